What follows belongs to an exercise in optimizing a design on an open flow for small area; a production flow would make more cautious choices. Where RTL was checked, it was by simulation tests only, not by an equivalence proof against the original. Order is by start time. A run may have started before the one above it ended, and the first run may already hold edits. Some runs may be left out. An edit can pass the tests and still lose a function that they never use. Only the layout flow was run in runs 9 to 12; the RTL was not checked for function there. No driver is modelled on the clock port, so clocking that relies on it looks cheaper here than on a real chip.

[design/flow/constraint.sdc]
create_clock -name core_clock -period 8.0 [get_ports {clk}]
set_input_delay 1.6000 -clock core_clock [delete_from_list [all_inputs] [get_ports {clk}]]
set_output_delay 1.6000 -clock core_clock [all_outputs]
set_load 0.01 [all_outputs]
[design/flow/design.v]
package cpuPkg;
    localparam int XLEN = 32;
    localparam logic [6:0] OP_R      = 7'b0110011;
    localparam logic [6:0] OP_IMM    = 7'b0010011;
    localparam logic [6:0] OP_LOAD   = 7'b0000011;
    localparam logic [6:0] OP_STORE  = 7'b0100011;
    localparam logic [6:0] OP_JAL    = 7'b1101111;
    localparam logic [6:0] OP_JALR   = 7'b1100111;
    localparam logic [6:0] OP_BRANCH = 7'b1100011;
endpackage
`timescale 1ns/10ps
module regFile (
    input  logic       clk,
    input  logic [4:0] rs1,
    input  logic [4:0] rs2,
    input  logic [4:0] rd,
    input  logic       we,
    input  logic       wbit,
    output logic       abit,
    output logic       bbit
);
    logic [31:0] head;
    assign head[0] = 1'b0;
    for (genvar r = 1; r < 32; r++) begin : ring
        logic [31:0] q;
        always_ff @(posedge clk) begin
            q <= {(we && rd == 5'(r)) ? wbit : q[0], q[31:1]};
        end
        assign head[r] = q[0];
    end
    assign abit = head[rs1];
    assign bbit = head[rs2];
endmodule
`timescale 1ns/10ps
import cpuPkg::*;
module cpuTop (
    input  logic        clk,
    input  logic        rst,
    output logic        memReq,
    output logic        memWe,
    output logic [31:0] memAddr,
    output logic [31:0] memWdata,
    input  logic        memAck,
    input  logic [31:0] memRdata,
    output logic        halted
);
    typedef enum logic [2:0] {
        S_INIT, S_FETCH, S_ALIGN1, S_PASS1, S_DATA, S_ALIGN2, S_PASS2, S_HALT
    } stateT;
    stateT       state;
    logic [4:0]  cnt;
    logic        reqQ;
    logic [31:0] addrQ;
    logic [31:0] wdataQ;
    logic [31:0] pcRing;
    logic [4:0]  rdQ;
    logic        wr2Q;
    logic        ld2Q;
    logic        copy2Q;
    logic        stQ;
    logic        carryQ;
    logic        incQ;
    logic        ltQ;
    logic        neqQ;
    logic        first;
    logic        last;
    logic        inInit;
    logic        inPass1;
    logic        inPass2;
    assign first = (cnt == 5'd0);
    assign last = (cnt == 5'd31);
    assign inInit = (state == S_INIT);
    assign inPass1 = (state == S_PASS1);
    assign inPass2 = (state == S_PASS2);
    logic [6:0] op;
    logic [2:0] f3;
    logic isOp, isOpImm, isLoad, isStore, isJal, isJalr, isBranch, isLegal, isSlt;
    assign op = memRdata[6:0];
    assign f3 = memRdata[14:12];
    assign isOp = (op == OP_R);
    assign isOpImm = (op == OP_IMM);
    assign isLoad = (op == OP_LOAD);
    assign isStore = (op == OP_STORE);
    assign isJal = (op == OP_JAL);
    assign isJalr = (op == OP_JALR);
    assign isBranch = (op == OP_BRANCH);
    assign isLegal = isOp | isOpImm | isLoad | isStore | isJal | isJalr | isBranch;
    assign isSlt = (isOp | isOpImm) && f3 == 3'b010;
    logic [4:0] idx;
    logic       idxZero;
    logic       serBit;
    always_comb begin
        idx = 5'd31;
        idxZero = 1'b0;
        if (inPass2) begin
            idx = cnt;
        end else begin
            if (cnt <= 5'd10) idx = cnt + 5'd20;
            if ((isStore || isBranch) && cnt <= 5'd4) idx = cnt + 5'd7;
            if ((isBranch || isJal) && first) idxZero = 1'b1;
            if (cnt == 5'd11) begin
                if (isBranch) idx = 5'd7;
                else if (isJal) idx = 5'd20;
            end
            if (isJal && cnt >= 5'd12 && cnt <= 5'd19) idx = cnt;
        end
    end
    assign serBit = memRdata[idx] & !idxZero;
    logic aBit;
    logic bBit;
    logic pcBit;
    logic wbit;
    logic we;
    regFile regs (
        .clk(clk), .rs1(memRdata[19:15]), .rs2(memRdata[24:20]), .rd(rdQ),
        .we(we), .wbit(wbit), .abit(aBit), .bbit(bBit)
    );
    assign pcBit = addrQ[0];
    logic x;
    logic y;
    logic yy;
    logic sub;
    logic cin;
    logic sum;
    logic aluRes;
    assign x = (isJal || isBranch) ? pcBit : aBit;
    assign y = isOp ? bBit : serBit;
    assign sub = isOp && f3 == 3'b000 && memRdata[30];
    assign yy = y ^ sub;
    assign cin = first ? sub : carryQ;
    assign sum = x ^ yy ^ cin;
    always_comb begin
        case (f3)
            3'b100:  aluRes = x ^ y;
            3'b110:  aluRes = x | y;
            3'b111:  aluRes = x & y;
            default: aluRes = sum;
        endcase
    end
    logic cy;
    logic diff;
    logic ltIn;
    logic ltFinal;
    logic neqFinal;
    logic taken;
    assign cy = isBranch ? bBit : y;
    assign diff = aBit ^ cy;
    assign ltIn = first ? 1'b0 : ltQ;
    assign ltFinal = diff ? aBit : ltIn;
    assign neqFinal = (first ? 1'b0 : neqQ) | diff;
    always_comb begin
        case (f3)
            3'b000:  taken = !neqFinal;
            3'b001:  taken = neqFinal;
            3'b100:  taken = ltFinal;
            3'b101:  taken = !ltFinal;
            default: taken = 1'b0;
        endcase
        taken = taken && isBranch;
    end
    logic incBit;
    assign incBit = pcBit ^ incQ;
    always_ff @(posedge clk) begin
        carryQ <= (x & yy) | (x & cin) | (yy & cin);
        incQ <= (cnt == 5'd1) | (pcBit & incQ & !last);
        ltQ <= diff ? (last ? aBit : cy) : ltIn;
        neqQ <= neqFinal;
    end
    always_comb begin
        if (inPass1) begin
            we = ((isOp || isOpImm) && !isSlt) || isJal || isJalr;
            wbit = (isJal || isJalr) ? incBit : aluRes;
        end else begin
            we = inPass2 && wr2Q;
            wbit = ld2Q ? serBit : (first & ltQ);
        end
    end
    logic addrIn;
    always_comb begin
        if (inPass1) begin
            if (isLoad || isStore || isJal || isJalr) addrIn = sum && !(first && isJalr);
            else addrIn = incBit;
        end else if (inPass2) begin
            addrIn = copy2Q ? pcRing[0] : addrQ[0];
        end else begin
            addrIn = 1'b0;
        end
    end
    always_ff @(posedge clk) begin
        if (inInit || inPass1 || inPass2) addrQ <= {addrIn, addrQ[31:1]};
        if (inPass1) wdataQ <= {bBit, wdataQ[31:1]};
        pcRing <= {inPass1 ? (isBranch ? sum : incBit) : pcRing[0], pcRing[31:1]};
    end
    always_ff @(posedge clk) begin
        if (rst) begin
            state <= S_INIT;
            cnt <= 5'd0;
            reqQ <= 1'b0;
        end else begin
            cnt <= cnt + 5'd1;
            case (state)
                S_INIT: if (last) state <= S_FETCH;
                S_FETCH, S_DATA: begin
                    if (!reqQ) begin
                        if (!memAck) reqQ <= 1'b1;
                    end else if (memAck) begin
                        if (state == S_FETCH && !isLegal) begin
                            reqQ <= 1'b0;
                            state <= S_HALT;
                        end else if (state == S_FETCH) begin
                            state <= last ? S_PASS1 : S_ALIGN1;
                        end else begin
                            state <= last ? S_PASS2 : S_ALIGN2;
                        end
                    end
                end
                S_ALIGN1: if (last) state <= S_PASS1;
                S_ALIGN2: if (last) state <= S_PASS2;
                S_PASS1: if (last) begin
                    reqQ <= 1'b0;
                    if (isLoad || isStore) state <= S_DATA;
                    else if (isSlt || taken) state <= S_PASS2;
                    else state <= S_FETCH;
                end
                S_PASS2: if (last) begin
                    reqQ <= 1'b0;
                    state <= S_FETCH;
                end
                default: state <= S_HALT;
            endcase
        end
    end
    always_ff @(posedge clk) begin
        if (state == S_FETCH && reqQ && memAck) rdQ <= memRdata[11:7];
        if (inPass1 && last) begin
            wr2Q <= isLoad || isSlt;
            ld2Q <= isLoad;
            copy2Q <= isLoad || isStore || taken;
            stQ <= isStore;
        end
    end
    assign memReq = reqQ;
    assign memWe = stQ && state == S_DATA;
    assign memAddr = addrQ;
    assign memWdata = wdataQ;
    assign halted = (state == S_HALT);
endmodule
[design/flow/run.sh]
#!/bin/bash
# synth_recipe.tcl (not shown) runs the flow's synth.tcl, then flattens the netlist and writes it again
# the make line also repeats each setting of config.mk as NAME=value (left out here)
make -C /OpenROAD-flow-scripts/flow DESIGN_CONFIG=/design/flow/config.mk WORK_HOME=/design/flow/orfs CLKGATE_MAP_FILE= SYNTH_SCRIPT=/design/flow/synth_recipe.tcl finish
[design/flow/config.mk]
export PLATFORM = sky130hd
export DESIGN_NAME = cpuTop
export DESIGN_NICKNAME = cpuTop
export VERILOG_FILES = /design/flow/design.v
export SDC_FILE = /design/flow/constraint.sdc
export NUM_CORES = 4
export LEC_CHECK = 0
export CAP_MARGIN = 20
export CORE_MARGIN = 2
export CORE_UTILIZATION = 40
export SLEW_MARGIN = 20
==> impl_metrics.tcl, run 1 <==
set metrics [dict create \
    cts_buffer_depth 3 \
    seqCellArea_um2 22950 \
    synth_top_cell_by_area "dfxtp_1" \
    grt_max_degree 33 \
    finalNetCount 1737 \
    antenna_found_initial 1 \
    ys_seq_elements 1110 \
    skew_ns 0.01996 \
    drt_iter0_markers 731 \
    layout_common_cells "dfxtp_1, clkdlybuf4s50_1, clkbuf_16" \
    worstPathArrival_ns 7.15 \
    layout_min_cycle_time_ns 6.590 \
    hold_buffers 0 \
    end_kind "register" \
    drtAntennaViolNets 0 \
    drc_errors 0 \
    avgRoutedWirePerCell_um 14.65 \
    drive_gt1_share_pct 13.45 \
    final_common_cell "dfxtp_1" \
    initial_core_util_pct 40.38 \
    cts_made_buffers 93 \
    cts_setup_buffers 0 \
    vias 11028 \
    via_per_inst 4.209 \
    synth_area_leaders "dfxtp_1, edfxtp_1, mux2_2, mux4_2, nand2_1" \
    hold_violations 0 \
    cts_tree "built" \
    portBuffers 101 \
    path_class "in2reg" \
    finalSetupViolations 0 \
    worst_ep_required_time_ns 8.56 \
    area_delta_synth_final_pct 19.83 \
    final.period_utilization_pct 82.38 \
    core_area_um2 64350 \
    status "timing/DRC/antenna clean" \
    clock-root-buffer "clkbuf_16" \
    grt_pass1_vias 10883 \
    rsz0062_at_grt "false" \
    tightest_slew_ns 0.7672 \
    fill_cells 5341 \
    seq_area_frac_synth_pct 88.34 \
    cts_resized 0 \
    place_area_um2 27920 \
    pin_count 102 \
    syn_area_per_cell_um2 17.12 \
    fin_ws_ns 1.410 \
    firstDrtPassIters 5 \
    die_area_um2 67010 \
    yosysTopAreaCellShare_pct 79.90 \
    final.setup.tns_ns 0 \
    die_w_um 258.9 \
    cp_max_fo 31 \
    hold_ws_ns 0.3137 \
    place_congestion 0.8211 \
    ys_warn_count 2 \
    worstHoldPathType "reg2reg" \
    routed_wl_mm 38.38 \
    critPathLaunchType "primary input" \
    synth_ff_type "dfxtp_1" \
    place_ws_ns 0.5049 \
    syn-num-nets 1567 \
    rows 93 \
    multi_input_area_um2 2808 \
    clk_pin_slew_worst_paths_ns 0.06 \
    gr-usage-all-layers_pct 11.68 \
    die_h_um 258.9 \
    htree_num_levels 3 \
    max_slew_margin_pct 48.69 \
    grt_pass1_wl_mm 60.46 \
    max_freq_mhz 151.7 \
    synth.cell_area_um2 25980 \
    synth-edff-count 73 \
    worstSkewPairLatency_ns 0.63 \
    async_flop_share_pct 0 \
    maxCapViolations 0 \
    hpwl_mm 23.75 \
    cts_sinks 1110 \
    gr-total-overflow 0 \
    netlist-cell-type-count 87 \
    finish.instance_area_um2 31130 \
    drv_slew 0 \
    synthCells 1518 \
]
registers in the layout, summed over array words and instances (netlist names), 3 cells and up:
name and cells:
addrQ 32, cnt 5, pcRing 32, rdQ 5, regs.ring.q 992, state 3
wdataQ 32
logic make-up (layout without fill, tap and decap cells):
group | Yosys count | in the layout | synth area share [%]
flip-flops | 1110 | 1110 | 88.34
AO/OA/AOI/OAI | 99 | 99 | 2.653
AND/OR/NAND/NOR | 179 | 179 | 3.646
other | 0 | 3 | 0
adder cells (fa/ha/maj) | 15 | 15 | 0.7416
multiplexers | 64 | 64 | 3.506
buffers and inverters | 45 | 289 | 0.9149
XOR/XNOR | 6 | 6 | 0.2023
per-layer routing:
layer | part of all wire [%] | up-vias | global-route usage, %
met2 | 40 | 282 | 16.53
met1 | 50 | 5265 | 16.38
met5 | 0 | - | 0
met3 | 6.1 | 99 | 3.550
li1 | - | 5382 | -
met4 | 3.6 | 0 | 5.411
Yosys cell counts, types with 5 or more instances:
cell type  number
dfxtp_1      1037
edfxtp_1       73
nand2_1        50
nor2_1         41
mux2_2         36
a21oi_1        24
o21ai_0        19
mux4_2         18
inv_1          17
nand3_1        15
ha_1           13
nor3_1         11
mux2i_1        10
buf_2           7
nand4_1         6
nor2b_1         6
a21o_1          5
a31oi_1         5
buf_6           5
clkbuf_1        5
xnor2_1         5
worst paths after layout:
path	start	end	slack, ns	cells after the start
worst max-delay path	memRdata[3]	regs.ring[18].q[31]$_DFF_P_	1.41	21
worst min-delay path	regs.ring[27].q[14]$_DFF_P_	regs.ring[27].q[13]$_DFF_P_	0.31	0
worst max register to register	cnt[2]$_SDFF_PP0_	regs.ring[18].q[31]$_DFF_P_	2.23	22
worst min register to register	regs.ring[27].q[14]$_DFF_P_	regs.ring[27].q[13]$_DFF_P_	0.31	0
per-stage QoR:
stage / utilization (%) / cells
after floorplan: - / 1518
after global placement: 43.36 / 2447
after detailed placement: 43.39 / 2448
after CTS: 48.36 / 2617
after global routing: 48.37 / 2617
final: 48.38 / 2620
critical path: stages:
cell and delay (ns):
clkdlybuf4s50_1 0.60, nand4bb_1 0.50, nor3_2 0.36, a21boi_1 0.16, or2_1 0.40, nand2_1 0.18
nand2_1 0.07, a221oi_1 0.32, o31a_1 0.25, nand3_1 0.15, mux2_2 0.32, inv_1 0.09
mux2i_1 0.11, fa_1 0.55, nor2b_1 0.16, a31oi_1 0.14, o21ai_0 0.11, nor2_1 0.10
a211oi_1 0.07, a21oi_4 0.56, mux2_2 0.28
cell type report:
type                       count  share of cell area, %
antenna                        3                0.02411
multi-input combinational    363                  9.018
clock buffer                 133                  8.878
inverter                      17                 0.2050
timing repair buffer         103                  3.320
sequential                  1110                  73.72
clock inverter                36                  1.399
tap                          855                  3.436
Power of run 1 is not shown: the default activity estimate is doubtful for this run.
==> run 2, diff against run 1 <==
--- a/design/flow/config.mk
+++ b/design/flow/config.mk
@@ -10,2 +10,5 @@
 export CORE_UTILIZATION = 40
+export CTS_BUF_LIST = sky130_fd_sc_hd__clkbuf_16
+export CTS_CLUSTER_DIAMETER = 60
+export CTS_CLUSTER_SIZE = 30
 export SLEW_MARGIN = 20
==> impl_metrics.tcl, run 2 <==
set metrics [dict create \
    status "timing/DRC/antenna clean" \
    die_h_um 258.9 \
    critical_path.max_stage_delay_ns 0.61 \
    via_per_inst 4.218 \
    drv_slew 0 \
    async_flop_share_pct 0 \
    final.period_utilization_pct 82.54 \
    max_freq_mhz 151.4 \
    firstDrtPassIters 5 \
    synth_area_leaders "dfxtp_1, edfxtp_1, mux2_2, mux4_2, nand2_1" \
    ys_warn_count 2 \
    hold_violations 0 \
    cts_made_buffers 49 \
    pin_count 102 \
    die_w_um 258.9 \
    cts_tree "built" \
    tightest_slew_ns 0.7739 \
    place_congestion 0.8211 \
    routed_wl_mm 37.36 \
    critPathLaunchType "primary input" \
    crit_chain "clkdlybuf4s50_1, nand4bb_1, nor4_2, nand3_1, a21o_1, and2_4, mux2_2, nor2_1, o311ai_1, nand3_1, mux2_2, inv_1, mux2i_1, fa_1, nor2b_1, a31oi_1, o21ai_0, nor2_1, a211oi_1, a21oi_4, mux2_2" \
    worstSkewPairLatency_ns 0.63 \
    cp-startpoint "memRdata[3]" \
    cts_buffer_depth 3 \
    worst_ep_required_time_ns 8.55 \
    drc_errors 0 \
    cts_resized 0 \
    hold_depth 0 \
    worstHoldPathType "reg2reg" \
    gr-total-overflow 0 \
    worstPathArrival_ns 7.16 \
    cts_sinks 1110 \
    drive_gt1_share_pct 8.965 \
    synth_ff_type "dfxtp_1" \
    cp_max_fo 31 \
    critPathSlowestCell "clkdlybuf4s50_1" \
    ys_seq_elements 1110 \
    largest-register "regs.ring.q" \
    path_class "in2reg" \
    clock-root-buffer "clkbuf_16" \
    avgRoutedWirePerCell_um 14.84 \
    max_slew_margin_pct 48.24 \
    area_delta_synth_final_pct 13.33 \
    syn-num-nets 1567 \
    netlist-cell-type-count 87 \
    hpwl_mm 23.75 \
    grt_pass1_vias 10327 \
    clk_pin_slew_worst_paths_ns 0.10 \
    final_common_cell "dfxtp_1" \
    cts_setup_buffers 0 \
    layout_common_cells "dfxtp_1, clkdlybuf4s50_1, edfxtp_1" \
    initial_core_util_pct 40.38 \
    hold_buffers 0 \
    grt_max_degree 33 \
    synth.cell_area_um2 25980 \
    layout_min_cycle_time_ns 6.603 \
    vias 10620 \
    skew_ns 0.03742 \
    grt_pass1_wl_mm 58.02 \
    fill_cells 5505 \
    worstRegToRegCells 22 \
    rows 93 \
    portBuffers 101 \
    syn_area_per_cell_um2 17.12 \
    finalNetCount 1693 \
    htree_num_levels 2 \
    synth-edff-count 73 \
    yosys-top-cells-count "dfxtp_1, edfxtp_1, nand2_1" \
    synth_top_cell_by_area "dfxtp_1" \
    finalSetupViolations 0 \
    maxCapViolations 0 \
    yosysTopAreaCellShare_pct 79.90 \
    end_kind "register" \
    synth_most_common_cell "dfxtp_1" \
    path_common_cell "mux2_2" \
    gr-usage-all-layers_pct 11.14 \
    final.setup.tns_ns 0 \
    drt_iter0_markers 729 \
    synthCells 1518 \
    hold_start "regs.ring[2].q[4]$_DFF_P_" \
    hold_ws_ns 0.3218 \
    core_area_um2 64350 \
    seq_area_frac_synth_pct 88.34 \
    antenna_found_initial 3 \
    die_area_um2 67010 \
    largest_reg_flops 992 \
    rr_startpoint "cnt[2]$_SDFF_PP0_" \
    rsz0062_at_grt "false" \
    drtAntennaViolNets 0 \
]
[run 2: final cells by class]
type	instances	area [um2]	share of cell area, %
inverters	17	63.81	0.2167
well taps	855	1070	3.633
repair buffers	103	1033	3.510
clock inverters	20	290.3	0.9858
clock buffers	49	1226	4.164
flip-flops and latches	1110	22950	77.95
multi-input cells	363	2808	9.535
diodes	1	2.502	0.008498
[run 2: critical path: cells and delay by family]
| family | cells | cell delay [ns] |
|---|---|---|
| AND/OR/NAND/NOR | 8 | 1.75 |
| AO/OA/AOI/OAI | 6 | 1.58 |
| multiplexers | 4 | 0.95 |
| buffers and inverters | 2 | 0.70 |
| adder cells (fa/ha/maj) | 1 | 0.55 |
[run 2: per-stage QoR]
| step | util (%) | setup WS [ns] | area [um2] | std cells |
|---|---|---|---|---|
| floorplan | - | 2.159 | 25980 | 1518 |
| global placement | 43.36 | 0.6284 | 27900 | 2447 |
| detailed placement | 43.39 | 0.5049 | 27920 | 2448 |
| CTS | 45.74 | 1.151 | 29440 | 2517 |
| global route | 45.76 | 0.9979 | 29440 | 2517 |
| finish | 45.76 | 1.397 | 29450 | 2518 |
[run 2: worst paths after layout]
check	to	slack (ns)
max	regs.ring[10].q[31]$_DFF_P_	1.40
min	regs.ring[2].q[3]$_DFF_P_	0.32
max reg2reg	regs.ring[10].q[31]$_DFF_P_	2.21
min reg2reg	regs.ring[2].q[3]$_DFF_P_	0.32
[run 2: logic make-up after synthesis]
kind of cell,share of synthesized area [%]
mux,3.506
compound gates,2.653
simple gates,3.646
fa+ha+maj,0.7416
buf+inv,0.9149
xor+xnor,0.2023
flops,88.34
[run 2: per-layer routing]
layer  GRT usage (%)  wire length, um
met3           2.651             2218
met5               0                0
met1           16.06            19320
met4           4.737             1227
met2           16.01            14600
Power of run 2 is not shown: the default activity estimate is doubtful for this run.
==> run 3, diff against run 2 <==
--- a/design/flow/config.mk
+++ b/design/flow/config.mk
@@ -11,4 +11,4 @@
 export CTS_BUF_LIST = sky130_fd_sc_hd__clkbuf_16
-export CTS_CLUSTER_DIAMETER = 60
-export CTS_CLUSTER_SIZE = 30
+export CTS_CLUSTER_DIAMETER = 50
+export CTS_CLUSTER_SIZE = 40
 export SLEW_MARGIN = 20
==> impl_metrics.tcl, run 3 <==
set metrics [dict create \
    hold_buffers 0 \
    core_area_um2 64350 \
    cts_setup_buffers 0 \
    synth-edff-count 73 \
    drv_slew 0 \
    status "timing/DRC/antenna clean" \
    grt_pass1_vias 10534 \
    final_common_cell "dfxtp_1" \
    worstHoldPathType "reg2reg" \
    synth_most_common_cell "dfxtp_1" \
    cts_tree "built" \
    gr-total-overflow 0 \
    cp_max_fo 31 \
    seq_area_frac_synth_pct 88.34 \
    clock-root-buffer "clkbuf_16" \
    path_class "in2reg" \
    cts_sinks 1110 \
    worstSkewPairLatency_ns 0.64 \
    ys_seq_elements 1110 \
    tightest_slew_ns 0.7602 \
    end_kind "register" \
    finalSetupViolations 0 \
    yosys-top-cells-count "dfxtp_1, edfxtp_1, nand2_1" \
    htree_num_levels 3 \
    pin_count 102 \
    drive_gt1_share_pct 12.09 \
    yosysTopAreaCellShare_pct 79.90 \
    grt_pass1_wl_mm 59.33 \
    routed_wl_mm 37.95 \
    place_congestion 0.8211 \
    vias 10806 \
    initial_core_util_pct 40.38 \
    final.period_utilization_pct 83.14 \
    fill_cells 5396 \
    largest-register "regs.ring.q" \
    layout_common_cells "dfxtp_1, clkdlybuf4s50_1, edfxtp_1" \
    via_per_inst 4.195 \
    async_flop_share_pct 0 \
    synth_top_cell_by_area "dfxtp_1" \
    netlist-cell-type-count 87 \
    rows 93 \
    synth_ff_type "dfxtp_1" \
    die_w_um 258.9 \
    grt_max_degree 38 \
    area_delta_synth_final_pct 17.72 \
    drc_errors 0 \
    syn-num-nets 1567 \
    antenna_found_initial 2 \
    avgRoutedWirePerCell_um 14.73 \
    largest_reg_flops 992 \
    drt_iter0_markers 819 \
    max_slew_margin_pct 49.16 \
    max_freq_mhz 150.4 \
    hpwl_mm 23.75 \
    finalNetCount 1713 \
    rsz0062_at_grt "false" \
    die_h_um 258.9 \
    worst_ep_required_time_ns 8.54 \
    final.setup.tns_ns 0 \
    cts_made_buffers 69 \
    skew_ns 0.05358 \
    maxCapViolations 0 \
    hold_violations 0 \
    synth.cell_area_um2 25980 \
    critPathLaunchType "primary input" \
    drtAntennaViolNets 0 \
    portBuffers 101 \
    syn_area_per_cell_um2 17.12 \
    synth_area_leaders "dfxtp_1, edfxtp_1, mux2_2, mux4_2, nand2_1" \
    worstPathArrival_ns 7.19 \
    gr-usage-all-layers_pct 11.44 \
    clk_pin_slew_worst_paths_ns 0.12 \
    firstDrtPassIters 5 \
    cts_buffer_depth 3 \
    ys_warn_count 2 \
    cts_resized 0 \
    synthCells 1518 \
    die_area_um2 67010 \
    layout_min_cycle_time_ns 6.651 \
]
## run 3: routing by layer
layer,wire length (um),GRT usage [%]
met3,2369,3.326
met2,14980,16.15
met4,1062,4.592
met1,19540,16.43
met5,0,0
## run 3: worst paths after layout
check                                    from                          end  slack [ns]  depth (start not counted)
setup reg to reg            cnt[2]$_SDFF_PP0_  regs.ring[18].q[31]$_DFF_P_        2.14                         22
setup / recovery                  memRdata[3]  regs.ring[18].q[31]$_DFF_P_        1.35                         21
hold / removal    regs.ring[24].q[21]$_DFF_P_  regs.ring[24].q[20]$_DFF_P_        0.29                          0
hold reg to reg   regs.ring[24].q[21]$_DFF_P_  regs.ring[24].q[20]$_DFF_P_        0.29                          0
## run 3: per-stage QoR
stage | setup WS, ns | hold slack (ns) | instances | utilization [%] | cell area, um2
global route | 0.9777 | 0.2993 | 2575 | 47.53 | 30580
global placement | 0.6284 | 0.3096 | 2447 | 43.36 | 27900
detailed placement | 0.5049 | 0.3121 | 2448 | 43.39 | 27920
floorplan | 2.159 | 0.3096 | 1518 | - | 25980
CTS | 1.135 | 0.2953 | 2575 | 47.52 | 30580
finish | 1.349 | 0.2895 | 2576 | 47.53 | 30590
## run 3: layout make-up
class	count	area, um2	share of cell area (%)
Tap cell	855	1070	3.498
Multi-Input combinational cell	363	2808	9.180
Antenna cell	1	2.502	0.008182
Timing Repair Buffer	103	1033	3.379
Inverter	17	63.81	0.2086
Clock buffer	71	1777	5.809
Clock inverter	56	879.6	2.876
Sequential cell	1110	22950	75.04
## run 3: critical path: stages
cell and delay (ns):
clkdlybuf4s50_1 0.61, nand4bb_1 0.51, nor4_2 0.39, nand3_1 0.12, a21o_1 0.24, and2_4 0.21
mux2_2 0.23, nor2_1 0.04, o311ai_1 0.47, nand3_1 0.22, mux2_2 0.33, inv_1 0.09
mux2i_1 0.11, fa_1 0.55, nor2b_1 0.16, a31oi_1 0.14, o21ai_0 0.11, nor2_1 0.10
a211oi_1 0.07, a21oi_4 0.59, mux2_2 0.29
## run 3: cell families after synthesis
kind of cell,Yosys count,synth area share (%)
AO/OA/AOI/OAI,99,2.653
XOR/XNOR,6,0.2023
adder cells (fa/ha/maj),15,0.7416
buffers and inverters,45,0.9149
flip-flops,1110,88.34
multiplexers,64,3.506
AND/OR/NAND/NOR,179,3.646
Power of run 3 is not shown: the default activity estimate is doubtful for this run.
==> run 4, diff against run 3 <==
--- a/design/flow/config.mk
+++ b/design/flow/config.mk
@@ -7,8 +7,10 @@
 export LEC_CHECK = 0
+export ABC_AREA = 1
 export CAP_MARGIN = 20
 export CORE_MARGIN = 2
-export CORE_UTILIZATION = 40
+export CORE_UTILIZATION = 60
 export CTS_BUF_LIST = sky130_fd_sc_hd__clkbuf_16
-export CTS_CLUSTER_DIAMETER = 50
-export CTS_CLUSTER_SIZE = 40
+export CTS_CLUSTER_DIAMETER = 80
+export CTS_CLUSTER_SIZE = 35
+export PLACE_DENSITY = 0.75
 export SLEW_MARGIN = 20
==> impl_metrics.tcl, run 4 <==
set metrics [dict create \
    status "timing/DRC/antenna clean" \
    area_delta_synth_final_pct 10.62 \
    final.setup.tns_ns 0 \
    synth-edff-count 73 \
    tightest_slew_ns 0.7893 \
    finalSetupViolations 0 \
    place_congestion 0.8569 \
    worst_ep_required_time_ns 8.49 \
    largest-register "regs.ring.q" \
    vias 11159 \
    cts_buffer_depth 3 \
    worstHoldPathType "reg2reg" \
    ys_seq_elements 1110 \
    synthCells 1685 \
    cts_tree "built" \
    hold_buffers 0 \
    antenna_found_initial 2 \
    cts_resized 0 \
    yosys-top-cells-count "dfxtp_1, nand2_1, nand3_1" \
    core_area_um2 42890 \
    worstRegToRegCells 24 \
    die_w_um 211.9 \
    skew_ns 0.01771 \
    routed_wl_mm 40.19 \
    clk_pin_slew_worst_paths_ns 0.12 \
    portBuffers 101 \
    ys_warn_count 2 \
    avgRoutedWirePerCell_um 16.72 \
    firstDrtPassIters 6 \
    drive_gt1_share_pct 5.006 \
    hpwl_mm 25.47 \
    fill_cells 2853 \
    seq_area_frac_synth_pct 88.48 \
    end_kind "register" \
    hold_violations 0 \
    layout_min_cycle_time_ns 5.701 \
    drt_iter0_markers 757 \
    drv_slew 0 \
    async_flop_share_pct 0 \
    cts_sinks 1110 \
    worstSkewPairLatency_ns 0.59 \
    drc_errors 0 \
    worstPathArrival_ns 6.20 \
    multi_input_area_um2 2557 \
    final_common_cell "dfxtp_1" \
    place_area_um2 27620 \
    seqCellArea_um2 22950 \
    die_area_um2 44910 \
    cts_setup_buffers 0 \
    yosysTopAreaCellShare_pct 80.03 \
    rr_startpoint "cnt[0]$_SDFF_PP0_" \
    synth_ff_type "dfxtp_1" \
    max_freq_mhz 175.4 \
    rsz0062_at_grt "false" \
    cp-startpoint "memRdata[20]" \
    initial_core_util_pct 60.49 \
    htree_num_levels 2 \
    rr_endpoint "regs.ring[10].q[31]$_DFF_P_" \
    clock-root-buffer "clkbuf_16" \
    finish.instance_area_um2 28700 \
    max_slew_margin_pct 47.21 \
    via_per_inst 4.644 \
    drtAntennaViolNets 0 \
    layout_common_cells "dfxtp_1, nand2_1, clkdlybuf4s50_1" \
    rows 76 \
    pin_count 102 \
    grt_pass1_wl_mm 61.66 \
    gr-usage-all-layers_pct 18.07 \
    cts_made_buffers 38 \
    synth_most_common_cell "dfxtp_1" \
    maxCapViolations 0 \
    synth_top_cell_by_area "dfxtp_1" \
    critPathLaunchType "primary input" \
    synth.cell_area_um2 25940 \
    cp_max_fo 31 \
    grt_max_degree 39 \
    syn_area_per_cell_um2 15.40 \
    final.period_utilization_pct 71.26 \
    grt_pass1_vias 11098 \
    syn-num-nets 1734 \
    path_class "in2reg" \
    hold_ws_ns 0.3294 \
    netlist-cell-type-count 46 \
    place_ws_ns 1.785 \
    largest_reg_flops 992 \
    gr-total-overflow 0 \
    insertedDiodeCount 0 \
    synth_area_leaders "dfxtp_1, edfxtp_1, nand3_1, nand2_1, o21ai_0" \
    ff2ff_setup_slack_ns 3.60 \
    die_h_um 211.9 \
    critPathCapture "regs.ring[7].q[31]$_DFF_P_" \
    finalNetCount 1858 \
    fin_ws_ns 2.299 \
]
==> run 4: cell count changes in the layout (fill, tap and decap cells not counted), moves of 31 or more <==
cell / before / now
nand2_1: 50 / 109
nand3_1: 15 / 84
inv_1: 18 / 83
o21ai_0: 18 / 63
mux2_2: 36 / 0
clkbuf_16: 71 / 40
==> run 4: logic make-up (layout without fill, tap and decap cells) <==
logic type	Yosys count	count (layout)	synth area share, %
flip-flops	1110	1110	88.48
AND/OR/NAND/NOR	294	294	5.465
AO/OA/AOI/OAI	145	145	3.232
buffers and inverters	111	244	1.707
adder cells (fa/ha/maj)	14	14	0.7042
multiplexers	9	9	0.3473
XOR/XNOR	2	2	0.06754
==> run 4: routing by layer <==
layer / GRT usage [%] / share of wire, % / vias up / wire [um]
met5: 0 / 0 / - / 0
met2: 28.85 / 46 / 175 / 18670
met4: 5.949 / 2.5 / 0 / 995
met3: 2.744 / 3.4 / 62 / 1379
met1: 25.56 / 48 / 5311 / 19140
li1: - / - / 5611 / -
==> run 4: worst min path at each step <==
stage,slack [ns],cells after the start,end,start
final,0.33,0,regs.ring[19].q[28]$_DFF_P_,regs.ring[19].q[29]$_DFF_P_
after global routing,0.33,0,regs.ring[5].q[18]$_DFF_P_,regs.ring[5].q[19]$_DFF_P_
after CTS,0.33,0,regs.ring[29].q[12]$_DFF_P_,regs.ring[29].q[13]$_DFF_P_
after detailed placement,0.31,0,pcRing[24]$_DFF_P_,pcRing[25]$_DFF_P_
after global placement,0.31,0,regs.ring[13].q[0]$_DFF_P_,regs.ring[13].q[1]$_DFF_P_
after floorplan,0.31,0,pcRing[0]$_DFF_P_,pcRing[1]$_DFF_P_
==> run 4: critical path, cell delays in order <==
cell	delay (ns)
clkdlybuf4s50_1	0.98
inv_1	0.44
o21ai_0	0.27
o2bb2ai_1	0.09
o211ai_1	0.17
nand2_1	0.07
o21ai_0	0.49
nand2_1	0.17
nand2_1	0.15
o21ai_0	0.13
fa_1	0.55
inv_1	0.06
o21ai_0	0.17
o21ai_0	0.13
a2bb2oi_2	0.13
buf_4	0.33
nand2_1	0.10
o21a_1	0.12
==> run 4: metrics by stage <==
stage,instances,util [%]
after detailed placement,2354,64.39
final,2403,66.91
after floorplan,1685,-
after CTS,2403,66.91
after global placement,2354,64.39
after global routing,2403,66.91
==> run 4: cell type report <==
class | count | area share [%]
flip-flops and latches | 1110 | 79.98
well taps | 585 | 2.551
inverters | 91 | 1.190
repair buffers | 104 | 3.601
multi-input cells | 464 | 8.912
clock buffers | 40 | 3.488
clock inverters | 9 | 0.2747
Power of run 4 is not shown: the default activity estimate is doubtful for this run.
==> run 5, diff against run 4 <==
==> design/flow/flow/run.sh (new file) <==
#!/bin/bash
# The standard layout (standard.sh), with two changes:
#  - ports are buffered with buf_1 instead of the default buffer cell;
#  - clock tree synthesis without dummy loads.
# Each tool's output goes to standard.log in this folder; ORFS's own per-step
# logs stay under orfs/logs/.
set -o pipefail
export BUFFER_PORTS_ARGS="-buffer_cell sky130_fd_sc_hd__buf_1"
export CTS_ARGS="-sink_clustering_enable -repair_clock_nets -dont_use_dummy_load -buf_list {sky130_fd_sc_hd__clkbuf_8 sky130_fd_sc_hd__clkbuf_16} -sink_clustering_size 35 -sink_clustering_max_diameter 80"
bash standard.sh > standard.log 2>&1
==> design/flow/standard.sh (new file) <==
#!/bin/bash
# synth_recipe.tcl (not shown) runs the flow's synth.tcl, then flattens the netlist and writes it again
# the make line also repeats each setting of config.mk as NAME=value (left out here)
make -C /OpenROAD-flow-scripts/flow DESIGN_CONFIG=/design/flow/config.mk WORK_HOME=/design/flow/orfs CLKGATE_MAP_FILE= SYNTH_SCRIPT=/design/flow/synth_recipe.tcl "${@:-finish}"
--- a/design/flow/config.mk
+++ b/design/flow/config.mk
@@ -11,5 +11,2 @@
 export CORE_UTILIZATION = 60
-export CTS_BUF_LIST = sky130_fd_sc_hd__clkbuf_16
-export CTS_CLUSTER_DIAMETER = 80
-export CTS_CLUSTER_SIZE = 35
 export PLACE_DENSITY = 0.75
removed: design/flow/run.sh
==> impl_metrics.tcl, run 5 <==
set metrics [dict create \
    layout_min_cycle_time_ns 5.058 \
    path_common_cell "o21ai_0" \
    worstPathArrival_ns 5.52 \
    hold_depth 0 \
    gr-total-overflow 0 \
    worstRegToRegCells 24 \
    path_class "in2reg" \
    insertedDiodeCount 0 \
    worst_ep_required_time_ns 8.46 \
    worstSkewPairLatency_ns 0.59 \
    die_w_um 211.9 \
    die_area_um2 44910 \
    drive_gt1_share_pct 4.754 \
    cts_resized 0 \
    hpwl_mm 25.14 \
    routed_wl_mm 39.74 \
    syn-num-nets 1734 \
    cts_sinks 1110 \
    gr-usage-all-layers_pct 17.94 \
    async_flop_share_pct 0 \
    ys_warn_count 2 \
    layout_common_cells "dfxtp_1, nand2_1, buf_1" \
    seq_area_frac_synth_pct 88.48 \
    htree_num_levels 2 \
    core_area_um2 42890 \
    synth_top_cell_by_area "dfxtp_1" \
    max_freq_mhz 197.7 \
    hold_violations 0 \
    yosysTopAreaCellShare_pct 80.03 \
    yosys-top-cells-count "dfxtp_1, nand2_1, nand3_1" \
    rows 76 \
    place_congestion 0.8866 \
    die_h_um 211.9 \
    grt_pass1_wl_mm 61.31 \
    cp_max_fo 31 \
    cts_setup_buffers 0 \
    synth-edff-count 73 \
    maxCapViolations 0 \
    largest-register "regs.ring.q" \
    cts_made_buffers 38 \
    synth_ff_type "dfxtp_1" \
    drtAntennaViolNets 0 \
    cts_tree "built" \
    vias 11109 \
    grt_pass1_vias 11152 \
    final.setup.tns_ns 0 \
    hold_buffers 0 \
    syn_area_per_cell_um2 15.40 \
    synth_area_leaders "dfxtp_1, edfxtp_1, nand3_1, nand2_1, o21ai_0" \
    status "timing/DRC/antenna clean" \
    synth_most_common_cell "dfxtp_1" \
    finalSetupViolations 0 \
    critPathSlowestCell "buf_1" \
    fill_cells 2947 \
    tightest_slew_ns 0.7703 \
    antenna_found_initial 1 \
    portBuffers 101 \
    drc_errors 0 \
    clk_pin_slew_worst_paths_ns 0.11 \
    clock-root-buffer "clkbuf_16" \
    critical_path.max_stage_delay_ns 0.57 \
    synth.cell_area_um2 25940 \
    max_slew_margin_pct 48.64 \
    crit_chain "buf_1, inv_1, o21ai_0, o2bb2ai_1, o211ai_1, nand2_1, o21ai_0, nand2_1, nand2_1, o21ai_0, fa_1, inv_1, o21ai_0, o21ai_0, a2bb2oi_2, buf_4, nand2_1, o21a_1" \
    crit_buf_inv 4 \
    critPathLaunchType "primary input" \
    ys_seq_elements 1110 \
    critPathTopFamily "compound AO/OA/AOI/OAI gates" \
    final.period_utilization_pct 63.22 \
    drv_slew 0 \
    avgRoutedWirePerCell_um 16.60 \
    pin_count 102 \
    area_delta_synth_final_pct 7.775 \
    worstHoldPathType "reg2reg" \
    initial_core_util_pct 60.49 \
    cts_buffer_depth 3 \
    cp_num_cells 18 \
    finalNetCount 1860 \
    synthCells 1685 \
    drt_iter0_markers 723 \
    final_common_cell "dfxtp_1" \
    skew_ns 0.05676 \
    grt_max_degree 38 \
    largest_reg_flops 992 \
    netlist-cell-type-count 46 \
    end_kind "register" \
    via_per_inst 4.640 \
    rsz0062_at_grt "false" \
    firstDrtPassIters 5 \
]
run 5: cell count changes in the layout (fill, tap and decap cells not counted):
cell	delta
buf_1	+101
clkdlybuf4s50_1	-101
inv_1	-4
clkbuf_16	-2
inv_6	-2
buf_4	+1
buf_8	+1
clkinv_16	-1
clkinv_2	-1
inv_8	-1
run 5: stage by stage:
step	util [%]	hold slack, ns	instances	setup WS [ns]	instance area, um2
3_3_place_gp	62.94	0.3097	2355	2.536	26990
2_1_floorplan	-	0.3096	1685	2.545	25940
5_1_grt	65.19	0.2639	2394	2.504	27960
3_5_place_dp	62.97	0.3121	2356	2.403	27010
6_report	65.19	0.2613	2394	2.942	27960
4_1_cts	65.19	0.2653	2394	3.016	27960
run 5: final timing paths:
path,startpoint,end,slack [ns]
max,memRdata[20],regs.ring[4].q[31]$_DFF_P_,2.94
max reg2reg,cnt[0]$_SDFF_PP0_,regs.ring[26].q[31]$_DFF_P_,3.62
min reg2reg,regs.ring[3].q[19]$_DFF_P_,regs.ring[3].q[18]$_DFF_P_,0.26
min,regs.ring[3].q[19]$_DFF_P_,regs.ring[3].q[18]$_DFF_P_,0.26
run 5: layout make-up:
cell class | count | area, um2 | area share, %
clock buffer | 38 | 950.9 | 3.401
timing repair buffer | 106 | 424.2 | 1.517
sequential | 1110 | 22950 | 82.09
inverter | 91 | 341.6 | 1.222
multi-input combinational | 464 | 2557 | 9.147
tap | 585 | 732.0 | 2.618
run 5: logic make-up (layout without fill, tap and decap cells):
kind of cell	Yosys count	in the layout	synth area share, %
flops	1110	1110	88.48
compound gates	145	145	3.232
mux	9	9	0.3473
fa+ha+maj	14	14	0.7042
xor+xnor	2	2	0.06754
simple gates	294	294	5.465
buf+inv	111	235	1.707
run 5: routing by layer:
layer / GRT usage [%] / share of wire (%) / wire, um
met2: 28.78 / 46 / 18100
met5: 0 / 0.028 / 11
met4: 6.751 / 3.2 / 1274
met3: 2.789 / 3.2 / 1268
met1: 24.85 / 48 / 19080
Power of run 5 is not shown: the default activity estimate is doubtful for this run.
==> run 6, diff against run 5 <==
--- a/design/flow/flow/run.sh
+++ b/design/flow/flow/run.sh
@@ -8,3 +8,3 @@
 export BUFFER_PORTS_ARGS="-buffer_cell sky130_fd_sc_hd__buf_1"
-export CTS_ARGS="-sink_clustering_enable -repair_clock_nets -dont_use_dummy_load -buf_list {sky130_fd_sc_hd__clkbuf_8 sky130_fd_sc_hd__clkbuf_16} -sink_clustering_size 35 -sink_clustering_max_diameter 80"
+export CTS_ARGS="-sink_clustering_enable -repair_clock_nets -dont_use_dummy_load -buf_list sky130_fd_sc_hd__clkbuf_16 -sink_clustering_size 35 -sink_clustering_max_diameter 80"
 bash standard.sh > standard.log 2>&1
==> impl_metrics.tcl, run 6 <==
set metrics [dict create \
    drc_errors 0 \
    muxShareOfSynthArea_pct 0.3473 \
    gr-usage-all-layers_pct 17.94 \
    layout_common_cells "dfxtp_1, nand2_1, buf_1" \
    holdPathEnd "regs.ring[3].q[18]$_DFF_P_" \
    portBuffers 101 \
    synth.cell_area_um2 25940 \
    drive_gt1_share_pct 4.754 \
    maxCapViolations 0 \
    place_congestion 0.8866 \
    vias 11109 \
    final.setup.tns_ns 0 \
    hold_start "regs.ring[3].q[19]$_DFF_P_" \
    path_class "in2reg" \
    seq_area_frac_synth_pct 88.48 \
    cts_setup_buffers 0 \
    hold_violations 0 \
    yosys.area_share.simple_pct 5.465 \
    hold_depth 0 \
    worstHoldPathType "reg2reg" \
    largest-register "regs.ring.q" \
    worst_ep_required_time_ns 8.46 \
    rr_endpoint "regs.ring[26].q[31]$_DFF_P_" \
    status "timing/DRC/antenna clean" \
    clock-root-buffer "clkbuf_16" \
    core_area_um2 42890 \
    drt_iter0_markers 723 \
    grt_max_degree 38 \
    place_ws_ns 2.403 \
    netlist-cell-type-count 46 \
    cts_made_buffers 38 \
    max_freq_mhz 197.7 \
    pin_count 102 \
    synth_most_common_cell "dfxtp_1" \
    worstSkewPairLatency_ns 0.59 \
    tightest_slew_ns 0.7703 \
    synth-edff-count 73 \
    gr-total-overflow 0 \
    via_per_inst 4.640 \
    htree_num_levels 2 \
    hpwl_mm 25.14 \
    synthAdderAreaFrac_pct 0.7042 \
    drv_slew 0 \
    die_h_um 211.9 \
    syn_area_per_cell_um2 15.40 \
    drtAntennaViolNets 0 \
    ff2ff_setup_slack_ns 3.62 \
    yosysTopAreaCellShare_pct 80.03 \
    worstPathArrival_ns 5.52 \
    fin_ws_ns 2.942 \
    firstDrtPassIters 5 \
    max_slew_margin_pct 48.64 \
    cp_max_fo 31 \
    die_w_um 211.9 \
    cts_resized 0 \
    area_delta_synth_final_pct 7.775 \
    die_area_um2 44910 \
    clk_pin_slew_worst_paths_ns 0.11 \
    layout_min_cycle_time_ns 5.058 \
    synth_compound_area_share_pct 3.232 \
    synthXorXnorAreaFrac_pct 0.06753 \
    synthCells 1685 \
    insertedDiodeCount 0 \
    end_kind "register" \
    finalSetupViolations 0 \
    synth_ff_type "dfxtp_1" \
    cts_sinks 1110 \
    rows 76 \
    async_flop_share_pct 0 \
    initial_core_util_pct 60.49 \
    ys_warn_count 2 \
    cts_tree "built" \
    final.period_utilization_pct 63.22 \
    grt_pass1_vias 11152 \
    hold_buffers 0 \
    final_util_pct 65.19 \
    finalNetCount 1860 \
    routed_wl_mm 39.74 \
    antenna_found_initial 1 \
    ys_seq_elements 1110 \
    critPathLaunchType "primary input" \
    rsz0062_at_grt "false" \
    avgRoutedWirePerCell_um 16.60 \
    syn-num-nets 1734 \
    grt_pass1_wl_mm 61.31 \
    final_common_cell "dfxtp_1" \
    skew_ns 0.05676 \
    yosys-top-cells-count "dfxtp_1, nand2_1, nand3_1" \
    synth_top_cell_by_area "dfxtp_1" \
    synth_area_leaders "dfxtp_1, edfxtp_1, nand3_1, nand2_1, o21ai_0" \
    largest_reg_flops 992 \
    synth_comb_area_leader "simple AND/OR/NAND/NOR gates" \
    worstRegToRegCells 24 \
    cts_buffer_depth 3 \
    rr_startpoint "cnt[0]$_SDFF_PP0_" \
]
-- run 6: cell counts in the layout (fill, tap and decap cells not counted) --
No cell type changed its count.
-- run 6: per-stage QoR --
stage | std cells | cell area (um2) | hold WS, ns
2_1_floorplan | 1685 | 25940 | 0.3096
3_3_place_gp | 2355 | 26990 | 0.3097
3_5_place_dp | 2356 | 27010 | 0.3121
4_1_cts | 2394 | 27960 | 0.2653
5_1_grt | 2394 | 27960 | 0.2639
6_report | 2394 | 27960 | 0.2613
-- run 6: critical path, cell delays in order --
cell,delay [ns]
buf_1,0.57
inv_1,0.41
o21ai_0,0.26
o2bb2ai_1,0.09
o211ai_1,0.18
nand2_1,0.07
o21ai_0,0.38
nand2_1,0.16
nand2_1,0.15
o21ai_0,0.12
fa_1,0.54
inv_1,0.05
o21ai_0,0.14
o21ai_0,0.11
a2bb2oi_2,0.13
buf_4,0.34
nand2_1,0.10
o21a_1,0.11
-- run 6: worst max-delay path by stage --
| stage | endpoint | startpoint | cells after the start | slack (ns) |
|---|---|---|---|---|
| floorplan | halted | state[1]$_SDFFE_PP0P_ | 5 | 2.55 |
| global route | regs.ring[4].q[31]$_DFF_P_ | memRdata[20] | 18 | 2.50 |
| detailed placement | regs.ring[4].q[31]$_DFF_P_ | memRdata[20] | 18 | 2.40 |
| finish | regs.ring[4].q[31]$_DFF_P_ | memRdata[20] | 18 | 2.94 |
| global placement | regs.ring[7].q[31]$_DFF_P_ | memRdata[20] | 18 | 2.54 |
| CTS | regs.ring[4].q[31]$_DFF_P_ | memRdata[20] | 18 | 3.02 |
-- run 6: cell families after synthesis --
group                    after synthesis
flip-flops                          1110
AND/OR/NAND/NOR                      294
AO/OA/AOI/OAI                        145
buffers and inverters                111
adder cells (fa/ha/maj)               14
multiplexers                           9
XOR/XNOR                               2
-- run 6: metal layers --
| layer | GRT usage, % | part of all wire (%) | vias to the layer above |
|---|---|---|---|
| met5 | 0 | 0.028 | - |
| met4 | 6.751 | 3.2 | 2 |
| met3 | 2.789 | 3.2 | 69 |
| met2 | 28.78 | 46 | 193 |
| met1 | 24.85 | 48 | 5233 |
| li1 | - | - | 5612 |
-- run 6: cell type report --
class / instances / area [um2]
clock buffers: 38 / 950.9
fillers: 2947 / 14930
inverters: 91 / 341.6
multi-input cells: 464 / 2557
flip-flops and latches: 1110 / 22950
well taps: 585 / 732.0
repair buffers: 106 / 424.2
Power of run 6 is not shown: the default activity estimate is doubtful for this run.
==> run 7, diff against run 6 <==
--- a/design/flow/flow/run.sh
+++ b/design/flow/flow/run.sh
@@ -8,3 +8,3 @@
 export BUFFER_PORTS_ARGS="-buffer_cell sky130_fd_sc_hd__buf_1"
-export CTS_ARGS="-sink_clustering_enable -repair_clock_nets -dont_use_dummy_load -buf_list sky130_fd_sc_hd__clkbuf_16 -sink_clustering_size 35 -sink_clustering_max_diameter 80"
+export CTS_ARGS="-sink_clustering_enable -repair_clock_nets -dont_use_dummy_load -buf_list sky130_fd_sc_hd__clkbuf_8 -sink_clustering_size 22 -sink_clustering_max_diameter 60"
 bash standard.sh > standard.log 2>&1
==> impl_metrics.tcl, run 7 <==
set metrics [dict create \
    largest-register "regs.ring.q" \
    drive_gt1_share_pct 5.847 \
    rows 76 \
    layout_common_cells "dfxtp_1, nand2_1, buf_1" \
    grt_max_degree 38 \
    largest_reg_flops 992 \
    grt_pass1_wl_mm 59.79 \
    layout_min_cycle_time_ns 4.981 \
    end_kind "register" \
    final_common_cell "dfxtp_1" \
    netlist-cell-type-count 46 \
    pin_count 102 \
    insertedDiodeCount 0 \
    clk_pin_slew_worst_paths_ns 0.12 \
    firstDrtPassIters 5 \
    die_area_um2 44910 \
    yosys-top-cells-count "dfxtp_1, nand2_1, nand3_1" \
    fin_ws_ns 3.019 \
    rsz0062_at_grt "false" \
    worst_ep_required_time_ns 8.52 \
    clock-root-buffer "clkbuf_8" \
    cp_max_fo 31 \
    finalSetupViolations 0 \
    final.setup.tns_ns 0 \
    cts_made_buffers 59 \
    hold_violations 0 \
    hpwl_mm 25.14 \
    worstHoldPathType "reg2reg" \
    die_h_um 211.9 \
    place_ws_ns 2.403 \
    worstSkewPairLatency_ns 0.69 \
    gr-usage-all-layers_pct 17.38 \
    skew_ns 0.09745 \
    synthCells 1685 \
    synth_ff_type "dfxtp_1" \
    path_class "in2reg" \
    place_congestion 0.8866 \
    synth_area_leaders "dfxtp_1, edfxtp_1, nand3_1, nand2_1, o21ai_0" \
    drv_slew 0 \
    status "timing/DRC/antenna clean" \
    core_area_um2 42890 \
    synth_most_common_cell "dfxtp_1" \
    synth_top_cell_by_area "dfxtp_1" \
    maxCapViolations 0 \
    die_w_um 211.9 \
    synth-edff-count 73 \
    finalNetCount 1881 \
    antenna_found_initial 1 \
    tightest_slew_ns 0.7616 \
    syn-num-nets 1734 \
    avgRoutedWirePerCell_um 15.99 \
    cts_setup_buffers 0 \
    drt_iter0_markers 711 \
    drtAntennaViolNets 0 \
    htree_num_levels 2 \
    cts_buffer_depth 3 \
    yosysTopAreaCellShare_pct 80.03 \
    cts_sinks 1110 \
    max_slew_margin_pct 49.22 \
    worstPathArrival_ns 5.50 \
    cts_tree "built" \
    ys_seq_elements 1110 \
    async_flop_share_pct 0 \
    seq_area_frac_synth_pct 88.48 \
    drc_errors 0 \
    area_delta_synth_final_pct 7.240 \
    via_per_inst 4.651 \
    portBuffers 101 \
    initial_core_util_pct 60.49 \
    ys_warn_count 2 \
    critPathLaunchType "primary input" \
    final.period_utilization_pct 62.27 \
    gr-total-overflow 0 \
    routed_wl_mm 38.61 \
    cts_resized 0 \
    syn_area_per_cell_um2 15.40 \
    vias 11231 \
    max_freq_mhz 200.7 \
    grt_pass1_vias 11149 \
    hold_buffers 0 \
    synth.cell_area_um2 25940 \
]
## run 7: cell counts after synthesis
No cell type changed its count.
## run 7: routing by layer
metal	GRT usage [%]	up-vias	part of all wire, %
met4	7.844	2	3.6
met1	24.21	5297	49
met3	3.086	77	3.8
li1	-	5642	-
met5	0	-	0.018
met2	26.85	213	44
## run 7: final timing paths
| check | from | endpoint | slack [ns] | cells after the start |
|---|---|---|---|---|
| min reg2reg | regs.ring[20].q[15]$_DFF_P_ | regs.ring[20].q[14]$_DFF_P_ | 0.26 | 0 |
| min | regs.ring[20].q[15]$_DFF_P_ | regs.ring[20].q[14]$_DFF_P_ | 0.26 | 0 |
| max reg2reg | cnt[0]$_SDFF_PP0_ | regs.ring[26].q[31]$_DFF_P_ | 3.61 | 24 |
| max | memRdata[20] | regs.ring[4].q[31]$_DFF_P_ | 3.02 | 18 |
## run 7: worst max-delay path: stages
cell and delay (ns):
buf_1 0.56, inv_1 0.40, o21ai_0 0.26, o2bb2ai_1 0.09, o211ai_1 0.19, nand2_1 0.07, o21ai_0 0.37, nand2_1 0.15
nand2_1 0.15, o21ai_0 0.13, fa_1 0.55, inv_1 0.05, o21ai_0 0.14, o21ai_0 0.10, a2bb2oi_2 0.13, buf_4 0.35
nand2_1 0.10, o21a_1 0.11
## run 7: cell families (layout without fill, tap and decap cells)
group / after synthesis / count (layout) / share of synthesized area, %
XOR/XNOR: 2 / 2 / 0.06754
multiplexers: 9 / 9 / 0.3473
AND/OR/NAND/NOR: 294 / 294 / 5.465
adder cells (fa/ha/maj): 14 / 14 / 0.7042
AO/OA/AOI/OAI: 145 / 145 / 3.232
buffers and inverters: 111 / 256 / 1.707
flip-flops: 1110 / 1110 / 88.48
## run 7: final cells by class
type,instances,area [um2]
fill,2959,15070
clock buffer,59,812.0
sequential,1110,22950
multi-input combinational,464,2557
inverter,91,341.6
timing repair buffer,106,424.2
tap,585,732.0
## run 7: metrics by stage
step / instances / hold slack (ns) / instance area, um2 / utilization, %
finish: 2415 / 0.2591 / 27820 / 64.87
global route: 2415 / 0.2565 / 27820 / 64.87
CTS: 2415 / 0.2552 / 27820 / 64.87
detailed placement: 2356 / 0.3121 / 27010 / 62.97
global placement: 2355 / 0.3097 / 26990 / 62.94
floorplan: 1685 / 0.3096 / 25940 / -
Power of run 7 is not shown: the default activity estimate is doubtful for this run.
==> run 8, diff against run 7 <==
--- a/design/flow/flow/run.sh
+++ b/design/flow/flow/run.sh
@@ -8,3 +8,3 @@
 export BUFFER_PORTS_ARGS="-buffer_cell sky130_fd_sc_hd__buf_1"
-export CTS_ARGS="-sink_clustering_enable -repair_clock_nets -dont_use_dummy_load -buf_list sky130_fd_sc_hd__clkbuf_8 -sink_clustering_size 22 -sink_clustering_max_diameter 60"
+export CTS_ARGS="-sink_clustering_enable -repair_clock_nets -dont_use_dummy_load -buf_list sky130_fd_sc_hd__clkbuf_4 -sink_clustering_size 12 -sink_clustering_max_diameter 40"
 bash standard.sh > standard.log 2>&1
==> impl_metrics.tcl, run 8 <==
set metrics [dict create \
    die_h_um 211.9 \
    syn-num-nets 1734 \
    final.setup.tns_ns 0 \
    worst_ep_required_time_ns 8.71 \
    drive_gt1_share_pct 8.205 \
    met3_usage_pct 4.480 \
    gr-usage-all-layers_pct 17.68 \
    rows 76 \
    portBuffers 101 \
    die_area_um2 44910 \
    cts_buffer_depth 3 \
    drc_errors 0 \
    maxCapViolations 0 \
    multi_input_area_um2 2557 \
    cts_made_buffers 106 \
    tightest_slew_ns 0.7106 \
    pin_count 102 \
    hold_violations 0 \
    avgRoutedWirePerCell_um 15.63 \
    cts_tree "built" \
    cts_resized 0 \
    htree_num_levels 3 \
    area_delta_synth_final_pct 7.206 \
    yosys-top-cells-count "dfxtp_1, nand2_1, nand3_1" \
    fill_cells 2987 \
    firstDrtPassIters 5 \
    synth_area_leaders "dfxtp_1, edfxtp_1, nand3_1, nand2_1, o21ai_0" \
    rsz0062_at_grt "false" \
    finalNetCount 1928 \
    synth-edff-count 73 \
    netlist-cell-type-count 46 \
    met1_usage_pct 24.30 \
    skew_ns 0.06950 \
    worstPathArrival_ns 5.45 \
    worstSkewPairLatency_ns 0.86 \
    worstHoldPathType "reg2reg" \
    drv_slew 0 \
    hold_buffers 0 \
    final_common_cell "dfxtp_1" \
    hpwl_mm 25.14 \
    drt_iter0_markers 670 \
    synth_top_cell_by_area "dfxtp_1" \
    synth_most_common_cell "dfxtp_1" \
    initial_core_util_pct 60.49 \
    drtAntennaViolNets 0 \
    muxShareOfSynthArea_pct 0.3473 \
    cp_max_fo 31 \
    die_w_um 211.9 \
    grt_max_degree 38 \
    syn_area_per_cell_um2 15.40 \
    cts_sinks 1110 \
    vias 11438 \
    seq_area_frac_synth_pct 88.48 \
    cts_setup_buffers 0 \
    synthAdderAreaFrac_pct 0.7042 \
    largest_reg_flops 992 \
    grt_pass1_vias 11541 \
    synth_comb_area_leader "simple AND/OR/NAND/NOR gates" \
    clock-root-buffer "clkbuf_4" \
    end_kind "register" \
    seqCellArea_um2 22950 \
    status "timing/DRC/antenna clean" \
    layout_min_cycle_time_ns 4.740 \
    place_congestion 0.8866 \
    synth.cell_area_um2 25940 \
    core_area_um2 42890 \
    yosys.area_share.simple_pct 5.465 \
    critPathLaunchType "primary input" \
    finalSetupViolations 0 \
    async_flop_share_pct 0 \
    antenna_found_initial 3 \
    grt_pass1_wl_mm 60.65 \
    path_class "in2reg" \
    clk_pin_slew_worst_paths_ns 0.11 \
    largest-register "regs.ring.q" \
    final.period_utilization_pct 59.25 \
    gr-total-overflow 0 \
    ys_seq_elements 1110 \
    synthCells 1685 \
    grt_busiest_layer "met2" \
    via_per_inst 4.640 \
    routed_wl_mm 38.54 \
    met2_usage_pct 26.98 \
    max_slew_margin_pct 52.63 \
    yosysTopAreaCellShare_pct 80.03 \
    max_freq_mhz 211.0 \
    layout_common_cells "dfxtp_1, nand2_1, clkbuf_4" \
    final_util_pct 64.85 \
    synth_ff_type "dfxtp_1" \
    synthXorXnorAreaFrac_pct 0.06753 \
    synth_compound_area_share_pct 3.232 \
    ys_warn_count 2 \
]
-- run 8: stage by stage --
| stage | std cells | area, um2 | setup slack, ns | hold WS, ns |
|---|---|---|---|---|
| 2_1_floorplan | 1685 | 25940 | 2.545 | 0.3096 |
| 3_3_place_gp | 2355 | 26990 | 2.536 | 0.3097 |
| 3_5_place_dp | 2356 | 27010 | 2.403 | 0.3121 |
| 4_1_cts | 2462 | 27800 | 3.331 | 0.2674 |
| 5_1_grt | 2465 | 27810 | 2.838 | 0.2828 |
| 6_report | 2465 | 27810 | 3.260 | 0.2800 |
-- run 8: cell families (layout without fill, tap and decap cells) --
| kind of cell | Yosys count | count (layout) |
|---|---|---|
| AO/OA/AOI/OAI | 145 | 145 |
| XOR/XNOR | 2 | 2 |
| adder cells (fa/ha/maj) | 14 | 14 |
| buffers and inverters | 111 | 303 |
| flip-flops | 1110 | 1110 |
| multiplexers | 9 | 9 |
| other | 0 | 3 |
| AND/OR/NAND/NOR | 294 | 294 |
-- run 8: routing by layer --
metal	up-vias	part of all wire (%)
met5	-	0.029
met1	5358	49
met3	73	3.9
met2	214	45
li1	5791	-
met4	2	2.8
-- run 8: cell type report --
cell class | count | area share [%]
antenna | 3 | 0.02699
clock buffer | 106 | 2.861
inverter | 91 | 1.228
multi-input combinational | 464 | 9.196
sequential | 1110 | 82.53
tap | 585 | 2.632
timing repair buffer | 106 | 1.525
-- run 8: worst max-delay path: stages --
cell and delay, ns:
buf_1 0.53, inv_1 0.40, o21ai_0 0.26, o2bb2ai_1 0.09
o211ai_1 0.19, nand2_1 0.07, o21ai_0 0.35, nand2_1 0.16
nand2_1 0.15, o21ai_0 0.13, fa_1 0.55, inv_1 0.05
o21ai_0 0.14, o21ai_0 0.10, a2bb2oi_2 0.12, buf_4 0.33
nand2_1 0.10, o21a_1 0.11
-- run 8: worst paths after layout --
path | startpoint | end | slack, ns | cells after the start
min | regs.ring[8].q[20]$_DFF_P_ | regs.ring[8].q[19]$_DFF_P_ | 0.28 | 0
max reg2reg | cnt[0]$_SDFF_PP0_ | regs.ring[26].q[31]$_DFF_P_ | 3.63 | 24
min reg2reg | regs.ring[8].q[20]$_DFF_P_ | regs.ring[8].q[19]$_DFF_P_ | 0.28 | 0
max | memRdata[20] | regs.ring[4].q[31]$_DFF_P_ | 3.26 | 18
Power of run 8 is not shown: the default activity estimate is doubtful for this run.
==> run 9, diff against run 8 <==
--- a/design/flow/design.v
+++ b/design/flow/design.v
@@ -56,6 +56,6 @@
     logic [4:0]  rdQ;
-    logic        wr2Q;
-    logic        ld2Q;
-    logic        copy2Q;
-    logic        stQ;
+    logic [1:0]  kindQ;
+    logic        wr2;
+    logic        ld2;
+    logic        copy2;
     logic        carryQ;
@@ -88,22 +88,26 @@
     assign isSlt = (isOp | isOpImm) && f3 == 3'b010;
-    logic [4:0] idx;
-    logic       idxZero;
-    logic       serBit;
-    always_comb begin
-        idx = 5'd31;
-        idxZero = 1'b0;
+    logic ldBit;
+    logic hiBit;
+    logic loBit;
+    logic serBit;
+    assign ldBit = memRdata[cnt];
+    assign hiBit = memRdata[5'd20 + {1'b0, cnt[3:0]}];
+    assign loBit = memRdata[5'd7 + {2'b0, cnt[2:0]}];
+    always_comb begin
         if (inPass2) begin
-            idx = cnt;
-        end else begin
-            if (cnt <= 5'd10) idx = cnt + 5'd20;
-            if ((isStore || isBranch) && cnt <= 5'd4) idx = cnt + 5'd7;
-            if ((isBranch || isJal) && first) idxZero = 1'b1;
-            if (cnt == 5'd11) begin
-                if (isBranch) idx = 5'd7;
-                else if (isJal) idx = 5'd20;
-            end
-            if (isJal && cnt >= 5'd12 && cnt <= 5'd19) idx = cnt;
-        end
-    end
-    assign serBit = memRdata[idx] & !idxZero;
+            serBit = ldBit;
+        end else if (cnt == 5'd0) begin
+            serBit = (isBranch || isJal) ? 1'b0 : (isStore ? memRdata[7] : memRdata[20]);
+        end else if (cnt <= 5'd4) begin
+            serBit = (isStore || isBranch) ? loBit : hiBit;
+        end else if (cnt <= 5'd10) begin
+            serBit = hiBit;
+        end else if (cnt == 5'd11) begin
+            serBit = isBranch ? memRdata[7] : (isJal ? memRdata[20] : memRdata[31]);
+        end else if (cnt <= 5'd19) begin
+            serBit = isJal ? ldBit : memRdata[31];
+        end else begin
+            serBit = memRdata[31];
+        end
+    end
     logic aBit;
@@ -168,2 +172,5 @@
     end
+    assign wr2 = !kindQ[0];
+    assign ld2 = kindQ == 2'b00;
+    assign copy2 = kindQ != 2'b10;
     always_comb begin
@@ -173,4 +180,4 @@
         end else begin
-            we = inPass2 && wr2Q;
-            wbit = ld2Q ? serBit : (first & ltQ);
+            we = inPass2 && wr2;
+            wbit = ld2 ? serBit : (first & ltQ);
         end
@@ -183,3 +190,3 @@
         end else if (inPass2) begin
-            addrIn = copy2Q ? pcRing[0] : addrQ[0];
+            addrIn = copy2 ? pcRing[0] : addrQ[0];
         end else begin
@@ -234,11 +241,6 @@
         if (state == S_FETCH && reqQ && memAck) rdQ <= memRdata[11:7];
-        if (inPass1 && last) begin
-            wr2Q <= isLoad || isSlt;
-            ld2Q <= isLoad;
-            copy2Q <= isLoad || isStore || taken;
-            stQ <= isStore;
-        end
+        if (inPass1) kindQ <= {!isLoad && !isStore, !isLoad && !isSlt};
     end
     assign memReq = reqQ;
-    assign memWe = stQ && state == S_DATA;
+    assign memWe = kindQ == 2'b01 && state == S_DATA;
     assign memAddr = addrQ;
==> impl_metrics.tcl, run 9 <==
set metrics [dict create \
    synth.cell_area_um2 25800 \
    finalSetupViolations 0 \
    rows 75 \
    final.setup.tns_ns 0 \
    max_freq_mhz 218.0 \
    cts_buffer_depth 3 \
    grt_pass1_wl_mm 60.82 \
    cts_resized 0 \
    status "timing/DRC/antenna clean" \
    tightest_slew_ns 1.072 \
    layout_min_cycle_time_ns 4.587 \
    via_per_inst 4.761 \
    skew_ns 0.1148 \
    hold_depth 0 \
    drtAntennaViolNets 0 \
    maxCapViolations 0 \
    worst_ep_required_time_ns 8.77 \
    hold_ws_ns 0.2648 \
    final_common_cell "dfxtp_1" \
    synth_ff_type "dfxtp_1" \
    yosys-top-cells-count "dfxtp_1, nand2_1, edfxtp_1, inv_1, nor2_1" \
    synth_top_cell_by_area "dfxtp_1" \
    largest_reg_flops 992 \
    grt_pass1_vias 11358 \
    area_delta_synth_final_pct 6.964 \
    seq_area_frac_synth_pct 88.73 \
    hold_start "pcRing[11]$_DFF_P_" \
    cts_tree "built" \
    firstDrtPassIters 6 \
    synth-edff-count 71 \
    drive_gt1_share_pct 8.275 \
    antenna_found_initial 2 \
    critPathLaunchType "register" \
    core_area_um2 42230 \
    hold_violations 0 \
    synthCells 1679 \
    worstHoldPathType "reg2reg" \
    die_h_um 211.4 \
    netlist-cell-type-count 45 \
    finalNetCount 1923 \
    cp_max_fo 31 \
    die_area_um2 44680 \
    rsz0062_at_grt "false" \
    initial_core_util_pct 61.10 \
    routed_wl_mm 39.32 \
    syn_area_per_cell_um2 15.37 \
    rr_endpoint "regs.ring[28].q[31]$_DFF_P_" \
    place_congestion 0.8288 \
    grt_max_degree 41 \
    fill_cells 2960 \
    cts_made_buffers 109 \
    vias 11518 \
    ys_seq_elements 1108 \
    yosysTopAreaCellShare_pct 80.47 \
    drv_slew 0 \
    synth_most_common_cell "dfxtp_1" \
    drc_errors 0 \
    worstRegToRegCells 23 \
    place_area_um2 26760 \
    largest-register "regs.ring.q" \
    finish.instance_area_um2 27600 \
    rr_startpoint "cnt[0]$_SDFF_PP0_" \
    final.period_utilization_pct 57.34 \
    syn-num-nets 1727 \
    drt_iter0_markers 591 \
    htree_num_levels 3 \
    async_flop_share_pct 0 \
    end_kind "register" \
    gr-usage-all-layers_pct 18.01 \
    hpwl_mm 25.71 \
    clock-root-buffer "clkbuf_4" \
    portBuffers 101 \
    avgRoutedWirePerCell_um 16.25 \
    worstPathArrival_ns 5.35 \
    clk_pin_slew_worst_paths_ns 0.11 \
    gr-total-overflow 0 \
    hold_buffers 0 \
    ff2ff_setup_slack_ns 3.41 \
    fin_ws_ns 3.413 \
    die_w_um 211.4 \
    place_ws_ns 2.686 \
    ys_warn_count 2 \
    synth_area_leaders "dfxtp_1, edfxtp_1, nand2_1, inv_1, nor2_1" \
    holdPathEnd "pcRing[10]$_DFF_P_" \
    cts_sinks 1108 \
    pin_count 102 \
    cts_setup_buffers 0 \
    max_slew_margin_pct 28.44 \
    path_class "reg2reg" \
    worstSkewPairLatency_ns 0.90 \
    layout_common_cells "dfxtp_1, nand2_1, clkbuf_4" \
]
-- run 9: cell count changes in the layout (fill, tap and decap cells not counted), moves of 8 or more --
cell     delta
inv_1       -8
nand2_1    +27
nand3_1    -35
nor2_1      +9
o21ai_0    -18
o21ai_1    +19
-- run 9: layer usage --
metal  up-vias  global-route usage, %  part of all wire (%)
li1       5757                      -                     -
met1      5456                  25.12                    48
met2       233                  27.67                    45
met3        72                  4.361                   4.5
met4         0                  6.605                   2.2
met5         -                      0                     0
-- run 9: cell type report --
| type | instances | area, um2 | share of cell area (%) |
|---|---|---|---|
| Inverter | 85 | 319.1 | 1.156 |
| Timing Repair Buffer | 104 | 401.6 | 1.455 |
| Sequential cell | 1108 | 22890 | 82.95 |
| Clock buffer | 109 | 818.3 | 2.965 |
| Multi-Input combinational cell | 467 | 2474 | 8.964 |
| Tap cell | 539 | 674.4 | 2.444 |
| Antenna cell | 7 | 17.52 | 0.06347 |
-- run 9: kinds of logic (layout without fill, tap and decap cells) --
| logic type | after synthesis | after routing | share of synthesized area, % |
|---|---|---|---|
| mux | 11 | 11 | 0.4268 |
| fa+ha+maj | 13 | 13 | 0.6595 |
| other cells | 0 | 7 | 0 |
| xor+xnor | 1 | 1 | 0.03395 |
| buf+inv | 104 | 298 | 1.722 |
| simple gates | 292 | 292 | 5.039 |
| flops | 1108 | 1108 | 88.73 |
| compound gates | 150 | 150 | 3.390 |
-- run 9: how the worst max path moves through the flow --
| stage | startpoint | end | slack [ns] |
|---|---|---|---|
| floorplan | state[0]$_SDFFE_PP0P_ | halted | 2.88 |
| global placement | memRdata[20] | regs.ring[3].q[31]$_DFF_P_ | 2.78 |
| detailed placement | memRdata[20] | regs.ring[28].q[31]$_DFF_P_ | 2.69 |
| CTS | cnt[0]$_SDFF_PP0_ | regs.ring[28].q[31]$_DFF_P_ | 3.37 |
| global route | cnt[0]$_SDFF_PP0_ | regs.ring[26].q[31]$_DFF_P_ | 2.96 |
| finish | cnt[0]$_SDFF_PP0_ | regs.ring[28].q[31]$_DFF_P_ | 3.41 |
-- run 9: critical path: stages (launching register included) --
cell and delay, ns:
dfxtp_1 1.05, inv_2 0.41, nand2_1 0.15, nand3_1 0.18, nand3_1 0.14, nand2_1 0.06, o21ai_1 0.19, nand3_1 0.09
nand2_1 0.06, nand2_1 0.04, nand2_1 0.06, nand2_1 0.05, nand2_1 0.07, nand2_2 0.07, nand3_2 0.08, nand2_1 0.10
o21ai_0 0.24, fa_1 0.49, inv_1 0.08, o21ai_0 0.08, a31oi_1 0.22, o21ai_2 0.08, buf_4 0.24, o31ai_1 0.24
-- run 9: metrics by stage --
stage                     util (%)  instances
after global routing         65.35       2419
final                        65.35       2419
after detailed placement     63.37       2303
after CTS                    65.31       2412
after floorplan                  -       1679
after global placement       63.37       2303
Power of run 9 is not shown: the default activity estimate is doubtful for this run.
==> run 10, diff against run 9 <==
--- a/design/flow/design.v
+++ b/design/flow/design.v
@@ -92,5 +92,9 @@
     logic serBit;
+    logic [15:0] hiField;
+    logic [7:0]  loField;
+    assign hiField = {{4{memRdata[31]}}, memRdata[31:20]};
+    assign loField = memRdata[14:7];
     assign ldBit = memRdata[cnt];
-    assign hiBit = memRdata[5'd20 + {1'b0, cnt[3:0]}];
-    assign loBit = memRdata[5'd7 + {2'b0, cnt[2:0]}];
+    assign hiBit = hiField[cnt[3:0]];
+    assign loBit = loField[cnt[2:0]];
     always_comb begin
--- a/design/flow/flow/run.sh
+++ b/design/flow/flow/run.sh
@@ -8,3 +8,3 @@
 export BUFFER_PORTS_ARGS="-buffer_cell sky130_fd_sc_hd__buf_1"
-export CTS_ARGS="-sink_clustering_enable -repair_clock_nets -dont_use_dummy_load -buf_list sky130_fd_sc_hd__clkbuf_4 -sink_clustering_size 12 -sink_clustering_max_diameter 40"
+export CTS_ARGS="-sink_clustering_enable -repair_clock_nets -dont_use_dummy_load -buf_list sky130_fd_sc_hd__clkbuf_4 -sink_clustering_size 13 -sink_clustering_max_diameter 40"
 bash standard.sh > standard.log 2>&1
==> impl_metrics.tcl, run 10 <==
set metrics [dict create \
    status "timing/DRC/antenna clean" \
    hold_violations 0 \
    routed_wl_mm 38.69 \
    antenna_found_initial 6 \
    htree_num_levels 3 \
    seq_area_frac_synth_pct 88.88 \
    synth-edff-count 71 \
    syn_area_per_cell_um2 15.34 \
    critPathCapture "regs.ring[20].q[31]$_DFF_P_" \
    gr-total-overflow 0 \
    max_slew_margin_pct 37.80 \
    cts_resized 0 \
    worstHoldPathType "reg2reg" \
    drive_gt1_share_pct 8.097 \
    clk_pin_slew_worst_paths_ns 0.12 \
    largest_reg_flops 992 \
    syn-num-nets 1723 \
    end_kind "register" \
    critPathLaunchType "primary input" \
    synth_most_common_cell "dfxtp_1" \
    maxCapViolations 0 \
    rr_startpoint "cnt[0]$_SDFF_PP0_" \
    cts_made_buffers 102 \
    worstSkewPairLatency_ns 0.86 \
    die_w_um 211.2 \
    drc_errors 0 \
    rows 75 \
    cts_sinks 1108 \
    firstDrtPassIters 5 \
    drv_slew 0 \
    cp-startpoint "memRdata[20]" \
    die_h_um 211.2 \
    largest-register "regs.ring.q" \
    worstPathArrival_ns 5.29 \
    cts_setup_buffers 0 \
    cts_tree "built" \
    yosysTopAreaCellShare_pct 80.60 \
    dpl.cell_count 2302 \
    hpwl_mm 25.57 \
    synthCells 1679 \
    layout.cells.non_filler 2410 \
    synth_ff_type "dfxtp_1" \
    gr-usage-all-layers_pct 17.80 \
    netlist-cell-type-count 45 \
    hold_buffers 0 \
    cp_max_fo 31 \
    worst_ep_required_time_ns 8.72 \
    grt_max_degree 41 \
    area_delta_synth_final_pct 6.796 \
    final_common_cell "dfxtp_1" \
    place_area_um2 26720 \
    core_area_um2 42130 \
    path_class "in2reg" \
    ff2ff_setup_slack_ns 4.09 \
    cts_buffer_depth 3 \
    yosys-top-cells-count "dfxtp_1, nand2_1, inv_1" \
    synth_top_cell_by_area "dfxtp_1" \
    final.setup.tns_ns 0 \
    grt_pass1_vias 11280 \
    finalSetupViolations 0 \
    avgRoutedWirePerCell_um 16.05 \
    synth_area_leaders "dfxtp_1, edfxtp_1, nand2_1, o21ai_0, inv_1" \
    portBuffers 101 \
    layout_min_cycle_time_ns 4.567 \
    grt_pass1_wl_mm 60.04 \
    skew_ns 0.1140 \
    finish.instance_area_um2 27510 \
    finalNetCount 1911 \
    ys_seq_elements 1108 \
    rr_endpoint "regs.ring[20].q[31]$_DFF_P_" \
    async_flop_share_pct 0 \
    drtAntennaViolNets 0 \
    rsz0062_at_grt "false" \
    ys_warn_count 2 \
    via_per_inst 4.759 \
    vias 11470 \
    pin_count 102 \
    final.period_utilization_pct 57.09 \
    synth.cell_area_um2 25760 \
    worstRegToRegCells 21 \
    layout_common_cells "dfxtp_1, nand2_1, clkbuf_4" \
    clock-root-buffer "clkbuf_4" \
    drt_iter0_markers 627 \
    tightest_slew_ns 0.9330 \
    die_area_um2 44600 \
    place_congestion 0.8173 \
    max_freq_mhz 219.0 \
    initial_core_util_pct 61.13 \
]
## run 10: cell types whose count changed in the layout (fill, tap and decap cells not counted), sizes merged, moves of 2 or more
cell and delta:
clkbuf -7, inv +9, ha -4, nand4 +6
o21a -3, nor2 +4, a41oi -2, nand2 -2
nor3 -2, o21ai +3, nand3 -5, o32ai +2
a211oi -3
## run 10: layout make-up
type | count | area [um2]
Fill cell | 2963 | 14630
Inverter | 94 | 362.8
Clock buffer | 102 | 765.7
Tap cell | 539 | 674.4
Antenna cell | 6 | 15.01
Timing Repair Buffer | 104 | 401.6
Multi-Input combinational cell | 457 | 2394
Sequential cell | 1108 | 22890
## run 10: cells by family after synthesis
group | synth area share, %
buffers and inverters | 1.865
muxes | 0.3886
xor gates and xnor gates | 0.03401
AOI/OAI and AO/OA | 3.216
and+or+nand+nor | 5.149
DFF | 88.88
adders and majority gates | 0.4664
## run 10: stage by stage
stage | setup slack, ns | hold WS [ns] | util (%)
after detailed placement | 2.609 | 0.3121 | 63.43
after global placement | 2.688 | 0.3097 | 63.43
after CTS | 3.591 | 0.2767 | 65.24
final | 3.433 | 0.2756 | 65.28
after floorplan | 3.706 | 0.3096 | -
after global routing | 3.110 | 0.2637 | 65.28
## run 10: how the worst min path moves through the flow
| stage | from | endpoint | slack (ns) | cells past startpoint |
|---|---|---|---|---|
| detailed placement | regs.ring[17].q[1]$_DFF_P_ | regs.ring[17].q[0]$_DFF_P_ | 0.31 | 0 |
| CTS | regs.ring[2].q[20]$_DFF_P_ | regs.ring[2].q[19]$_DFF_P_ | 0.28 | 0 |
| floorplan | pcRing[1]$_DFF_P_ | pcRing[0]$_DFF_P_ | 0.31 | 0 |
| global route | regs.ring[19].q[9]$_DFF_P_ | regs.ring[19].q[8]$_DFF_P_ | 0.26 | 0 |
| global placement | regs.ring[7].q[1]$_DFF_P_ | regs.ring[7].q[0]$_DFF_P_ | 0.31 | 0 |
| finish | regs.ring[2].q[20]$_DFF_P_ | regs.ring[2].q[19]$_DFF_P_ | 0.28 | 0 |
## run 10: worst max-delay path, stage by stage
cell	delay [ns]
buf_1	0.67
inv_2	0.29
o21ai_0	0.23
o32ai_1	0.10
o211ai_1	0.17
nand3b_1	0.10
nand2_1	0.15
inv_1	0.08
nand2_1	0.09
nand2_1	0.12
xnor2_1	0.21
fa_1	0.51
a21oi_1	0.17
nor2_1	0.07
o21ai_2	0.18
buf_4	0.34
nand2_1	0.09
o21a_1	0.11
## run 10: per-layer routing
metal  vias up  global-route usage [%]  part of all wire (%)
met5         -                       0                 0.059
met4         4                   7.139                   2.5
met3        73                   4.698                   5.4
met2       278                   26.40                    44
met1      5381                   25.13                    48
li1       5734                       -                     -
Power of run 10 is not shown: the default activity estimate is doubtful for this run.
==> run 11, diff against run 10 <==
--- a/design/flow/design.v
+++ b/design/flow/design.v
@@ -53,9 +53,6 @@
     logic [31:0] addrQ;
-    logic [31:0] wdataQ;
-    logic [31:0] pcRing;
+    logic [31:0] wdataNQ;    
     logic [4:0]  rdQ;
     logic [1:0]  kindQ;
-    logic        wr2;
-    logic        ld2;
-    logic        copy2;
+    logic        storeData;
     logic        carryQ;
@@ -121,4 +118,6 @@
     logic we;
+    logic [4:0] rs2Sel;
+    assign rs2Sel = inPass2 ? rdQ : memRdata[24:20];
     regFile regs (
-        .clk(clk), .rs1(memRdata[19:15]), .rs2(memRdata[24:20]), .rd(rdQ),
+        .clk(clk), .rs1(memRdata[19:15]), .rs2(rs2Sel), .rd(rdQ),
         .we(we), .wbit(wbit), .abit(aBit), .bbit(bBit)
@@ -176,12 +175,14 @@
     end
-    assign wr2 = !kindQ[0];
-    assign ld2 = kindQ == 2'b00;
-    assign copy2 = kindQ != 2'b10;
+    assign storeData = isStore && memRdata[24:20] != 5'd0;
     always_comb begin
         if (inPass1) begin
-            we = ((isOp || isOpImm) && !isSlt) || isJal || isJalr;
-            wbit = (isJal || isJalr) ? incBit : aluRes;
-        end else begin
-            we = inPass2 && wr2;
-            wbit = ld2 ? serBit : (first & ltQ);
+            we = ((isOp || isOpImm) && !isSlt) || isJal || isJalr || isStore;
+            wbit = (isJal || isJalr || isStore) ? incBit : aluRes;
+        end else begin
+            we = inPass2 && kindQ != 2'b10;
+            case (kindQ)
+                2'b00:   wbit = serBit;
+                2'b01:   wbit = !wdataNQ[0];
+                default: wbit = first & ltQ;
+            endcase
         end
@@ -194,3 +195,7 @@
         end else if (inPass2) begin
-            addrIn = copy2 ? pcRing[0] : addrQ[0];
+            case (kindQ)
+                2'b01:   addrIn = bBit;
+                2'b11:   addrIn = addrQ[0];
+                default: addrIn = !wdataNQ[0];
+            endcase
         end else begin
@@ -201,4 +206,5 @@
         if (inInit || inPass1 || inPass2) addrQ <= {addrIn, addrQ[31:1]};
-        if (inPass1) wdataQ <= {bBit, wdataQ[31:1]};
-        pcRing <= {inPass1 ? (isBranch ? sum : incBit) : pcRing[0], pcRing[31:1]};
+        if (inPass1 || inPass2) begin
+            wdataNQ <= {!(storeData ? bBit : (isBranch ? sum : incBit)), wdataNQ[31:1]};
+        end
     end
@@ -244,9 +250,11 @@
     always_ff @(posedge clk) begin
-        if (state == S_FETCH && reqQ && memAck) rdQ <= memRdata[11:7];
-        if (inPass1) kindQ <= {!isLoad && !isStore, !isLoad && !isSlt};
+        if (state == S_FETCH && reqQ && memAck) rdQ <= isStore ? memRdata[24:20] : memRdata[11:7];
+        if (inPass1) begin
+            kindQ <= {!isLoad && !storeData, !isLoad && !(isStore && !storeData) && !isBranch};
+        end
     end
     assign memReq = reqQ;
-    assign memWe = kindQ == 2'b01 && state == S_DATA;
+    assign memWe = (kindQ == 2'b01 || kindQ == 2'b10) && state == S_DATA;
     assign memAddr = addrQ;
-    assign memWdata = wdataQ;
+    assign memWdata = ~(wdataNQ | {32{kindQ == 2'b10}});
     assign halted = (state == S_HALT);
--- a/design/flow/flow/run.sh
+++ b/design/flow/flow/run.sh
@@ -8,3 +8,3 @@
 export BUFFER_PORTS_ARGS="-buffer_cell sky130_fd_sc_hd__buf_1"
-export CTS_ARGS="-sink_clustering_enable -repair_clock_nets -dont_use_dummy_load -buf_list sky130_fd_sc_hd__clkbuf_4 -sink_clustering_size 13 -sink_clustering_max_diameter 40"
+export CTS_ARGS="-sink_clustering_enable -repair_clock_nets -dont_use_dummy_load -buf_list sky130_fd_sc_hd__clkbuf_4 -sink_clustering_size 12 -sink_clustering_max_diameter 40"
 bash standard.sh > standard.log 2>&1
==> impl_metrics.tcl, run 11 <==
set metrics [dict create \
    status "timing/DRC/antenna clean" \
    fin_ws_ns 3.425 \
    rows 75 \
    top_regs "regs.ring.q x992, addrQ x32, wdataNQ x32" \
    pin_count 102 \
    core_area_um2 41950 \
    rsz0062_at_grt "false" \
    clk_pin_slew_worst_paths_ns 0.10 \
    die_w_um 210.1 \
    finish.instance_area_um2 27250 \
    place_congestion 0.8449 \
    clock-root-buffer "clkbuf_4" \
    yosys.area_share.simple_pct 5.962 \
    max_freq_mhz 218.6 \
    rr_startpoint "state[2]$_SDFFE_PP0P_" \
    final.setup.tns_ns 0 \
    worstHoldPathType "reg2reg" \
    initial_core_util_pct 60.78 \
    die_area_um2 44160 \
    max_slew_margin_pct 49.83 \
    gr-usage-all-layers_pct 17.95 \
    worstPathArrival_ns 5.28 \
    syn_area_per_cell_um2 14.70 \
    end_kind "register" \
    drtAntennaViolNets 0 \
    async_flop_share_pct 0 \
    synthXorXnorAreaFrac_pct 0.03435 \
    yosys-top-cells-count "dfxtp_1, nand2_1, nor2_1" \
    gr-total-overflow 0 \
    avgRoutedWirePerCell_um 15.70 \
    synth_comb_area_leader "simple AND/OR/NAND/NOR gates" \
    muxShareOfSynthArea_pct 0.4318 \
    maxCapViolations 0 \
    cts_sinks 1076 \
    synthAdderAreaFrac_pct 0.6674 \
    netlist-cell-type-count 47 \
    drive_gt1_share_pct 7.604 \
    synth_area_leaders "dfxtp_1, edfxtp_1, nand2_1, nor2_1, inv_1" \
    rr_endpoint "regs.ring[5].q[31]$_DFF_P_" \
    synth.cell_area_um2 25500 \
    layout_min_cycle_time_ns 4.575 \
    die_h_um 210.1 \
    tightest_slew_ns 0.7497 \
    finalNetCount 1970 \
    critPathLaunchType "primary input" \
    ys_warn_count 2 \
    holdPathEnd "regs.ring[1].q[28]$_DFF_P_" \
    final.period_utilization_pct 57.19 \
    hold_start "regs.ring[1].q[29]$_DFF_P_" \
    ff2ff_setup_slack_ns 3.72 \
    cts_setup_buffers 0 \
    cp_max_fo 31 \
    portBuffers 101 \
    hold_depth 0 \
    place_ws_ns 2.628 \
    antenna_found_initial 6 \
    syn-num-nets 1782 \
    cts_resized 0 \
    area_delta_synth_final_pct 6.880 \
    hold_buffers 0 \
    grt_max_degree 34 \
    worstRegToRegCells 18 \
    place_area_um2 26430 \
    worstSkewPairLatency_ns 0.84 \
    ys_seq_elements 1076 \
    synth_compound_area_share_pct 3.411 \
    seq_area_frac_synth_pct 87.27 \
    synthCells 1734 \
    hold_violations 0 \
    worst_ep_required_time_ns 8.70 \
    htree_num_levels 3 \
    drt_iter0_markers 712 \
    vias 11617 \
    routed_wl_mm 38.68 \
    final_common_cell "dfxtp_1" \
    finalSetupViolations 0 \
    final_util_pct 64.97 \
    firstDrtPassIters 5 \
    synth-edff-count 71 \
    fill_cells 2981 \
    largest-register "regs.ring.q" \
    layout_common_cells "dfxtp_1, nand2_1, clkbuf_4" \
    cts_made_buffers 108 \
    grt_pass1_vias 11506 \
    via_per_inst 4.717 \
    drv_slew 0 \
    drc_errors 0 \
    largest_reg_flops 992 \
    synth_ff_type "dfxtp_1" \
    cts_tree "built" \
    cts_buffer_depth 3 \
    skew_ns 0.07757 \
    synth_top_cell_by_area "dfxtp_1" \
    synth_most_common_cell "dfxtp_1" \
    yosysTopAreaCellShare_pct 78.91 \
    hpwl_mm 25.29 \
    path_class "in2reg" \
    grt_pass1_wl_mm 60.66 \
]
==> run 11: kinds of logic (layout without fill, tap and decap cells) <==
group | after synthesis | count (layout)
DFF | 1076 | 1076
and+or+nand+nor | 355 | 355
AOI/OAI and AO/OA | 143 | 143
buffers and inverters | 135 | 321
adders and majority gates | 13 | 13
muxes | 11 | 11
xor gates and xnor gates | 1 | 1
other | 0 | 4
==> run 11: per-layer routing <==
metal | share of wire [%] | global-route usage [%]
met5 | 0.070 | 0
met4 | 2.3 | 6.945
met3 | 4.4 | 5.066
met2 | 43 | 26.22
met1 | 50 | 25.62
==> run 11: worst max-delay path: stages <==
cell and delay [ns]:
buf_1 0.36, inv_1 0.40, nand2_1 0.15, nand3_1 0.08
nand2_1 0.07, nand2_1 0.04, nand2_1 0.07, nand2_1 0.04
nand2_1 0.06, inv_1 0.05, nand3_1 0.06, nand2_1 0.05
nand2_1 0.05, nand2_1 0.04, nand2_1 0.07, nand2_1 0.05
nand2_1 0.08, nand3_1 0.10, nand2_1 0.15, xnor2_1 0.16
fa_1 0.50, o21ai_0 0.18, o21ai_0 0.16, o31ai_4 0.10
buf_4 0.34, nand2_1 0.10, o21a_1 0.12
==> run 11: worst max path at each step <==
stage,to,cells past startpoint,startpoint
3_5_place_dp,regs.ring[26].q[31]$_DFF_P_,26,memRdata[15]
5_1_grt,regs.ring[21].q[31]$_DFF_P_,26,memRdata[15]
3_3_place_gp,regs.ring[12].q[31]$_DFF_P_,27,memRdata[15]
4_1_cts,regs.ring[1].q[31]$_DFF_P_,26,memRdata[15]
2_1_floorplan,regs.ring[12].q[31]$_DFF_P_,23,memRdata[1]
6_report,regs.ring[8].q[31]$_DFF_P_,27,memRdata[15]
==> run 11: through the flow <==
step | hold WS [ns] | std cells
final | 0.2573 | 2463
after global routing | 0.2492 | 2462
after CTS | 0.2546 | 2459
after detailed placement | 0.3121 | 2351
after global placement | 0.3104 | 2351
after floorplan | 0.3096 | 1734
==> run 11: area by class of cell <==
cell class	instances	area (um2)	area share, %
Sequential cell	1076	22250	81.65
Antenna cell	4	10.01	0.03673
Clock buffer	108	810.8	2.975
Tap cell	539	674.4	2.475
Inverter	108	405.4	1.488
Multi-Input combinational cell	523	2690	9.871
Timing Repair Buffer	105	409.1	1.501
Power of run 11 is not shown: the default activity estimate is doubtful for this run.
==> run 12, diff against run 11 <==
--- a/design/flow/flow/run.sh
+++ b/design/flow/flow/run.sh
@@ -8,3 +8,3 @@
 export BUFFER_PORTS_ARGS="-buffer_cell sky130_fd_sc_hd__buf_1"
-export CTS_ARGS="-sink_clustering_enable -repair_clock_nets -dont_use_dummy_load -buf_list sky130_fd_sc_hd__clkbuf_4 -sink_clustering_size 12 -sink_clustering_max_diameter 40"
+export CTS_ARGS="-sink_clustering_enable -repair_clock_nets -dont_use_dummy_load -buf_list sky130_fd_sc_hd__clkbuf_4 -sink_clustering_size 13 -sink_clustering_max_diameter 40"
 bash standard.sh > standard.log 2>&1
==> impl_metrics.tcl, run 12 <==
set metrics [dict create \
    status "timing/DRC/antenna clean" \
    synthCells 1734 \
    area_delta_synth_final_pct 6.674 \
    max_slew_margin_pct 49.90 \
    gr-total-overflow 0 \
    final_common_cell "dfxtp_1" \
    ys_warn_count 2 \
    drtAntennaViolNets 0 \
    core_area_um2 41950 \
    portBuffers 101 \
    synth_most_common_cell "dfxtp_1" \
    die_w_um 210.1 \
    async_flop_share_pct 0 \
    clock-root-buffer "clkbuf_4" \
    rows 75 \
    largest_reg_flops 992 \
    top_regs "regs.ring.q x992, addrQ x32, wdataNQ x32" \
    cts_made_buffers 101 \
    tightest_slew_ns 0.7486 \
    finalSetupViolations 0 \
    drive_gt1_share_pct 7.266 \
    worstSkewPairLatency_ns 0.85 \
    finish.instance_area_um2 27200 \
    antenna_found_initial 6 \
    gr-usage-all-layers_pct 17.88 \
    place_area_um2 26430 \
    rsz0062_at_grt "false" \
    layout_min_cycle_time_ns 4.605 \
    final.period_utilization_pct 57.56 \
    hold_violations 0 \
    pin_count 102 \
    synth_top_cell_by_area "dfxtp_1" \
    cts_tree "built" \
    synth-edff-count 71 \
    synth_area_leaders "dfxtp_1, edfxtp_1, nand2_1, nor2_1, inv_1" \
    worst_ep_required_time_ns 8.66 \
    critPathSlowestCell "fa_1" \
    largest-register "regs.ring.q" \
    critical_path.max_stage_delay_ns 0.50 \
    worstPathArrival_ns 5.26 \
    synth_ff_type "dfxtp_1" \
    grt_max_degree 34 \
    layout_common_cells "dfxtp_1, nand2_1, nor2_1" \
    die_h_um 210.1 \
    syn-num-nets 1782 \
    drc_errors 0 \
    seq_area_frac_synth_pct 87.27 \
    yosys-top-cells-count "dfxtp_1, nand2_1, nor2_1" \
    clk_pin_slew_worst_paths_ns 0.10 \
    max_freq_mhz 217.2 \
    drv_slew 0 \
    maxCapViolations 0 \
    grt_pass1_vias 11462 \
    syn_area_per_cell_um2 14.70 \
    cts_setup_buffers 0 \
    initial_core_util_pct 60.78 \
    htree_num_levels 3 \
    die_area_um2 44160 \
    cts_buffer_depth 3 \
    path_class "in2reg" \
    cts_sinks 1076 \
    cp_max_fo 31 \
    final.setup.tns_ns 0 \
    worstHoldPathType "reg2reg" \
    hpwl_mm 25.29 \
    final_util_pct 64.84 \
    firstDrtPassIters 6 \
    place_congestion 0.8449 \
    grt_pass1_wl_mm 60.46 \
    ys_seq_elements 1076 \
    yosysTopAreaCellShare_pct 78.91 \
    drt_iter0_markers 717 \
    netlist-cell-type-count 47 \
    synth.cell_area_um2 25500 \
    via_per_inst 4.730 \
    hold_buffers 0 \
    avgRoutedWirePerCell_um 15.75 \
    cts_resized 0 \
    routed_wl_mm 38.68 \
    vias 11618 \
    finalNetCount 1963 \
    skew_ns 0.1026 \
    end_kind "register" \
    critPathLaunchType "primary input" \
    path_common_cell "nand2_1" \
]
## run 12: per-stage QoR
step | setup WS [ns] | cells | hold slack [ns]
floorplan | 3.690 | 1734 | 0.3096
global placement | 2.709 | 2351 | 0.3104
detailed placement | 2.628 | 2351 | 0.3121
CTS | 3.518 | 2452 | 0.2568
global route | 3.021 | 2455 | 0.2543
finish | 3.395 | 2456 | 0.2623
## run 12: worst max-delay path: cells and delay by family
| family | cells | cell delay [ns] |
|---|---|---|
| fa+ha+maj | 1 | 0.50 |
| xor+xnor | 1 | 0.16 |
| simple gates | 17 | 1.26 |
| buf+inv | 4 | 1.18 |
| compound gates | 4 | 0.55 |
## run 12: per-layer routing
layer,global-route usage [%],wire length [um]
met5,0,27
met4,7.239,918
met3,4.619,1680
met2,26.27,16750
met1,25.55,19300
## run 12: layout make-up
class | instances | area [um2]
Multi-Input combinational cell | 523 | 2690
Sequential cell | 1076 | 22250
Timing Repair Buffer | 105 | 409.1
Inverter | 108 | 405.4
Fill cell | 2995 | 14750
Clock buffer | 101 | 758.2
Tap cell | 539 | 674.4
Antenna cell | 4 | 10.01
## run 12: path summary, 6_finish.rpt
path	from	endpoint	slack (ns)	cells past startpoint
max	memRdata[15]	regs.ring[20].q[31]$_DFF_P_	3.40	27
min	regs.ring[1].q[29]$_DFF_P_	regs.ring[1].q[28]$_DFF_P_	0.26	0
max reg2reg	state[2]$_SDFFE_PP0P_	regs.ring[20].q[31]$_DFF_P_	3.72	19
min reg2reg	regs.ring[1].q[29]$_DFF_P_	regs.ring[1].q[28]$_DFF_P_	0.26	0
## run 12: kinds of logic after synthesis
group,Yosys count,synth area share (%)
AOI/OAI and AO/OA,143,3.411
xor gates and xnor gates,1,0.03436
adders and majority gates,13,0.6674
buffers and inverters,135,2.223
DFF,1076,87.27
muxes,11,0.4319
and+or+nand+nor,355,5.962
Power of run 12 is not shown: the default activity estimate is doubtful for this run.
==> run 13, diff against run 12 <==
--- a/design/flow/design.v
+++ b/design/flow/design.v
@@ -101,5 +101,5 @@
             serBit = (isBranch || isJal) ? 1'b0 : (isStore ? memRdata[7] : memRdata[20]);
-        end else if (cnt <= 5'd4) begin
+        end else if (cnt[4:3] == 2'b00 && (!cnt[2] || cnt[1:0] == 2'b00)) begin
             serBit = (isStore || isBranch) ? loBit : hiBit;
-        end else if (cnt <= 5'd10) begin
+        end else if (!cnt[4] && !(cnt[3] && (cnt[2] || cnt[1:0] == 2'b11))) begin
             serBit = hiBit;
@@ -107,3 +107,3 @@
             serBit = isBranch ? memRdata[7] : (isJal ? memRdata[20] : memRdata[31]);
-        end else if (cnt <= 5'd19) begin
+        end else if (!cnt[4] || cnt[3:2] == 2'b00) begin
             serBit = isJal ? ldBit : memRdata[31];
--- a/design/flow/flow/run.sh
+++ b/design/flow/flow/run.sh
@@ -8,3 +8,3 @@
 export BUFFER_PORTS_ARGS="-buffer_cell sky130_fd_sc_hd__buf_1"
-export CTS_ARGS="-sink_clustering_enable -repair_clock_nets -dont_use_dummy_load -buf_list sky130_fd_sc_hd__clkbuf_4 -sink_clustering_size 13 -sink_clustering_max_diameter 40"
+export CTS_ARGS="-sink_clustering_enable -repair_clock_nets -dont_use_dummy_load -buf_list sky130_fd_sc_hd__clkbuf_4 -sink_clustering_size 12 -sink_clustering_max_diameter 40"
 bash standard.sh > standard.log 2>&1
==> impl_metrics.tcl, run 13 <==
set metrics [dict create \
    syn_area_per_cell_um2 14.89 \
    core_area_um2 41850 \
    hold_violations 0 \
    fill_cells 2971 \
    maxCapViolations 0 \
    layout.cells.non_filler 2435 \
    portBuffers 101 \
    yosysTopAreaCellShare_pct 79.30 \
    worstPathArrival_ns 5.61 \
    pin_count 102 \
    synth_ff_type "dfxtp_1" \
    clk_pin_slew_worst_paths_ns 0.10 \
    skew_ns 0.1033 \
    hpwl_mm 26.32 \
    layout_min_cycle_time_ns 4.931 \
    cts_buffer_depth 3 \
    hold_ws_ns 0.2778 \
    gr-total-overflow 0 \
    max_freq_mhz 202.8 \
    status "timing/DRC/antenna clean" \
    cts_sinks 1076 \
    final_common_cell "dfxtp_1" \
    worst_ep_required_time_ns 8.68 \
    worstHoldPathType "reg2reg" \
    path_class "in2reg" \
    grt_max_degree 34 \
    avgRoutedWirePerCell_um 16.23 \
    top_regs "regs.ring.q x992, addrQ x32, wdataNQ x32" \
    ys_warn_count 2 \
    drtAntennaViolNets 0 \
    routed_wl_mm 39.52 \
    max_slew_margin_pct 30.66 \
    place_area_um2 26330 \
    critical_path.max_stage_delay_ns 0.85 \
    largest_reg_flops 992 \
    die_area_um2 43940 \
    async_flop_share_pct 0 \
    hold_buffers 0 \
    synth_area_leaders "dfxtp_1, edfxtp_1, nand2_1, inv_1, nor2_1" \
    area_delta_synth_final_pct 7.028 \
    cts_made_buffers 108 \
    cts_tree "built" \
    crit_chain "buf_1, inv_1, o21ai_2, nand2_1, o211ai_1, nand3_1, nand3_1, nand3_1, nand2_2, inv_2, nand2_2, nand2_1, xnor2_1, fa_1, o21ai_0, o21ai_0, o21ai_2, buf_4, o31ai_1" \
    synthCells 1704 \
    rsz0062_at_grt "false" \
    yosys-top-cells-count "dfxtp_1, nand2_1, inv_1, nor2_1, edfxtp_1" \
    critPathSlowestCell "o21ai_2" \
    cts_setup_buffers 0 \
    cp_max_fo 31 \
    synth-edff-count 71 \
    end_kind "register" \
    final.setup.tns_ns 0 \
    drive_gt1_share_pct 7.505 \
    synth.cell_area_um2 25370 \
    cts_resized 0 \
    ys_seq_elements 1076 \
    tightest_slew_ns 1.040 \
    dpl.cell_count 2323 \
    clock-root-buffer "clkbuf_4" \
    final.period_utilization_pct 61.64 \
    drc_errors 0 \
    path_common_cell "nand3_1" \
    drt_iter0_markers 774 \
    worstSkewPairLatency_ns 0.86 \
    finalSetupViolations 0 \
    initial_core_util_pct 60.62 \
    grt_pass1_vias 11525 \
    place_congestion 0.8313 \
    htree_num_levels 3 \
    gr-usage-all-layers_pct 18.46 \
    firstDrtPassIters 5 \
    die_w_um 209.6 \
    seq_area_frac_synth_pct 87.71 \
    finalNetCount 1943 \
    synth_top_cell_by_area "dfxtp_1" \
    vias 11646 \
    drv_slew 0 \
    largest-register "regs.ring.q" \
    finish.instance_area_um2 27150 \
    syn-num-nets 1753 \
    critPathLaunchType "primary input" \
    via_per_inst 4.783 \
    rows 75 \
    layout_common_cells "dfxtp_1, nand2_1, clkbuf_4" \
    antenna_found_initial 4 \
    netlist-cell-type-count 47 \
    synth_most_common_cell "dfxtp_1" \
    grt_pass1_wl_mm 61.55 \
    die_h_um 209.6 \
]
## run 13: logic make-up after synthesis
family          synth area share, %
compound gates                3.319
xor+xnor                    0.03453
fa+ha+maj                    0.7200
buf+inv                       2.017
flops                         87.71
mux                          0.5178
simple gates                  5.686
## run 13: cell type report
cell class	instances	area [um2]	area share, %
Antenna cell	4	10.01	0.03686
Clock buffer	108	810.8	2.986
Inverter	99	376.6	1.387
Multi-Input combinational cell	503	2614	9.626
Sequential cell	1076	22250	81.95
Tap cell	539	674.4	2.484
Timing Repair Buffer	106	416.7	1.534
## run 13: critical path, delay by kind of cell
kind	cells	cell delay, ns
adders and majority gates	1	0.48
AOI/OAI and AO/OA	6	1.89
and+or+nand+nor	7	0.69
xor gates and xnor gates	1	0.20
buffers and inverters	4	0.73
## run 13: final timing paths
kind,cells past startpoint,from,slack (ns),to
max reg2reg,20,state[0]$_SDFFE_PP0P_,3.47,regs.ring[13].q[31]$_DFF_P_
max,19,memRdata[20],3.07,regs.ring[13].q[31]$_DFF_P_
min,0,regs.ring[17].q[25]$_DFF_P_,0.28,regs.ring[17].q[24]$_DFF_P_
min reg2reg,0,regs.ring[17].q[25]$_DFF_P_,0.28,regs.ring[17].q[24]$_DFF_P_
## run 13: through the flow
step	worst slack (ns)	util, %
2_1_floorplan	3.420	-
3_3_place_gp	2.280	62.91
3_5_place_dp	2.184	62.91
4_1_cts	3.171	64.85
5_1_grt	2.655	64.88
6_report	3.069	64.88
## run 13: metal layers
| metal | global-route usage, % | vias to the layer above | share of wire [%] |
|---|---|---|---|
| li1 | - | 5820 | - |
| met2 | 28.65 | 306 | 45 |
| met4 | 7.581 | 0 | 2.6 |
| met3 | 4.758 | 83 | 5.2 |
| met1 | 24.99 | 5437 | 48 |
| met5 | 0 | - | 0 |
Power of run 13 is not shown: the default activity estimate is doubtful for this run.
==> run 14, diff against run 13 <==
==> design/flow/flow/run.sh (replaced) <==
#!/bin/bash
# The standard layout (standard.sh) with these changes:
#  - synthesis maps the logic with an area-oriented ABC script
#    (flow/synth_area.tcl wraps synth_recipe.tcl; registers are untouched);
#  - ports are buffered with buf_1 instead of the default buffer cell;
#  - clock tree synthesis with small leaf buffers and no dummy loads.
# The whole make output goes to standard.log in this folder; ORFS's own
# per-step logs stay under orfs/logs/.
set -o pipefail
export FLOW_FLOW_DIR=$PWD
export BUFFER_PORTS_ARGS="-buffer_cell sky130_fd_sc_hd__buf_1"
export CTS_ARGS="-sink_clustering_enable -repair_clock_nets -dont_use_dummy_load -buf_list sky130_fd_sc_hd__clkbuf_4 -sink_clustering_size 12 -sink_clustering_max_diameter 40"
sed "s#SYNTH_SCRIPT=[^ ]*#SYNTH_SCRIPT=$PWD/flow/synth_area.tcl#" standard.sh > standard_area.sh
bash standard_area.sh > standard.log 2>&1
==> design/flow/flow/abc_area.script (new file) <==
strash
balance
rewrite
refactor
balance
rewrite
rewrite -z
balance
refactor -z
rewrite -z
balance
dch -f
amap -m
==> design/flow/flow/synth_area.tcl (new file) <==
# The standard flow's synthesis script (synth_recipe.tcl, which runs ORFS's synth.tcl)
# with one change: the combinational mapping step uses an area-oriented
# ABC script (flow/abc_area.script) instead of ORFS's delay-driven one.
# Flip-flop mapping, flattening and renaming are the standard flow's own.
proc abc {args} {
  set out {}
  set skip 0
  foreach a $args {
    if {$skip} { set skip 0; continue }
    if {$a eq "-script" || $a eq "-D" || $a eq "-constr"} { set skip 1; continue }
    lappend out $a
  }
  yosys abc -script $::env(FLOW_FLOW_DIR)/flow/abc_area.script {*}$out
}
source $::env(FLOW_FLOW_DIR)/synth_recipe.tcl
==> impl_metrics.tcl, run 14 <==
set metrics [dict create \
    hold_start "regs.ring[11].q[3]$_DFF_P_" \
    yosys-top-cells-count "dfxtp_1, nor2_1, edfxtp_1" \
    place_ws_ns 1.120 \
    skew_ns 0.09810 \
    drtAntennaViolNets 0 \
    synth-edff-count 71 \
    path_class "in2reg" \
    layout_common_cells "dfxtp_1, nor2_1, clkbuf_4" \
    place_congestion 0.9122 \
    seq_area_frac_synth_pct 89.82 \
    synth_area_leaders "dfxtp_1, edfxtp_1, nor2_1, a21oi_1, clkinv_1" \
    cts_made_buffers 106 \
    drv_slew 0 \
    largest_reg_flops 992 \
    status "timing/DRC/antenna clean" \
    grt_pass1_vias 11370 \
    critPathSlowestCell "clkinv_1" \
    final_common_cell "dfxtp_1" \
    cts_sinks 1076 \
    layout_min_cycle_time_ns 6.178 \
    finalNetCount 1798 \
    top_regs "regs.ring.q x992, addrQ x32, wdataNQ x32" \
    hold_violations 0 \
    synth_ff_type "dfxtp_1" \
    clk_pin_slew_worst_paths_ns 0.11 \
    crit_buf_inv 4 \
    hold_depth 0 \
    area_delta_synth_final_pct 7.697 \
    pin_count 102 \
    end_kind "register" \
    place_area_um2 25840 \
    hpwl_mm 25.43 \
    initial_core_util_pct 60.67 \
    grt_pass1_wl_mm 61.06 \
    rr_startpoint "state[1]$_SDFFE_PP0P_" \
    ys_seq_elements 1076 \
    met3_usage_pct 4.563 \
    gr-usage-all-layers_pct 18.30 \
    largest-register "regs.ring.q" \
    die_area_um2 42930 \
    cp_max_fo 17 \
    tightest_slew_ns 0.9597 \
    drt_iter0_markers 690 \
    drc_errors 0 \
    die_w_um 207.2 \
    dpl.cell_count 2172 \
    vias 11139 \
    cts_setup_buffers 0 \
    rows 74 \
    htree_num_levels 3 \
    met1_usage_pct 25.14 \
    rsz0062_at_grt "false" \
    hold_buffers 0 \
    netlist-cell-type-count 44 \
    layout.cells.non_filler 2286 \
    firstDrtPassIters 5 \
    grt_busiest_layer "met2" \
    critPathTopFamily "compound AO/OA/AOI/OAI gates" \
    synthCells 1536 \
    path_common_cell "nor2_1" \
    gr-total-overflow 0 \
    antenna_found_initial 5 \
    ys_warn_count 2 \
    max_freq_mhz 161.9 \
    final.period_utilization_pct 77.23 \
    clock-root-buffer "clkbuf_4" \
    ff2ff_setup_slack_ns 1.85 \
    syn_area_per_cell_um2 16.13 \
    met2_usage_pct 28.09 \
    worstPathArrival_ns 6.81 \
    core_area_um2 40830 \
    worstSkewPairLatency_ns 0.84 \
    final.setup.tns_ns 0 \
    synth.cell_area_um2 24770 \
    critPathLaunchType "primary input" \
    fin_ws_ns 1.822 \
    worst_ep_required_time_ns 8.63 \
    synth_top_cell_by_area "dfxtp_1" \
    cts_buffer_depth 3 \
    synth_most_common_cell "dfxtp_1" \
    critical_path.max_stage_delay_ns 0.59 \
    finish.instance_area_um2 26680 \
    avgRoutedWirePerCell_um 16.87 \
    rr_endpoint "state[2]$_SDFFE_PP0P_" \
    worstHoldPathType "reg2reg" \
    drive_gt1_share_pct 6.525 \
    holdPathEnd "regs.ring[11].q[2]$_DFF_P_" \
    maxCapViolations 0 \
    syn-num-nets 1585 \
    routed_wl_mm 38.57 \
    worstRegToRegCells 25 \
    grt_max_degree 34 \
    max_slew_margin_pct 35.79 \
    yosysTopAreaCellShare_pct 81.21 \
    cts_tree "built" \
    portBuffers 101 \
    via_per_inst 4.873 \
    die_h_um 207.2 \
    async_flop_share_pct 0 \
    cts_resized 0 \
    finalSetupViolations 0 \
]
-- run 14: cell types whose count changed after synthesis, sizes merged, moves of 12 or more --
cell	previous run	this run
o221ai	1	20
a221oi	0	21
clkinv	1	60
a21oi	34	53
inv	98	0
mux2i	12	0
nor3	6	20
nand3	75	15
o211ai	15	2
nand2	148	20
nor2	93	134
o21ai	67	18
clkbuf	14	0
-- run 14: worst reg2reg max path, cell delays in order, from the launching register on --
cell and delay [ns]:
dfxtp_1 0.36, clkinv_1 0.10, nor2_1 0.09, nand2_1 0.27
clkinv_1 0.32, o22ai_1 0.66, clkinv_1 0.48, a221oi_1 0.33
nor2_1 0.06, o21ai_0 0.18, a221oi_1 0.10, a21oi_1 0.43
clkinv_1 0.18, a21oi_1 0.30, clkinv_1 0.15, o22ai_1 0.27
nor2_1 0.10, a21o_1 0.21, a21oi_1 0.16, clkinv_1 0.11
a32o_1 0.26, a311oi_1 0.27, o32ai_1 0.14, nor2_1 0.19
o221ai_1 0.13, o211a_1 0.12
-- run 14: layout make-up --
class	instances	area, um2
Antenna cell	7	17.52
Clock buffer	106	795.8
Fill cell	2841	14150
Inverter	60	225.2
Multi-Input combinational cell	399	2301
Sequential cell	1076	22250
Tap cell	532	665.6
Timing Repair Buffer	106	424.2
-- run 14: worst max path at each step --
stage,from,to,slack (ns),cells after the start
after detailed placement,memRdata[15],state[0]$_SDFFE_PP0P_,1.12,28
after floorplan,memRdata[20],state[2]$_SDFFE_PP0P_,2.12,21
final,memRdata[15],state[2]$_SDFFE_PP0P_,1.82,28
after CTS,state[1]$_SDFFE_PP0P_,state[0]$_SDFFE_PP0P_,1.91,25
after global placement,memRdata[15],state[2]$_SDFFE_PP0P_,1.22,28
after global routing,state[1]$_SDFFE_PP0P_,state[2]$_SDFFE_PP0P_,1.09,25
-- run 14: per-stage QoR --
step,hold WS [ns],utilization [%]
2_1_floorplan,0.3096,-
3_3_place_gp,0.3097,63.30
3_5_place_dp,0.3121,63.30
4_1_cts,0.2646,65.24
5_1_grt,0.2703,65.32
6_report,0.2788,65.34
-- run 14: cells by family after synthesis --
group	count (synthesis)	synth area share, %
AO/OA/AOI/OAI	172	4.838
buffers and inverters	61	0.9394
flip-flops	1076	89.82
AND/OR/NAND/NOR	213	3.667
adder cells (fa/ha/maj)	14	0.7374
-- run 14: routing by layer --
| metal | wire length [um] | part of all wire [%] |
|---|---|---|
| met1 | 18400 | 48 |
| met2 | 17180 | 45 |
| met3 | 1834 | 4.8 |
| met4 | 1141 | 3.0 |
| met5 | 13 | 0.034 |
Power of run 14 is not shown: the default activity estimate is doubtful for this run.
==> run 15, diff against run 14 <==
--- a/design/flow/design.v
+++ b/design/flow/design.v
@@ -47,3 +47,4 @@
     typedef enum logic [2:0] {
-        S_INIT, S_FETCH, S_ALIGN1, S_PASS1, S_DATA, S_ALIGN2, S_PASS2, S_HALT
+        S_FETCH = 3'b000, S_DATA = 3'b001, S_PASS1 = 3'b010, S_PASS2 = 3'b011,
+        S_INIT = 3'b100, S_HALT = 3'b101
     } stateT;
@@ -226,6 +227,4 @@
                             state <= S_HALT;
-                        end else if (state == S_FETCH) begin
-                            state <= last ? S_PASS1 : S_ALIGN1;
-                        end else begin
-                            state <= last ? S_PASS2 : S_ALIGN2;
+                        end else if (last) begin
+                            state <= (state == S_FETCH) ? S_PASS1 : S_PASS2;
                         end
@@ -233,4 +232,2 @@
                 end
-                S_ALIGN1: if (last) state <= S_PASS1;
-                S_ALIGN2: if (last) state <= S_PASS2;
                 S_PASS1: if (last) begin
--- a/design/flow/flow/run.sh
+++ b/design/flow/flow/run.sh
@@ -3,3 +3,4 @@
 #  - synthesis maps the logic with an area-oriented ABC script
-#    (flow/synth_area.tcl wraps synth_recipe.tcl; registers are untouched);
+#    (flow/synth_area.tcl wraps synth_recipe.tcl; registers are untouched)
+#    and leaves adders to ABC instead of mapping them to adder cells first;
 #  - ports are buffered with buf_1 instead of the default buffer cell;
@@ -12,3 +13,3 @@
 export CTS_ARGS="-sink_clustering_enable -repair_clock_nets -dont_use_dummy_load -buf_list sky130_fd_sc_hd__clkbuf_4 -sink_clustering_size 12 -sink_clustering_max_diameter 40"
-sed "s#SYNTH_SCRIPT=[^ ]*#SYNTH_SCRIPT=$PWD/flow/synth_area.tcl#" standard.sh > standard_area.sh
+sed "s#SYNTH_SCRIPT=[^ ]*#SYNTH_SCRIPT=$PWD/flow/synth_area.tcl ADDER_MAP_FILE=#" standard.sh > standard_area.sh
 bash standard_area.sh > standard.log 2>&1
==> impl_metrics.tcl, run 15 <==
set metrics [dict create \
    cts_resized 0 \
    critPathLaunchType "register" \
    hpwl_mm 23.72 \
    routed_wl_mm 36.73 \
    synth_top_cell_by_area "dfxtp_1" \
    drive_gt1_share_pct 6.479 \
    die_h_um 206.4 \
    grt_pass1_wl_mm 57.19 \
    finalNetCount 1781 \
    finalSetupViolations 0 \
    netlist-cell-type-count 36 \
    core_area_um2 40650 \
    vias 11048 \
    initial_core_util_pct 60.50 \
    top_regs "regs.ring.q x992, addrQ x32, wdataNQ x32" \
    met1_usage_pct 24.82 \
    synth_most_common_cell "dfxtp_1" \
    gr-usage-all-layers_pct 17.63 \
    async_flop_share_pct 0 \
    place_congestion 0.8860 \
    tightest_slew_ns 0.8988 \
    rsz0062_at_grt "false" \
    ys_warn_count 2 \
    cts_made_buffers 105 \
    drtAntennaViolNets 0 \
    drt_iter0_markers 643 \
    clock-root-buffer "clkbuf_4" \
    worstSkewPairLatency_ns 0.82 \
    portBuffers 101 \
    pin_count 102 \
    path_class "reg2reg" \
    met2_usage_pct 26.71 \
    syn-num-nets 1569 \
    critPathSlowestCell "o22ai_1" \
    via_per_inst 4.848 \
    avgRoutedWirePerCell_um 16.12 \
    gr-total-overflow 0 \
    grt_busiest_layer "met2" \
    yosys-top-cells-count "dfxtp_1, nor2_1, edfxtp_1" \
    final.setup.tns_ns 0 \
    hold_ws_ns 0.2726 \
    dpl.cell_count 2171 \
    final_common_cell "dfxtp_1" \
    layout_common_cells "dfxtp_1, nor2_1, clkbuf_4" \
    maxCapViolations 0 \
    grt_max_degree 35 \
    synth_area_leaders "dfxtp_1, edfxtp_1, nor2_1, a21oi_1, clkinv_1" \
    max_slew_margin_pct 39.62 \
    firstDrtPassIters 7 \
    synthCells 1534 \
    grt_pass1_vias 10881 \
    htree_num_levels 3 \
    critical_path.max_stage_delay_ns 0.65 \
    seq_area_frac_synth_pct 90.49 \
    rows 74 \
    synth.cell_area_um2 24590 \
    cts_setup_buffers 0 \
    status "timing/DRC/antenna clean" \
    final.period_utilization_pct 77.81 \
    cts_sinks 1076 \
    met3_usage_pct 4.163 \
    hold_violations 0 \
    skew_ns 0.09064 \
    layout_min_cycle_time_ns 6.225 \
    clk_pin_slew_worst_paths_ns 0.11 \
    synth-edff-count 71 \
    final_util_pct 65.13 \
    antenna_found_initial 2 \
    cts_tree "built" \
    drc_errors 0 \
    cp_max_fo 31 \
    synth_ff_type "dfxtp_1" \
    die_w_um 206.4 \
    yosysTopAreaCellShare_pct 81.82 \
    ys_seq_elements 1076 \
    max_freq_mhz 160.6 \
    largest_reg_flops 992 \
    drv_slew 0 \
    hold_buffers 0 \
    worstHoldPathType "reg2reg" \
    worst_ep_required_time_ns 8.62 \
    end_kind "register" \
    area_delta_synth_final_pct 7.657 \
    die_area_um2 42620 \
    layout.cells.non_filler 2279 \
    syn_area_per_cell_um2 16.03 \
    largest-register "regs.ring.q" \
    cts_buffer_depth 3 \
    worstPathArrival_ns 6.84 \
]
run 15: cell count changes after synthesis, sizes merged, moves of 4 or more:
cell,before,now
nor3,20,26
or2,2,6
o22ai,12,25
ha,13,0
a32o,4,0
a31oi,3,10
nand2,20,29
run 15: logic make-up after synthesis:
kind of cell / synth area share, %
simple gates: 3.857
buf+inv: 0.9311
compound gates: 4.727
flops: 90.49
run 15: cell type report:
type	count	area, um2
inverters	59	221.5
well taps	532	665.6
diodes	3	7.507
flip-flops and latches	1076	22250
repair buffers	106	416.7
clock buffers	105	788.3
multi-input cells	398	2123
fillers	2824	14170
run 15: path summary, 6_finish.rpt:
kind,from,to,cells after the start,slack [ns]
worst max-delay path,state[1]$_SDFFE_PP0P_,regs.ring[10].q[31]$_DFF_P_,25,1.78
worst min-delay path,regs.ring[25].q[24]$_DFF_P_,regs.ring[25].q[23]$_DFF_P_,0,0.27
worst max register to register,state[1]$_SDFFE_PP0P_,regs.ring[10].q[31]$_DFF_P_,25,1.78
worst min register to register,regs.ring[25].q[24]$_DFF_P_,regs.ring[25].q[23]$_DFF_P_,0,0.27
run 15: worst max-delay path: cells and delay by family (launching register included):
family | cells | cell delay (ns)
buffers and inverters | 6 | 1.56
and+or+nand+nor | 8 | 1.26
AOI/OAI and AO/OA | 11 | 2.83
DFF | 1 | 0.40
run 15: metal layers:
layer	wire length, um	vias to the layer above
met3	2287	72
met5	0	-
met1	17680	5157
li1	-	5494
met4	754	0
met2	16010	325
run 15: per-stage QoR:
stage,cell area (um2),setup WS [ns]
finish,26470,1.775
floorplan,24590,0.4012
global placement,25670,1.484
CTS,26470,1.882
global route,26470,1.245
detailed placement,25680,1.377
Power of run 15 is not shown: the default activity estimate is doubtful for this run.
==> run 16, diff against run 15 <==
--- a/design/flow/flow/run.sh
+++ b/design/flow/flow/run.sh
@@ -12,3 +12,3 @@
 export BUFFER_PORTS_ARGS="-buffer_cell sky130_fd_sc_hd__buf_1"
-export CTS_ARGS="-sink_clustering_enable -repair_clock_nets -dont_use_dummy_load -buf_list sky130_fd_sc_hd__clkbuf_4 -sink_clustering_size 12 -sink_clustering_max_diameter 40"
+export CTS_ARGS="-sink_clustering_enable -repair_clock_nets -dont_use_dummy_load -buf_list sky130_fd_sc_hd__clkbuf_4 -sink_clustering_size 14 -sink_clustering_max_diameter 30"
 sed "s#SYNTH_SCRIPT=[^ ]*#SYNTH_SCRIPT=$PWD/flow/synth_area.tcl ADDER_MAP_FILE=#" standard.sh > standard_area.sh
==> impl_metrics.tcl, run 16 <==
set metrics [dict create \
    top_regs "regs.ring.q x992, addrQ x32, wdataNQ x32" \
    final.period_utilization_pct 78.11 \
    final.setup.tns_ns 0 \
    netlist-cell-type-count 36 \
    portBuffers 101 \
    rsz0062_at_grt "false" \
    gr-total-overflow 0 \
    rows 74 \
    skew_ns 0.09498 \
    synth_area_leaders "dfxtp_1, edfxtp_1, nor2_1, a21oi_1, clkinv_1" \
    clk_pin_slew_worst_paths_ns 0.12 \
    largest_reg_flops 992 \
    async_flop_share_pct 0 \
    multi_input_area_um2 2123 \
    worstHoldPathType "reg2reg" \
    syn-num-nets 1569 \
    drt_iter0_markers 619 \
    initial_core_util_pct 60.50 \
    seq_area_frac_synth_pct 90.49 \
    fill_cells 2819 \
    die_area_um2 42620 \
    cts_setup_buffers 0 \
    cts_buffer_depth 3 \
    cp_max_fo 31 \
    ys_warn_count 2 \
    yosys-top-cells-count "dfxtp_1, nor2_1, edfxtp_1" \
    yosysTopAreaCellShare_pct 81.82 \
    drv_slew 0 \
    layout_min_cycle_time_ns 6.249 \
    largest-register "regs.ring.q" \
    gr-usage-all-layers_pct 17.56 \
    drc_errors 0 \
    cts_tree "built" \
    place_area_um2 25680 \
    finish.instance_area_um2 26550 \
    ys_seq_elements 1076 \
    cts_sinks 1076 \
    end_kind "register" \
    grt_pass1_wl_mm 57.26 \
    clock-root-buffer "clkbuf_4" \
    hold_violations 0 \
    seqCellArea_um2 22250 \
    syn_area_per_cell_um2 16.03 \
    die_h_um 206.4 \
    routed_wl_mm 36.95 \
    die_w_um 206.4 \
    grt_pass1_vias 10923 \
    area_delta_synth_final_pct 7.953 \
    synth_top_cell_by_area "dfxtp_1" \
    pin_count 102 \
    avgRoutedWirePerCell_um 16.15 \
    worst_ep_required_time_ns 8.60 \
    firstDrtPassIters 7 \
    htree_num_levels 3 \
    fin_ws_ns 1.751 \
    worstPathArrival_ns 6.85 \
    finalSetupViolations 0 \
    critPathLaunchType "register" \
    drive_gt1_share_pct 7.013 \
    synth_most_common_cell "dfxtp_1" \
    synth_ff_type "dfxtp_1" \
    finalNetCount 1791 \
    vias 11081 \
    final_util_pct 65.31 \
    max_slew_margin_pct 43.59 \
    tightest_slew_ns 0.8398 \
    via_per_inst 4.843 \
    cts_made_buffers 115 \
    maxCapViolations 0 \
    status "timing/DRC/antenna clean" \
    layout_common_cells "dfxtp_1, nor2_1, clkbuf_4" \
    max_freq_mhz 160.0 \
    core_area_um2 40650 \
    drtAntennaViolNets 0 \
    grt_max_degree 35 \
    hpwl_mm 23.72 \
    antenna_found_initial 1 \
    synthCells 1534 \
    cts_resized 0 \
    hold_buffers 0 \
    worstSkewPairLatency_ns 0.81 \
    place_congestion 0.8860 \
    synth-edff-count 71 \
    final_common_cell "dfxtp_1" \
    path_class "reg2reg" \
    place_ws_ns 1.377 \
    synth.cell_area_um2 24590 \
]
-- run 16: cell types whose count changed in the layout (fill, tap and decap cells not counted) --
| cell | previous run | this run |
|---|---|---|
| clkbuf_4 | 105 | 115 |
| diode_2 | 3 | 2 |
-- run 16: logic make-up (layout without fill, tap and decap cells) --
group	count (synthesis)	after routing	synth area share [%]
DFF	1076	1076	90.49
and+or+nand+nor	225	225	3.857
other	0	2	0
buffers and inverters	60	280	0.9311
AOI/OAI and AO/OA	173	173	4.727
-- run 16: final timing paths --
check | startpoint | to | slack [ns] | cells past startpoint
setup / recovery | state[1]$_SDFFE_PP0P_ | regs.ring[10].q[31]$_DFF_P_ | 1.75 | 25
hold / removal | regs.ring[25].q[14]$_DFF_P_ | regs.ring[25].q[13]$_DFF_P_ | 0.25 | 0
setup reg to reg | state[1]$_SDFFE_PP0P_ | regs.ring[10].q[31]$_DFF_P_ | 1.75 | 25
hold reg to reg | regs.ring[25].q[14]$_DFF_P_ | regs.ring[25].q[13]$_DFF_P_ | 0.25 | 0
-- run 16: cell type report --
type                       count  area share [%]
sequential                  1076           83.82
multi-input combinational    398           7.998
clock buffer                 115           3.252
tap                          532           2.507
timing repair buffer         106           1.569
inverter                      59          0.8342
antenna                        2         0.01885
-- run 16: metrics by stage --
step,std cells,hold WS [ns]
global placement,2171,0.3096
floorplan,1534,0.3096
finish,2288,0.2467
detailed placement,2171,0.3121
CTS,2286,0.2448
global route,2287,0.2342
-- run 16: worst max-delay path: stages (launching register included) --
cell and delay (ns):
dfxtp_1 0.40, clkinv_1 0.15, nor2_2 0.15, clkinv_1 0.13, nor2_1 0.46, clkinv_1 0.34
o22ai_1 0.66, clkinv_1 0.48, a221oi_1 0.32, nor3_1 0.09, nor3_1 0.21, a211oi_1 0.07
a21oi_1 0.42, clkinv_1 0.17, nand2_1 0.09, o21ai_0 0.17, o22ai_1 0.29, nor2_1 0.09
a21oi_1 0.17, nor2_1 0.07, a21oi_1 0.27, a21oi_1 0.09, o221a_1 0.25, nor2_2 0.12
buf_4 0.34, a21oi_1 0.12
-- run 16: per-layer routing --
layer	share of wire, %	vias to the layer above	global-route usage (%)	wire length (um)
li1	-	5515	-	-
met1	49	5199	24.73	17990
met2	43	326	26.56	16040
met3	6.3	41	4.084	2330
met4	1.6	0	6.837	584
met5	0	-	0	0
Power of run 16 is not shown: the default activity estimate is doubtful for this run.
==> run 17, diff against run 16 <==
--- a/design/flow/design.v
+++ b/design/flow/design.v
@@ -22,2 +22,6 @@
     logic [31:0] head;
+    logic [3:0]  selLo;
+    logic [7:0]  selHi;
+    assign selLo = we ? (4'b1 << rd[1:0]) : 4'b0;
+    assign selHi = 8'b1 << rd[4:2];
     assign head[0] = 1'b0;
@@ -26,3 +30,3 @@
         always_ff @(posedge clk) begin
-            q <= {(we && rd == 5'(r)) ? wbit : q[0], q[31:1]};
+            q <= {(selHi[r / 4] && selLo[r % 4]) ? wbit : q[0], q[31:1]};
         end
--- a/design/flow/flow/run.sh
+++ b/design/flow/flow/run.sh
@@ -12,3 +12,3 @@
 export BUFFER_PORTS_ARGS="-buffer_cell sky130_fd_sc_hd__buf_1"
-export CTS_ARGS="-sink_clustering_enable -repair_clock_nets -dont_use_dummy_load -buf_list sky130_fd_sc_hd__clkbuf_4 -sink_clustering_size 14 -sink_clustering_max_diameter 30"
+export CTS_ARGS="-sink_clustering_enable -repair_clock_nets -dont_use_dummy_load -buf_list sky130_fd_sc_hd__clkbuf_4 -sink_clustering_size 12 -sink_clustering_max_diameter 40"
 sed "s#SYNTH_SCRIPT=[^ ]*#SYNTH_SCRIPT=$PWD/flow/synth_area.tcl ADDER_MAP_FILE=#" standard.sh > standard_area.sh
==> impl_metrics.tcl, run 17 <==
set metrics [dict create \
    pin_count 102 \
    place_congestion 0.8575 \
    maxCapViolations 0 \
    final.setup.tns_ns 0 \
    grt_pass1_wl_mm 56.46 \
    synth_top_cell_by_area "dfxtp_1" \
    synthCells 1525 \
    end_kind "register" \
    critical_path.max_stage_delay_ns 0.89 \
    hold_start "regs.ring[15].q[18]$_DFF_P_" \
    ys_seq_elements 1076 \
    cts_made_buffers 107 \
    cts_sinks 1076 \
    final.period_utilization_pct 82.16 \
    avgRoutedWirePerCell_um 15.99 \
    layout_min_cycle_time_ns 6.573 \
    synth-edff-count 71 \
    largest-register "regs.ring.q" \
    drt_iter0_markers 637 \
    drv_slew 0 \
    cts_buffer_depth 3 \
    portBuffers 101 \
    cts_resized 0 \
    critPathLaunchType "register" \
    hold_buffers 0 \
    max_slew_margin_pct 26.50 \
    core_area_um2 40550 \
    worstRegToRegCells 20 \
    worst_ep_required_time_ns 8.58 \
    initial_core_util_pct 60.50 \
    holdPathEnd "regs.ring[15].q[17]$_DFF_P_" \
    rr_endpoint "regs.ring[8].q[31]$_DFF_P_" \
    path_class "reg2reg" \
    yosys-top-cells-count "dfxtp_1, nor2_1, edfxtp_1" \
    rows 74 \
    gr-usage-all-layers_pct 17.40 \
    worstHoldPathType "reg2reg" \
    seq_area_frac_synth_pct 90.70 \
    hold_depth 0 \
    via_per_inst 4.881 \
    ys_warn_count 2 \
    cts_tree "built" \
    final_common_cell "dfxtp_1" \
    yosysTopAreaCellShare_pct 82.01 \
    synth_ff_type "dfxtp_1" \
    grt_pass1_vias 10907 \
    fill_cells 2839 \
    top_regs "regs.ring.q x992, addrQ x32, wdataNQ x32" \
    cts_setup_buffers 0 \
    grt_max_degree 35 \
    drc_errors 0 \
    area_delta_synth_final_pct 7.675 \
    layout_common_cells "dfxtp_1, nor2_1, clkbuf_4" \
    routed_wl_mm 36.32 \
    htree_num_levels 3 \
    netlist-cell-type-count 36 \
    rsz0062_at_grt "false" \
    die_w_um 206.2 \
    status "timing/DRC/antenna clean" \
    die_area_um2 42520 \
    worstSkewPairLatency_ns 0.82 \
    worstPathArrival_ns 7.16 \
    die_h_um 206.2 \
    antenna_found_initial 5 \
    largest_reg_flops 992 \
    firstDrtPassIters 5 \
    skew_ns 0.08145 \
    rr_startpoint "state[1]$_SDFFE_PP0P_" \
    crit_chain "clkinv_1, nor2_2, clkinv_1, nor2_1, clkinv_1, o22ai_1, clkinv_1, o311ai_0, nand3_1, a32oi_1, a21oi_1, o22ai_1, nor2_1, a21oi_1, nor2_1, a21oi_1, a21oi_1, o221ai_1, o21a_1, a21oi_1" \
    async_flop_share_pct 0 \
    finalNetCount 1772 \
    synth_most_common_cell "dfxtp_1" \
    tightest_slew_ns 1.102 \
    hpwl_mm 23.71 \
    critPathSlowestCell "o21a_1" \
    gr-total-overflow 0 \
    syn_area_per_cell_um2 16.09 \
    synth.cell_area_um2 24530 \
    ff2ff_setup_slack_ns 1.43 \
    cp_max_fo 31 \
    hold_violations 0 \
    clock-root-buffer "clkbuf_4" \
    clk_pin_slew_worst_paths_ns 0.10 \
    finalSetupViolations 0 \
    drtAntennaViolNets 0 \
    vias 11084 \
    max_freq_mhz 152.1 \
    path_common_cell "a21oi_1" \
    syn-num-nets 1560 \
    drive_gt1_share_pct 6.455 \
    synth_area_leaders "dfxtp_1, edfxtp_1, nor2_1, a21oi_1, clkinv_1" \
]
-- run 17: stage by stage --
stage	cell area (um2)	cells	util, %	worst slack, ns	hold slack [ns]
2_1_floorplan	24530	1525	-	1.249	0.3096
3_3_place_gp	25600	2160	63.12	1.545	0.3103
3_5_place_dp	25600	2160	63.13	1.252	0.3121
4_1_cts	26410	2267	65.11	1.636	0.2511
5_1_grt	26410	2269	65.13	0.9768	0.2520
6_report	26420	2271	65.14	1.427	0.2636
-- run 17: per-layer routing --
metal	GRT usage [%]	vias up	share of wire [%]
li1	-	5473	-
met1	23.77	5179	47
met2	26.41	351	44
met3	4.478	79	7.0
met4	7.704	2	2.4
met5	0	-	0.047
-- run 17: kinds of logic after synthesis --
group / share of synthesized area (%)
DFF: 90.70
AOI/OAI and AO/OA: 4.595
and+or+nand+nor: 3.927
buffers and inverters: 0.7803
-- run 17: cell type report --
class / instances / area, um2 / share of cell area [%]
Antenna cell: 4 / 10.01 / 0.03789
Timing Repair Buffer: 104 / 401.6 / 1.520
Clock buffer: 107 / 803.3 / 3.041
Sequential cell: 1076 / 22250 / 84.23
Inverter: 49 / 183.9 / 0.6963
Tap cell: 532 / 665.6 / 2.520
Multi-Input combinational cell: 399 / 2101 / 7.952
-- run 17: worst max-delay path by stage --
| stage | depth (start not counted) | from | slack [ns] | endpoint |
|---|---|---|---|---|
| finish | 20 | state[1]$_SDFFE_PP0P_ | 1.43 | regs.ring[8].q[31]$_DFF_P_ |
| detailed placement | 24 | memRdata[15] | 1.25 | regs.ring[14].q[31]$_DFF_P_ |
| global placement | 24 | memRdata[15] | 1.55 | regs.ring[1].q[31]$_DFF_P_ |
| floorplan | 20 | state[1]$_SDFFE_PP0P_ | 1.25 | regs.ring[1].q[31]$_DFF_P_ |
| CTS | 20 | state[1]$_SDFFE_PP0P_ | 1.64 | regs.ring[8].q[31]$_DFF_P_ |
| global route | 20 | state[1]$_SDFFE_PP0P_ | 0.98 | regs.ring[8].q[31]$_DFF_P_ |
-- run 17: worst max-delay path: cells and delay by family (launching register included) --
family          cells  cell delay (ns)
flops               1             0.41
buf+inv             4             1.09
compound gates     11             3.94
simple gates        5             0.93
Power of run 17 is not shown: the default activity estimate is doubtful for this run.

[what the ideal ports hide]
The results above use ideal ports. As a check the final layouts listed here were re-extracted and re-timed, cells and wires unchanged. Step 1 sets driving cells, clkbuf_16 on the clock port and buf_2 on the other inputs (assumed; they add their load-dependent delay and slew). Step 2 adds t to the input delays and takes it off the output delays; t is the mean of the earliest and latest rising clock arrival at the registers after step 1. Input paths then give back, and output paths get back, about the clock's delay inside the block. Slacks: no drivers / after step 1 / after step 2; pairs: no drivers / after step 1.
| run | t (ns) | slack for setup (ns) | hold slack, ns | worst slew at a driven data input, ns |
|---|---|---|---|---|
| run 1 | 0.675 | 1.410 / 1.439 / 0.764 | 0.314 / 0.314 / 0.314 | 0.09 |
| run 2 | 0.665 | 1.397 / 1.428 / 0.763 | 0.322 / 0.322 / 0.322 | 0.09 |
| run 3 | 0.669 | 1.349 / 1.378 / 0.709 | 0.290 / 0.290 / 0.290 | 0.09 |
| run 4 | 0.639 | 2.299 / 2.300 / 1.660 | 0.329 / 0.329 / 0.329 | 0.05 |
| run 5 | 0.621 | 2.942 / 2.923 / 2.302 | 0.261 / 0.261 / 0.261 | 0.07 |
| run 6 | 0.621 | 2.942 / 2.923 / 2.302 | 0.261 / 0.261 / 0.261 | 0.07 |
| run 7 | 0.692 | 3.019 / 2.996 / 2.304 | 0.259 / 0.259 / 0.259 | 0.07 |
| run 8 | 0.858 | 3.260 / 3.235 / 2.377 | 0.280 / 0.280 / 0.280 | 0.07 |
| run 9 | 0.896 | 3.413 / 3.413 / 2.710 | 0.265 / 0.265 / 0.265 | 0.09 |
| run 10 | 0.856 | 3.433 / 3.417 / 2.561 | 0.276 / 0.276 / 0.276 | 0.09 |
| run 11 | 0.865 | 3.425 / 3.382 / 2.516 | 0.257 / 0.257 / 0.257 | 0.12 |
| run 12 | 0.850 | 3.395 / 3.351 / 2.502 | 0.262 / 0.262 / 0.262 | 0.12 |
| run 13 | 0.865 | 3.069 / 3.074 / 2.210 | 0.278 / 0.278 / 0.278 | 0.10 |
| run 14 | 0.835 | 1.822 / 1.786 / 0.951 | 0.279 / 0.279 / 0.279 | 0.09 |
| run 15 | 0.818 | 1.775 / 1.775 / 1.301 | 0.273 / 0.273 / 0.273 | 0.06 |
| run 16 | 0.802 | 1.751 / 1.751 / 1.257 | 0.247 / 0.247 / 0.247 | 0.07 |
| run 17 | 0.823 | 1.427 / 1.427 / 1.078 | 0.264 / 0.264 / 0.264 | 0.08 |
After both steps setup and hold are still met in every run listed. The setup slack of run 11, which loses most, moves by -0.043 ns with the drivers and by -0.909 ns with both steps.
